What follows belongs to an exercise in optimizing a design on an open flow for small area; a production flow would make more cautious choices.
In this exercise RTL edits were held to simulation tests only and were not proved equivalent to the original.
The runs stand in the order in which they began. Some may have run side by side, so a run need not build on the results above it, and the first need not be the original design.
The series may have gaps, and a smaller design here may also do less where the tests do not look.
Power is estimated from default activity; no workload was simulated.

[design/flow/config.mk]
export PLATFORM = sky130hd
export DESIGN_NAME = gshare_btb_predictor
export DESIGN_NICKNAME = gshare_btb_predictor
export VERILOG_FILES = /design/flow/design.v
export SDC_FILE = /design/flow/constraint.sdc
export NUM_CORES = 4
export LEC_CHECK = 0
export CAP_MARGIN = 20
export CORE_MARGIN = 2
export CORE_UTILIZATION = 40
export SETUP_SLACK_MARGIN = 0.3
export SLEW_MARGIN = 20
[design/flow/constraint.sdc]
create_clock -name core_clock -period 6.0 [get_ports {clk}]
set_input_delay 1.2000 -clock core_clock [delete_from_list [all_inputs] [get_ports {clk}]]
set_output_delay 1.2000 -clock core_clock [all_outputs]
set_load 0.01 [all_outputs]
[design/flow/design.v]
package bp_pkg;
    typedef enum logic [1:0] {
        CTR_SN = 2'b00,
        CTR_WN = 2'b01,
        CTR_WT = 2'b10,
        CTR_ST = 2'b11
    } ctr_t;
    function automatic logic [31:0] pht_index(input logic [31:0] pc,
                                              input logic [31:0] ghr,
                                              input int unsigned idx_bits);
        logic [31:0] mask;
        mask = (32'd1 << idx_bits) - 32'd1;
        pht_index = ((pc >> 2) ^ ghr) & mask;
    endfunction
    function automatic ctr_t ctr_next(input ctr_t c, input logic taken);
        ctr_t n;
        n = c;
        case (c)
            2'b00:   n = taken ? bp_pkg::CTR_WN : bp_pkg::CTR_SN;
            2'b01:   n = taken ? bp_pkg::CTR_WT : bp_pkg::CTR_SN;
            2'b10:   n = taken ? bp_pkg::CTR_ST : bp_pkg::CTR_WN;
            2'b11:   n = taken ? bp_pkg::CTR_ST : bp_pkg::CTR_WT;
            default: n = c;
        endcase
        ctr_next = n;
    endfunction
endpackage
module sat_counter_table
#(
    parameter int IDX_W = 6
) (
    input  logic             clk,
    input  logic             reset,
    input  logic [IDX_W-1:0] rd_idx,
    output bp_pkg::ctr_t     rd_ctr,
    input  logic             upd_en,
    input  logic [IDX_W-1:0] upd_idx,
    input  logic             upd_taken
);
    localparam int DEPTH = 1 << IDX_W;
    bp_pkg::ctr_t tbl [DEPTH];
    assign rd_ctr = tbl[rd_idx];
    always_ff @(posedge clk or posedge reset) begin
        if (reset) begin
            for (int i = 0; i < DEPTH; i++) tbl[i] <= bp_pkg::CTR_WN;
        end else if (upd_en) begin
            tbl[upd_idx] <= bp_pkg::ctr_next(tbl[upd_idx], upd_taken);
        end
    end
endmodule
module gshare_btb_predictor
#(
    parameter int ENTRIES   = 16,
    parameter int HIST_BITS = 8,
    parameter int PHT_BITS  = 8
) (
    input  logic                 clk,
    input  logic                 reset,
    input  logic                 f_valid,
    input  logic [31:0]          f_pc,
    output logic [31:0]          f_predict_addr,
    output logic                 f_predict_valid,
    output logic                 f_hit,
    output logic [HIST_BITS-1:0] f_ghr,
    input  logic                 d_is_branch,
    input  logic [31:0]          d_pc,
    input  logic [31:0]          d_target_addr,
    input  logic                 x_valid,
    input  logic [31:0]          x_pc,
    input  logic                 x_taken,
    input  logic [HIST_BITS-1:0] x_ghr
);
    localparam int PTR_W = (ENTRIES > 1) ? $clog2(ENTRIES) : 1;
    logic [ENTRIES-1:0]       btb_valid;
    logic [ENTRIES-1:0][31:0] btb_tag;
    logic [ENTRIES-1:0][31:0] btb_tgt;
    logic [PTR_W-1:0]         rpl_ptr;
    logic [HIST_BITS-1:0]     ghr;
    logic [ENTRIES-1:0] f_hit_vec;
    logic [ENTRIES-1:0] d_hit_vec;
    logic               f_hit_any;
    logic               d_hit_any;
    logic [31:0]        f_tgt;
    logic [PTR_W-1:0]   d_idx;
    logic [PHT_BITS-1:0] rd_idx;
    logic [PHT_BITS-1:0] upd_idx;
    bp_pkg::ctr_t               rd_ctr;
    for (genvar i = 0; i < ENTRIES; i++) begin : g_cmp
        assign f_hit_vec[i] = btb_valid[i] && (btb_tag[i] == f_pc);
        assign d_hit_vec[i] = btb_valid[i] && (btb_tag[i] == d_pc);
    end
    always_comb begin
        f_tgt = '0;
        d_idx = '0;
        for (int i = 0; i < ENTRIES; i++) begin
            if (f_hit_vec[i]) f_tgt = f_tgt | btb_tgt[i];
            if (d_hit_vec[i]) d_idx = PTR_W'(i);
        end
    end
    assign f_hit_any = |f_hit_vec;
    assign d_hit_any = |d_hit_vec;
    assign rd_idx  = PHT_BITS'(bp_pkg::pht_index(f_pc, 32'(ghr), PHT_BITS));
    assign upd_idx = PHT_BITS'(bp_pkg::pht_index(x_pc, 32'(x_ghr), PHT_BITS));
    sat_counter_table #(.IDX_W(PHT_BITS)) u_pht (
        .clk       (clk),
        .reset     (reset),
        .rd_idx    (rd_idx),
        .rd_ctr    (rd_ctr),
        .upd_en    (x_valid),
        .upd_idx   (upd_idx),
        .upd_taken (x_taken)
    );
    always_ff @(posedge clk or posedge reset) begin
        if (reset) begin
            f_hit           <= 1'b0;
            f_predict_valid <= 1'b0;
            f_predict_addr  <= '0;
            f_ghr           <= '0;
        end else if (f_valid) begin
            f_hit           <= f_hit_any;
            f_predict_valid <= f_hit_any && rd_ctr[1];
            f_predict_addr  <= f_tgt;
            f_ghr           <= ghr;
        end else begin
            f_hit           <= 1'b0;
            f_predict_valid <= 1'b0;
        end
    end
    always_ff @(posedge clk or posedge reset) begin
        if (reset) begin
            btb_valid <= '0;
            btb_tag   <= '0;
            btb_tgt   <= '0;
            rpl_ptr   <= '0;
        end else if (d_is_branch) begin
            if (d_hit_any) begin
                btb_tgt[d_idx] <= d_target_addr;
            end else begin
                btb_valid[rpl_ptr] <= 1'b1;
                btb_tag[rpl_ptr]   <= d_pc;
                btb_tgt[rpl_ptr]   <= d_target_addr;
                rpl_ptr <= (rpl_ptr == PTR_W'(ENTRIES - 1)) ? '0 : rpl_ptr + PTR_W'(1);
            end
        end
    end
    always_ff @(posedge clk or posedge reset) begin
        if (reset) begin
            ghr <= '0;
        end else if (x_valid) begin
            ghr <= HIST_BITS'({ghr, x_taken});
        end
    end
endmodule
[design/flow/run.sh]
#!/bin/bash
# synth_recipe.tcl (not shown) runs the flow's synth.tcl, then flattens the netlist and writes it again
# the make line also repeats each setting of config.mk as NAME=value (left out here)
make -C /OpenROAD-flow-scripts/flow DESIGN_CONFIG=/design/flow/config.mk WORK_HOME=/design/flow/orfs CLKGATE_MAP_FILE= SYNTH_SCRIPT=/design/flow/synth_recipe.tcl finish
==> impl_metrics.yaml, run 1 <==
floorplanning:
  io_pins: 184
  die_w_um: 472
  dieHeight_um: 472
  dieArea_um2: 222000
  core_um2: 217000
  initial_core_util: 0.403
  num_rows: 171
synth:
  ys_warn_count: 3
  synthAdderAreaFrac: 0.00140
  ys_top_cells_by_count: "1350 x dfrtp_1, 1349 x nand2_1, 639 x xnor2_1"
  synth_edf_count: 0
  syn_nets: 9204
  synthMuxAreaShare: 0.0603
  synth-simple-area-share: 0.155
  synthTopCellsByArea: "dfrtp_1 39%, dfstp_2 7.7%, xnor2_1 6.4%"
  synth_comb_area_leader: "compound AO/OA/AOI/OAI gates"
  synth_seq_cells: 1606
  synth_compound_area_frac: 0.175
  synth_top_area_share: 0.386
  async_reset_ff_frac: 1.00
  synth_xor_area_frac: 0.106
  yosysTopAreaCell: "dfrtp_1"
  netlist_area_um2: 87500
  seq_area_frac_synth: 0.463
  syn_area_per_cell_um2: 9.66
  yosysMostFrequentCell: "dfrtp_1"
  synth-main-ff-cell: "dfrtp_1"
  ys_types: 100
  syn_inst: 9054
routing:
  drt-total-wl_um: 470000
  viasPerCell: 6.60
  dr.pass1.iters: 10
  drt_iter0_markers: 10700
  route.met3.wl_um: 46600
  drc: 0
  wl_per_cell_um: 37.3
  drtAntennaViolNets: 0
  dr_wl_met2_um: 203000
  highest_layer: "met5"
  wl_met1_um: 174000
  vias: 83200
clock_tree:
  cts_root_buf: "clkbuf_16"
  clock-sinks: 1606
  htreeDepth: 4
  cts_buffers: 180
  cts_setup_buffers: 0
  clk_pin_slew_ns: 0.06
  ctsHoldBuffers: 0
  postCtsResizedCells: 0
  cts_tree: "built"
  clk_latency_ns: 0.89
  clk_path_buf_depth: 3
critical_path:
  slowest_stage: "xnor2_2"
  crit_required_ns: 6.70
  path_delay_family: "buffers and inverters"
  r2r_slack_ns: 1.01
  max_stage_delay_ns: 0.57
  critical_path_buf_inv_count: 4
  startpoint_type: "input port"
  end_kind: "flip-flop"
  worst_ep_arrival_time_ns: 6.23
  r2r_end: "btb_tgt[169]"
  cp_max_fo: 39
  cpMostUsedCell: "buf_4"
  r2r_start: "btb_tag[75]"
  criticalPathCategory: "input port to flip-flop"
  path_cells: "clkdlybuf4s50_1 -> xnor2_2 -> buf_4 -> nor4_2 -> buf_4 -> a22oi_1 -> o32ai_1 -> or4_1 -> a2111oi_0 -> nand2_1 -> or4_1 -> o22ai_2 -> maj3_4 -> buf_4 -> o21ai_0"
  reg2reg_depth: 21
  setup.worst_path.end: "u_pht.tbl[189][1]"
  path_depth: 15
  setup.worst_path.start: "x_ghr[6]"
run:
  cap_violations: 0
cells_and_area:
  layout.nets: 9746
  finalNonFillerCells: 12600
  area_growth_pct: 20.6
  fillers: 20100
  final_area_um2: 105000
  layout-drive-gt1-share: 0.212
  final_util: 0.486
global_routing:
  grt_pass1_vias: 80800
  antenna_found_initial: 35
  grt_max_degree: 153
  grt_pass1_wl_um: 648000
  track_usage: 0.413
  overflow: 0
place:
  dp.cells: 12300
  io_buffers: 159
  globalplace.congestion: 1.09
  dp_hpwl_um: 331000
  placed_area_um2: 99200
sta:
  fin_crit_sh: 0.921
  clock.fmax_mhz: 181
  worst_pin_slew_ns: 1.21
  fin_tns_setup_ns: 0
  relSlewSlack: 0.192
  rsz0062_at_grt: "false"
  setup_viol: 0
  period_needed_ns: 5.53
  finalClockSkew_ns: 0.0761
  hold_viol: 0
  maxSlewViolCount: 0
power:
  total_power_w: 0.0435
  powerDensity_nw_per_um2: 413
  power.leakage_nw: 42.4
  vdd_ir_drop_max_mv: 0.317
run_status:
  status: "no timing/DRC/antenna violations"
worst_hold_path:
  hold_path.class: "flip-flop to flip-flop"
-- worst min path at each step --
stage                      start                end  slack (ns)  cells past startpoint
6_report       u_pht.tbl[184][0]  u_pht.tbl[184][0]        0.46                      2
5_1_grt         u_pht.tbl[31][0]   u_pht.tbl[31][0]        0.47                      2
4_1_cts         u_pht.tbl[31][0]   u_pht.tbl[31][0]        0.46                      2
3_5_place_dp    u_pht.tbl[31][0]   u_pht.tbl[31][0]        0.45                      2
3_3_place_gp   u_pht.tbl[184][0]  u_pht.tbl[184][0]        0.45                      2
2_1_floorplan       btb_tgt[295]       btb_tgt[295]        0.44                      2
-- sequential cells by signal, summed over array words and instances, names as in the netlist --
register and flops:
u_pht.tbl 512, btb_tgt 512, f_hit 1, ghr 8, rpl_ptr 4, f_predict_addr 32, f_ghr 8, f_predict_valid 1
btb_tag 512, btb_valid 16
-- area by class of cell --
class	count	area (um^2)	area share
Tap cell	2854	3570	0.0339
Sequential cell	1606	40500	0.384
Antenna cell	16	40.0	0.000380
Inverter	50	194	0.00184
Clock inverter	63	1020	0.00972
Timing Repair Buffer	1098	10600	0.100
Clock buffer	270	5180	0.0491
Multi-Input combinational cell	6660	44400	0.421
-- cell families after synthesis --
group           Yosys count
simple gates           2894
flops                  1606
compound gates         2231
buf+inv                 788
mux                     475
xor+xnor               1050
fa+ha+maj                10
-- tightest hold or removal path, stage by stage, from the launching register on --
cell and delay (ns):
dfstp_2 0.37, nand2_1 0.04, o21ai_1 0.05
-- cell usage in the layout (no fill, tap or decap), types with 46 or more instances in the layout --
cell type | synthesis | routed
a21oi_1 | 187 | 187
a221o_1 | 90 | 90
a221oi_1 | 129 | 129
a22o_1 | 241 | 241
a22oi_1 | 311 | 311
a32oi_1 | 46 | 46
and2_1 | 58 | 57
buf_12 | 0 | 177
buf_2 | 132 | 53
buf_4 | 42 | 764
clkbuf_1 | 506 | 56
clkbuf_16 | 0 | 180
clkdlybuf4s50_1 | 0 | 104
dfrtp_1 | 1350 | 1350
dfstp_2 | 256 | 256
inv_1 | 47 | 46
mux2_2 | 390 | 390
mux2i_1 | 60 | 60
nand2_1 | 1349 | 1349
nand3_1 | 291 | 291
nand4_1 | 282 | 282
nor2_1 | 391 | 376
nor3_1 | 85 | 79
nor4_1 | 244 | 203
o21ai_0 | 328 | 328
o21ai_1 | 491 | 483
o22ai_1 | 50 | 50
o2bb2ai_1 | 143 | 143
xnor2_1 | 639 | 632
xor2_1 | 403 | 395
-- routing by layer --
layer	vias to the layer above	track usage
met3	1866	0.0964
met5	-	0
met2	5588	0.621
met4	34	0.331
met1	41700	0.508
li1	34000	-
-- report_power, final --
group          switching [W]  internal, W  total (W)
registers            0.00335       0.0143     0.0176
clock network        0.00505      0.00665     0.0117
logic                0.00820      0.00601     0.0142
total                 0.0166       0.0269     0.0435
-- per-stage QoR --
stage	hold slack, ns	worst slack [ns]
final	0.463	0.474
after global routing	0.475	0.381
after CTS	0.463	0.633
after detailed placement	0.454	-0.232
after global placement	0.452	-0.282
after floorplan	0.439	-17.25
==> run 2, diff against run 1 <==
==> design/flow/design.v (replaced) <==
package bp_pkg;
    typedef enum logic [1:0] {
        CTR_SN = 2'b00,
        CTR_WN = 2'b01,
        CTR_WT = 2'b10,
        CTR_ST = 2'b11
    } ctr_t;
endpackage
module sat_counter_table
#(
    parameter int IDX_W = 8
) (
    input  logic             clk,
    input  logic             reset,
    input  logic [IDX_W-1:0] rd_idx,
    output logic             rd_taken,
    input  logic             upd_en,
    input  logic [IDX_W-1:0] upd_idx,
    input  logic             upd_taken
);
    localparam int DEPTH = 1 << IDX_W;
    logic [DEPTH-1:0] hi;    
    logic [DEPTH-1:0] lo_n;  
    assign rd_taken = hi[rd_idx];
    for (genvar i = 0; i < DEPTH; i++) begin : g_ctr
        always_ff @(posedge clk or posedge reset) begin
            if (reset) begin
                hi[i]   <= 1'b0;
                lo_n[i] <= 1'b0;
            end else if (upd_en && upd_idx == IDX_W'(i)) begin
                hi[i]   <= (hi[i] & ~lo_n[i]) | (hi[i] & upd_taken) | (~lo_n[i] & upd_taken);
                lo_n[i] <= ~((hi[i] & lo_n[i]) | (hi[i] & upd_taken) | (lo_n[i] & upd_taken));
            end
        end
    end
endmodule
module gshare_btb_predictor
#(
    parameter int ENTRIES   = 16,
    parameter int HIST_BITS = 8,
    parameter int PHT_BITS  = 8
) (
    input  logic                 clk,
    input  logic                 reset,
    input  logic                 f_valid,
    input  logic [31:0]          f_pc,
    output logic [31:0]          f_predict_addr,
    output logic                 f_predict_valid,
    output logic                 f_hit,
    output logic [HIST_BITS-1:0] f_ghr,
    input  logic                 d_is_branch,
    input  logic [31:0]          d_pc,
    input  logic [31:0]          d_target_addr,
    input  logic                 x_valid,
    input  logic [31:0]          x_pc,
    input  logic                 x_taken,
    input  logic [HIST_BITS-1:0] x_ghr
);
    localparam int PTR_W = (ENTRIES > 1) ? $clog2(ENTRIES) : 1;
    logic [ENTRIES-1:0]       btb_valid;
    logic [31:0]              btb_tag [ENTRIES];
    logic [31:0]              btb_tgt [ENTRIES];
    logic [PTR_W-1:0]         rpl_ptr;
    logic [HIST_BITS-1:0]     ghr;
    logic [ENTRIES-1:0] f_hit_vec;
    logic [ENTRIES-1:0] d_hit_vec;
    logic [ENTRIES-1:0] alloc_vec;
    logic               f_hit_any;
    logic               d_hit_any;
    logic [31:0]        f_tgt;
    logic               rd_taken;
    for (genvar i = 0; i < ENTRIES; i++) begin : g_cmp
        assign f_hit_vec[i] = btb_valid[i] && (btb_tag[i] == f_pc);
        assign d_hit_vec[i] = btb_valid[i] && (btb_tag[i] == d_pc);
        assign alloc_vec[i] = (rpl_ptr == PTR_W'(i));
    end
    always_comb begin
        f_tgt = '0;
        for (int i = 0; i < ENTRIES; i++)
            f_tgt = f_tgt | ({32{f_hit_vec[i]}} & btb_tgt[i]);
    end
    assign f_hit_any = |f_hit_vec;
    assign d_hit_any = |d_hit_vec;
    sat_counter_table #(.IDX_W(PHT_BITS)) u_pht (
        .clk       (clk),
        .reset     (reset),
        .rd_idx    (f_pc[PHT_BITS+1:2] ^ PHT_BITS'(ghr)),
        .rd_taken  (rd_taken),
        .upd_en    (x_valid),
        .upd_idx   (x_pc[PHT_BITS+1:2] ^ PHT_BITS'(x_ghr)),
        .upd_taken (x_taken)
    );
    always_ff @(posedge clk or posedge reset) begin
        if (reset) begin
            f_hit           <= 1'b0;
            f_predict_valid <= 1'b0;
        end else begin
            f_hit           <= f_valid && f_hit_any;
            f_predict_valid <= f_valid && f_hit_any && rd_taken;
        end
    end
    always_ff @(posedge clk or posedge reset) begin
        if (reset) begin
            f_predict_addr  <= '0;
            f_ghr           <= '0;
        end else if (f_valid) begin
            f_predict_addr  <= f_tgt;
            f_ghr           <= ghr;
        end
    end
    for (genvar i = 0; i < ENTRIES; i++) begin : g_ent
        always_ff @(posedge clk) begin
            if (d_is_branch && !d_hit_any && alloc_vec[i])
                btb_tag[i] <= d_pc;
            if (d_is_branch && (d_hit_vec[i] || (!d_hit_any && alloc_vec[i])))
                btb_tgt[i] <= d_target_addr;
        end
    end
    always_ff @(posedge clk or posedge reset) begin
        if (reset) begin
            btb_valid <= '0;
            rpl_ptr   <= '0;
        end else if (d_is_branch && !d_hit_any) begin
            btb_valid <= btb_valid | alloc_vec;
            rpl_ptr   <= rpl_ptr + PTR_W'(1);
        end
    end
    always_ff @(posedge clk or posedge reset) begin
        if (reset) begin
            ghr <= '0;
        end else if (x_valid) begin
            ghr <= HIST_BITS'({ghr, x_taken});
        end
    end
endmodule
==> run 2 against run 1 <==
Against the previous run: still clean on timing, DRC and antenna; register-to-register slack improved by 1.1 ns; count of clock-buffer cells in the layout fell by 14; synthesized cell count fell by 28%; first-iteration DRC count fell by 38%; routed wire length fell by 47%.
==> impl_metrics.yaml, run 2 <==
global_routing:
  grt_pass1_vias: 55300
  grt_pass1_wl_um: 366000
  grt_max_degree: 189
  overflow: 0
  track_usage: 0.250
  antenna_found_initial: 15
sta:
  hold_slack_ns: 0.478
  period_needed_ns: 4.31
  layout_setup_ws_ns: 1.69
  finalClockSkew_ns: 0.0713
  setup_viol: 0
  fin_crit_sh: 0.719
  maxSlewViolCount: 0
  fin_tns_setup_ns: 0
  clock.fmax_mhz: 232
  worst_pin_slew_ns: 1.19
  hold_viol: 0
  rsz0062_at_grt: "false"
  relSlewSlack: 0.206
critical_path:
  setup.worst_path.end: "f_predict_addr[25]"
  crit_required_ns: 6.73
  critical_path_buf_inv_count: 3
  r2r_end: "f_predict_valid"
  reg2reg_depth: 8
  path_depth: 11
  r2r_start: "ghr[0]"
  path_delay_family: "buffers and inverters"
  cpMostUsedCell: "buf_4"
  startpoint_type: "input port"
  end_kind: "flip-flop"
  criticalPathCategory: "input port to flip-flop"
  setup.worst_path.start: "f_pc[20]"
  slowest_stage: "clkdlybuf4s50_1"
  path_cells: "clkdlybuf4s50_1 -> buf_4 -> xor2_1 -> nor4_1 -> nand4_1 -> nor3_4 -> buf_4 -> a22o_1 -> a221oi_1 -> and3_1 -> a41oi_1"
  cp_max_fo: 19
  worst_ep_arrival_time_ns: 5.04
  max_stage_delay_ns: 1.25
  r2r_slack_ns: 2.13
clock_tree:
  cts_root_buf: "clkbuf_16"
  clk_latency_ns: 0.84
  clk_path_buf_depth: 3
  clk_pin_slew_ns: 0.06
  htreeDepth: 4
  postCtsResizedCells: 0
  cts_buffers: 176
  clock-sinks: 1606
  cts_tree: "built"
  cts_setup_buffers: 0
  ctsHoldBuffers: 0
place:
  globalplace.congestion: 0.884
  pre_cts_slack_ns: 0.988
  io_buffers: 159
  placed_area_um2: 82400
  dp_hpwl_um: 154000
power:
  switching_share: 0.271
  power.leakage_nw: 30.2
  p_sw_w: 0.00760
  p_comb_frac: 0.127
  vdd_ir_drop_max_mv: 0.264
  internal_power_w: 0.0205
  p_seq_frac: 0.476
  p_clk_frac: 0.396
  powerDensity_nw_per_um2: 318
floorplanning:
  dieHeight_um: 443
  core_um2: 191000
  initial_core_util: 0.404
  num_rows: 160
  dieArea_um2: 196000
  io_pins: 184
  die_w_um: 443
synth:
  syn_nets: 6641
  yosysTopAreaCell: "edfxtp_1"
  syn_inst: 6495
  synth_seq_cells: 1606
  ys_top_cells_by_count: "1024 x edfxtp_1, 668 x xor2_1, 638 x a21oi_1"
  synth_edf_count: 1024
  synthTopCellsByArea: "edfxtp_1 40%, dfrtp_1 19%, xor2_1 7.6%"
  netlist_area_um2: 76900
  seq_area_frac_synth: 0.589
  async_reset_ff_frac: 0.362
  ys_types: 64
  syn_area_per_cell_um2: 11.8
  ys_warn_count: 4
  synth_top_area_share: 0.400
  synth-main-ff-cell: "edfxtp_1"
  yosysMostFrequentCell: "edfxtp_1"
routing:
  dr.pass1.iters: 6
  vias: 56100
  highest_layer: "met4"
  drc: 0
  wl_met1_um: 101000
  route.met3.wl_um: 20000
  wl_per_cell_um: 26.7
  drt-total-wl_um: 250000
  drt_iter0_markers: 6634
  drtAntennaViolNets: 0
  dr_wl_met2_um: 119000
  viasPerCell: 5.99
cells_and_area:
  area_growth_pct: 14.9
  reg.largest.list: "btb_tag x512, btb_tgt x512"
  layout.nets: 6855
  fillers: 17000
  final_area_um2: 88400
  layout_common_cells: "1024 x edfxtp_1, 667 x xor2_1, 638 x a21oi_1, 582 x dfrtp_1, 517 x o21ai_0"
  layout-drive-gt1-share: 0.114
  final_util: 0.464
  final_common_cell: "edfxtp_1"
run_status:
  status: "no timing/DRC/antenna violations"
worst_hold_path:
  hold_path.class: "flip-flop to flip-flop"
run:
  cap_violations: 0
run 2: routing by layer:
metal  GRT usage  up-vias
li1            -    24600
met4       0.100        0
met2       0.407     2454
met5           0        -
met1       0.335    28600
met3      0.0383      496
run 2: worst reg2reg max path, cell delays in order, from the launching register on:
cell	delay, ns
dfrtp_1	0.62
xnor2_4	0.69
mux4_1	0.75
and4_1	0.28
a2111oi_0	0.64
and3_1	0.42
a22oi_1	0.13
nand3_1	0.15
a2111oi_2	0.05
run 2: power by group through the flow:
| stage | logic [W] | clock network (W) | registers, W |
|---|---|---|---|
| 6_report | 0.00357 | 0.0111 | 0.0134 |
| 3_5_place_dp | 0.00352 | 0 | 0.0136 |
| 4_1_cts | 0.00353 | 0.0113 | 0.0134 |
| 3_3_place_gp | 0.00347 | 0 | 0.0135 |
| 5_1_grt | 0.00378 | 0.0117 | 0.0135 |
| 2_1_floorplan | 0.00202 | 0 | 0.0134 |
run 2: layout make-up:
cell class              count  area [um^2]  area share
diodes                      9         22.5    0.000255
clock buffers             256         5020      0.0568
clock inverters            69          853     0.00966
inverters                 164          619     0.00701
multi-input cells        4349        29500       0.334
flip-flops and latches   1606        45300       0.513
well taps                2511         3140      0.0355
repair buffers            412         3900      0.0441
run 2: worst min-delay path by stage:
stage | depth (start not counted) | startpoint | slack, ns | endpoint
2_1_floorplan | 1 | btb_valid[11] | 0.45 | btb_valid[11]
3_3_place_gp | 1 | u_pht.hi[75] | 0.47 | u_pht.lo_n[75]
3_5_place_dp | 1 | u_pht.hi[2] | 0.48 | u_pht.lo_n[2]
4_1_cts | 1 | u_pht.hi[171] | 0.48 | u_pht.lo_n[171]
5_1_grt | 1 | u_pht.hi[175] | 0.51 | u_pht.lo_n[175]
6_report | 1 | u_pht.hi[171] | 0.48 | u_pht.lo_n[171]
run 2: kinds of logic (layout without fill, tap and decap cells):
kind of cell             Yosys count  count (layout)  synth area share
AO/OA/AOI/OAI                   1657            1657             0.129
flip-flops                      1606            1606             0.589
AND/OR/NAND/NOR                 1443            1443            0.0943
XOR/XNOR                        1053            1053             0.121
buffers and inverters            540             901            0.0316
multiplexers                     192             192            0.0348
adder cells (fa/ha/maj)            4               4          0.000651
other                              0               9                 0
run 2: metrics by stage:
step	power, W	cells
CTS	0.0282	9366
finish	0.0281	9376
global route	0.0289	9375
floorplan	0.0155	6495
global placement	0.0170	9040
detailed placement	0.0171	9041
==> run 3, diff against run 2 <==
--- a/design/flow/design.v
+++ b/design/flow/design.v
@@ -18,18 +18,35 @@
     input  logic [IDX_W-1:0] upd_idx,
     input  logic             upd_taken
 );
+    localparam int COL_W = IDX_W / 2;
+    localparam int ROW_W = IDX_W - COL_W;
+    localparam int ROWS  = 1 << ROW_W;
+    localparam int COLS  = 1 << COL_W;
     localparam int DEPTH = 1 << IDX_W;
-    logic [DEPTH-1:0] hi;    
-    logic [DEPTH-1:0] lo_n;  
-    assign rd_taken = hi[rd_idx];
-    for (genvar i = 0; i < DEPTH; i++) begin : g_ctr
-        always_ff @(posedge clk or posedge reset) begin
-            if (reset) begin
-                hi[i]   <= 1'b0;
-                lo_n[i] <= 1'b0;
-            end else if (upd_en && upd_idx == IDX_W'(i)) begin
-                hi[i]   <= (hi[i] & ~lo_n[i]) | (hi[i] & upd_taken) | (~lo_n[i] & upd_taken);
-                lo_n[i] <= ~((hi[i] & lo_n[i]) | (hi[i] & upd_taken) | (lo_n[i] & upd_taken));
+    logic [DEPTH-1:0] hi, lo;
+    logic [ROWS-1:0]  row_ok;
+    logic [ROW_W-1:0] upd_row;
+    logic [COL_W-1:0] upd_col;
+    logic             cur_ok, cur_hi, cur_lo, nxt_hi, nxt_lo;
+    assign upd_row = upd_idx[IDX_W-1:COL_W];
+    assign upd_col = upd_idx[COL_W-1:0];
+    assign rd_taken = hi[rd_idx] & row_ok[rd_idx[IDX_W-1:COL_W]];
+    assign cur_ok = row_ok[upd_row];
+    assign cur_hi = hi[upd_idx] & cur_ok;
+    assign cur_lo = lo[upd_idx] | ~cur_ok;
+    assign nxt_hi = (cur_hi & cur_lo) | (cur_hi & upd_taken) | (cur_lo & upd_taken);
+    assign nxt_lo = (cur_hi & ~cur_lo) | (cur_hi & upd_taken) | (~cur_lo & upd_taken);
+    always_ff @(posedge clk or posedge reset) begin
+        if (reset) row_ok <= '0;
+        else if (upd_en) row_ok[upd_row] <= 1'b1;
+    end
+    for (genvar r = 0; r < ROWS; r++) begin : g_row
+        for (genvar c = 0; c < COLS; c++) begin : g_col
+            always_ff @(posedge clk) begin
+                if (upd_en && upd_row == ROW_W'(r) && (upd_col == COL_W'(c) || !row_ok[r])) begin
+                    hi[r*COLS+c] <= (upd_col == COL_W'(c)) ? nxt_hi : 1'b0;
+                    lo[r*COLS+c] <= (upd_col == COL_W'(c)) ? nxt_lo : 1'b1;
+                end
             end
         end
     end
--- a/design/flow/config.mk
+++ b/design/flow/config.mk
@@ -8,5 +8,5 @@
 export CAP_MARGIN = 20
 export CORE_MARGIN = 2
 export CORE_UTILIZATION = 40
-export SETUP_SLACK_MARGIN = 0.3
+export GPL_TIMING_DRIVEN = 0
 export SLEW_MARGIN = 20
==> run 3 against run 2 <==
Against the previous run: the layout now fails its checks (setup timing); die area decreased by 5.5%; non-clock buffer count up 157; sequential power rose by 4%; utilization grew 1.2 points; critical path depth decreased by 2; highest routed layer is now met5.
==> impl_metrics.yaml, run 3 <==
run_status:
  status: "failed layout checks"
  so_faults: "setup timing"
clock_tree:
  cts_root_buf: "clkbuf_16"
  clk_pin_slew_ns: 0.06
  htreeDepth: 4
  postCtsResizedCells: 30
  ctsHoldBuffers: 0
  cts_buffers: 170
  clock-sinks: 1622
  clk_path_buf_depth: 3
  cts_setup_buffers: 0
  clk_latency_ns: 0.85
  cts_tree: "built"
run:
  cap_violations: 0
routing:
  wl_per_cell_um: 38.7
  drtAntennaViolNets: 0
  drt-total-wl_um: 299000
  dr.pass1.iters: 8
  vias: 49600
  viasPerCell: 6.42
  drt_iter0_markers: 8269
  drc: 0
sta:
  clock.fmax_mhz: 163
  period_needed_ns: 6.13
  setup_viol: 34
  finalClockSkew_ns: 0.0324
  relSlewSlack: 0.149
  worst_pin_slew_ns: 1.28
  fin_crit_sh: 1.02
  hold_slack_ns: 0.507
  maxSlewViolCount: 0
  rsz0062_at_grt: "false"
  layout_setup_ws_ns: -0.125
  hold_viol: 0
global_routing:
  grt_pass1_vias: 47600
  antenna_found_initial: 14
  overflow: 0
  grt_max_degree: 46
  track_usage: 0.319
  grt_pass1_wl_um: 402000
critical_path:
  startpoint_type: "input port"
  cp_max_fo: 10
  end_kind: "flip-flop"
  worst_ep_arrival_time_ns: 6.89
  criticalPathCategory: "input port to flip-flop"
  crit_required_ns: 6.77
power:
  internal_power_w: 0.0211
  p_seq_frac: 0.463
  vdd_ir_drop_max_mv: 0.268
  powerDensity_nw_per_um2: 349
  p_sw_w: 0.00889
  p_comb_frac: 0.180
  switching_share: 0.296
  p_clk_frac: 0.357
  power.leakage_nw: 27.2
synth:
  yosysMostFrequentCell: "edfxtp_1"
  synthTopCellsByArea: "edfxtp_1 63%, xor2_1 7.2%, xnor2_1 5.4%"
  seq_area_frac_synth: 0.665
  async_reset_ff_frac: 0.0530
  synth_seq_cells: 1622
  ys_types: 61
  synth-main-ff-cell: "edfxtp_1"
  synth_edf_count: 1536
  ys_warn_count: 4
  yosysTopAreaCell: "edfxtp_1"
  syn_area_per_cell_um2: 15.2
  synth_top_area_share: 0.635
  netlist_area_um2: 72600
  syn_nets: 4943
  ys_top_cells_by_count: "1536 x edfxtp_1, 600 x xor2_1, 449 x xnor2_1"
  syn_inst: 4793
floorplanning:
  dieHeight_um: 430
  io_pins: 184
  initial_core_util: 0.402
  dieArea_um2: 185000
  core_um2: 181000
  die_w_um: 430
  num_rows: 156
cells_and_area:
  layout.nets: 5350
  layout-drive-gt1-share: 0.158
  final_util: 0.476
  area_growth_pct: 18.3
  reg.largest.list: "btb_tag x512, btb_tgt x512"
  final_common_cell: "edfxtp_1"
  layout_common_cells: "1536 x edfxtp_1, 595 x xor2_1, 446 x xnor2_1, 281 x a21oi_1, 196 x clkbuf_1"
place:
  io_buffers: 126
  globalplace.congestion: 1.02
  dp_hpwl_um: 206000
worst_hold_path:
  hold_path.class: "flip-flop to flip-flop"
[run 3: layout make-up]
type,count,area (um^2)
Clock buffer,238,4680
Clock inverter,77,885
Sequential cell,1622,48300
Inverter,12,50.0
Multi-Input combinational cell,2825,23700
Timing Repair Buffer,264,3990
Tap cell,2370,2970
Fill cell,15500,94600
Antenna cell,9,22.5
Buffer,305,1410
[run 3: through the flow]
| step | cells | TNS, ns | power (W) | cell area (um^2) | setup slack [ns] |
|---|---|---|---|---|---|
| after floorplan | 4793 | 0 | 0.0165 | 72600 | 0.0284 |
| after global placement | 7289 | -6339.93 | 0.0188 | 76900 | -7.29 |
| after detailed placement | 7427 | -1599.91 | 0.0193 | 80200 | -1.70 |
| after CTS | 7725 | -6.15 | 0.0298 | 85900 | -0.111 |
| after global routing | 7717 | 0 | 0.0305 | 85900 | 0.0134 |
| final | 7722 | -0.565 | 0.0300 | 85900 | -0.125 |
[run 3: worst paths after layout]
kind / cells past startpoint / slack, ns / start / end
min in group asynchronous: 2 / 0.79 / reset / f_predict_addr[3]
hold / removal: 1 / 0.51 / f_ghr[4] / f_ghr[4]
setup reg to reg: 7 / 0.73 / ghr[3] / f_predict_valid
max in group asynchronous: 3 / 4.41 / reset / ghr[3]
setup / recovery: 9 / -0.13 / f_pc[5] / f_predict_valid
hold reg to reg: 1 / 0.51 / f_ghr[4] / f_ghr[4]
[run 3: logic make-up (layout without fill, tap and decap cells)]
| group | Yosys count | after routing | synth area share |
|---|---|---|---|
| simple gates | 798 | 798 | 0.0570 |
| mux | 234 | 234 | 0.0607 |
| other cells | 0 | 9 | 0 |
| flops | 1622 | 1622 | 0.665 |
| compound gates | 732 | 732 | 0.0694 |
| buf+inv | 346 | 896 | 0.0198 |
| fa+ha+maj | 10 | 10 | 0.00169 |
| xor+xnor | 1051 | 1051 | 0.127 |
[run 3: critical path: stages]
cell,delay (ns)
buf_2,0.50
buf_4,0.50
xor2_1,1.00
clkbuf_1,0.87
mux2i_1,0.27
a2111oi_0,1.08
a31oi_1,0.27
a2111oi_0,0.89
a22o_1,0.27
[run 3: power by group through the flow]
stage	clock network [W]	logic [W]	registers, W
floorplan	0	0.00255	0.0140
global placement	0	0.00463	0.0142
detailed placement	0	0.00520	0.0141
CTS	0.0107	0.00523	0.0139
global route	0.0112	0.00548	0.0139
finish	0.0107	0.00540	0.0139
[run 3: layer usage]
layer | routed length, um | GRT usage | vias to the layer above
li1 | - | - | 19400
met1 | 107000 | 0.406 | 25300
met2 | 134000 | 0.495 | 3878
met3 | 34700 | 0.0728 | 964
met4 | 23200 | 0.202 | 9
met5 | 149 | 0 | -
==> run 4, diff against run 3 <==
==> design/flow/flow/run.sh (new file) <==
#!/bin/bash
set -euo pipefail
cd "$(dirname "$0")/.."
bash standard.sh \
  "BUFFER_PORTS_ARGS=-buffer_cell sky130_fd_sc_hd__buf_1" \
  "CTS_ARGS=-sink_clustering_enable -repair_clock_nets -dont_use_dummy_load -buf_list {sky130_fd_sc_hd__clkbuf_8} -sink_clustering_size 14 -sink_clustering_max_diameter 50" \
  finish > flow_standard.log 2>&1
==> design/flow/standard.sh (new file) <==
#!/bin/bash
# synth_recipe.tcl (not shown) runs the flow's synth.tcl, then flattens the netlist and writes it again
# the make line also repeats each setting of config.mk as NAME=value (left out here)
make -C /OpenROAD-flow-scripts/flow DESIGN_CONFIG=/design/flow/config.mk WORK_HOME=/design/flow/orfs CLKGATE_MAP_FILE= SYNTH_SCRIPT=/design/flow/synth_recipe.tcl "${@:-finish}"
--- a/design/flow/config.mk
+++ b/design/flow/config.mk
@@ -8,5 +8,5 @@
 export CAP_MARGIN = 20
 export CORE_MARGIN = 2
 export CORE_UTILIZATION = 40
-export GPL_TIMING_DRIVEN = 0
+export SETUP_SLACK_MARGIN = 0.3
 export SLEW_MARGIN = 20
removed: design/flow/run.sh
==> run 4 against run 3 <==
Against the previous run: the run now finishes clean; via count down 6.8%; cell area down 5.7%; highest routed layer unchanged; die area unchanged; critical endpoint is now u_pht.lo[222]; clock skew up 0.12 ns; sequential share of layout area up 3.4 points; first-iteration DRC count down 22%; sequential power about the same; non-clock buffer count down 87; global-route usage down 5.4 points.
==> impl_metrics.yaml, run 4 <==
routing:
  dr.pass1.iters: 7
  wl_per_cell_um: 33.4
  drc: 0
  route.met3.wl_um: 21100
  highest_layer: "met5"
  drt-total-wl_um: 250000
  wl_met1_um: 97900
  vias: 46200
  drtAntennaViolNets: 0
  drt_iter0_markers: 6417
  viasPerCell: 6.18
  dr_wl_met2_um: 119000
sta:
  fin_tns_setup_ns: 0
  fin_crit_sh: 0.773
  hold_viol: 0
  relSlewSlack: 0.207
  clock.fmax_mhz: 216
  period_needed_ns: 4.64
  setup_viol: 0
  rsz0062_at_grt: "false"
  hold_slack_ns: 0.203
  maxSlewViolCount: 0
  finalClockSkew_ns: 0.149
  worst_pin_slew_ns: 1.19
critical_path:
  path_delay_family: "buffers and inverters"
  reg2reg_depth: 9
  criticalPathCategory: "input port to flip-flop"
  startpoint_type: "input port"
  path_depth: 13
  cp_max_fo: 38
  critical_path_buf_inv_count: 4
  max_stage_delay_ns: 0.59
  worst_ep_arrival_time_ns: 5.32
  crit_required_ns: 6.68
  path_cells: "buf_1 -> xnor2_4 -> buf_12 -> mux4_2 -> a22oi_1 -> nand2_1 -> nor4_1 -> o311ai_1 -> buf_4 -> or3_1 -> maj3_2 -> nand3_1 -> buf_4"
  end_kind: "flip-flop"
  cpMostUsedCell: "buf_4"
  slowest_stage: "mux4_2"
floorplanning:
  initial_core_util: 0.402
  num_rows: 156
  core_um2: 181000
  io_pins: 184
  dieArea_um2: 185000
  die_w_um: 430
  dieHeight_um: 430
synth:
  synth_seq_cells: 1622
  synth_top_area_share: 0.635
  netlist_area_um2: 72600
  synth_edf_count: 1536
  async_reset_ff_frac: 0.0530
  syn_nets: 4943
  syn_inst: 4793
  ys_top_cells_by_count: "1536 x edfxtp_1, 600 x xor2_1, 449 x xnor2_1"
  yosysTopAreaCell: "edfxtp_1"
  ys_warn_count: 4
  seq_area_frac_synth: 0.665
  synthTopCellsByArea: "edfxtp_1 63%, xor2_1 7.2%, xnor2_1 5.4%"
  syn_area_per_cell_um2: 15.2
  ys_types: 61
  yosysMostFrequentCell: "edfxtp_1"
  synth-main-ff-cell: "edfxtp_1"
cells_and_area:
  layout.nets: 5256
  layout_common_cells: "1536 x edfxtp_1, 594 x xor2_1, 445 x xnor2_1, 281 x a21oi_1, 244 x buf_4"
  layout-drive-gt1-share: 0.161
  fillers: 15800
  reg.largest.list: "btb_tag x512, btb_tgt x512"
  final_common_cell: "edfxtp_1"
  area_growth_pct: 11.6
  finalNonFillerCells: 7480
run_status:
  status: "no timing/DRC/antenna violations"
power:
  powerDensity_nw_per_um2: 305
  vdd_ir_drop_max_mv: 0.230
  power.leakage_nw: 25.3
clock_tree:
  cts_root_buf: "clkbuf_8"
  cts_setup_buffers: 0
  clk_latency_ns: 0.97
  cts_tree: "built"
  cts_buffers: 163
  ctsHoldBuffers: 0
  postCtsResizedCells: 0
  clk_pin_slew_ns: 0.09
  clk_path_buf_depth: 3
  clock-sinks: 1622
  htreeDepth: 4
global_routing:
  antenna_found_initial: 6
  overflow: 0
  grt_pass1_wl_um: 348000
  grt_max_degree: 49
  grt_pass1_vias: 45600
  track_usage: 0.265
run:
  cap_violations: 0
place:
  dp.cells: 7309
  globalplace.congestion: 0.967
  io_buffers: 159
  dp_hpwl_um: 157000
worst_hold_path:
  hold_path.class: "input port to asynchronous set/reset pin"
-- run 4: cell counts after synthesis --
Identical to the previous run, type by type.
-- run 4: final timing paths --
path | from | endpoint | slack, ns
worst min-delay path | reset | f_predict_addr[22] | 0.20
worst min register to register | f_ghr[2] | f_ghr[2] | 0.51
worst max register to register | u_pht.row_ok[9] | u_pht.hi[24] | 2.09
worst max-delay path | x_ghr[0] | u_pht.lo[222] | 1.36
min in group core_clock | f_ghr[2] | f_ghr[2] | 0.51
max in group asynchronous | reset | f_ghr[2] | 4.56
-- run 4: logic make-up after synthesis --
group,synth area share
mux,0.0607
xor+xnor,0.127
simple gates,0.0570
compound gates,0.0694
buf+inv,0.0198
fa+ha+maj,0.00169
flops,0.665
-- run 4: layer usage --
metal	GRT usage	up-vias
li1	-	19000
met1	0.353	24100
met2	0.431	2686
met3	0.0419	518
met4	0.115	2
met5	0	-
-- run 4: per-stage QoR --
stage                     power (W)  cell area (um^2)  utilization  worst slack (ns)
after floorplan              0.0165             72600            -             0.534
after global placement       0.0187             78800        0.436             0.580
after detailed placement     0.0188             78800        0.436             0.561
after CTS                    0.0247             81000        0.449              1.48
after global routing         0.0254             81100        0.449              1.28
final                        0.0247             81100        0.449              1.36
-- run 4: final cells by class --
cell class,count,area (um^2),share of cell area
Sequential cell,1622,48300,0.596
Multi-Input combinational cell,2825,23400,0.289
Timing Repair Buffer,482,4080,0.0503
Tap cell,2370,2970,0.0366
Clock buffer,163,2240,0.0277
Inverter,12,50.0,0.000617
Antenna cell,6,15.0,0.000185
-- run 4: power breakdown --
part | switching, W | internal (W) | total [W]
Combinational | 0.00308 | 0.00157 | 0.00465
Clock | 0.00368 | 0.00241 | 0.00609
Sequential | 0.000594 | 0.0134 | 0.0139
Total | 0.00736 | 0.0173 | 0.0247
==> run 5, diff against run 4 <==
--- a/design/flow/design.v
+++ b/design/flow/design.v
@@ -75,6 +75,7 @@
 );
     localparam int PTR_W = (ENTRIES > 1) ? $clog2(ENTRIES) : 1;
     logic [ENTRIES-1:0]       btb_valid;
+    logic                     btb_full;
     logic [31:0]              btb_tag [ENTRIES];
     logic [31:0]              btb_tgt [ENTRIES];
     logic [PTR_W-1:0]         rpl_ptr;
@@ -133,13 +134,16 @@
                 btb_tgt[i] <= d_target_addr;
         end
     end
+    for (genvar i = 0; i < ENTRIES; i++) begin : g_valid
+        assign btb_valid[i] = btb_full || (rpl_ptr > PTR_W'(i));
+    end
     always_ff @(posedge clk or posedge reset) begin
         if (reset) begin
-            btb_valid <= '0;
-            rpl_ptr   <= '0;
+            btb_full <= 1'b0;
+            rpl_ptr  <= '0;
         end else if (d_is_branch && !d_hit_any) begin
-            btb_valid <= btb_valid | alloc_vec;
-            rpl_ptr   <= rpl_ptr + PTR_W'(1);
+            if (rpl_ptr == PTR_W'(ENTRIES - 1)) btb_full <= 1'b1;
+            rpl_ptr <= (rpl_ptr == PTR_W'(ENTRIES - 1)) ? '0 : rpl_ptr + PTR_W'(1);
         end
     end
     always_ff @(posedge clk or posedge reset) begin
==> run 5 against run 4 <==
Against the previous run: global-route usage shrank 0.24 points; critical path depth is the same; sequential cell count shrank 15; maximum frequency shrank 5.1%; register-to-register slack lost 0.98 ns; routed wire length shrank 1.0%; via count grew 0.72%; clock skew grew 0.030 ns; hold slack gained 0.037 ns; count of clock-buffer cells in the layout grew 3; sequential share of layout area shrank 0.34 points; worst setup slack lost 0.25 ns; highest routed layer unchanged.
==> impl_metrics.yaml, run 5 <==
synth:
  synth_top_area_share: 0.637
  ys_top_cells_by_count: "1536 x edfxtp_1, 670 x xor2_1, 378 x xnor2_1"
  synth-main-ff-cell: "edfxtp_1"
  async_reset_ff_frac: 0.0442
  syn_area_per_cell_um2: 14.9
  synthTopCellsByArea: "edfxtp_1 64%, xor2_1 8.1%, xnor2_1 4.6%"
  yosysTopAreaCell: "edfxtp_1"
  seq_area_frac_synth: 0.662
  synth_edf_count: 1536
  ys_types: 60
  syn_nets: 5006
  yosysMostFrequentCell: "edfxtp_1"
  syn_inst: 4855
  ys_warn_count: 4
  synth_seq_cells: 1607
  netlist_area_um2: 72400
cells_and_area:
  layout_common_cells: "1536 x edfxtp_1, 663 x xor2_1, 376 x xnor2_1, 299 x buf_4, 291 x a21oi_1"
  area_growth_pct: 11.8
  multi_input_area_um2: 23300
  final_common_cell: "edfxtp_1"
  layout.nets: 5359
  layout-drive-gt1-share: 0.161
  regArea_um2: 47900
  fillers: 16100
  reg.largest.list: "btb_tag x512, btb_tgt x512"
global_routing:
  grt_pass1_vias: 46200
  grt_pass1_wl_um: 346000
  antenna_found_initial: 12
  track_usage: 0.263
  overflow: 0
  grt_max_degree: 47
place:
  globalplace.congestion: 0.929
  io_buffers: 159
  dp_hpwl_um: 158000
routing:
  viasPerCell: 6.14
  drc: 0
  vias: 46600
  dr.pass1.iters: 6
  drt-total-wl_um: 247000
  drtAntennaViolNets: 0
  wl_per_cell_um: 32.6
  drt_iter0_markers: 6013
clock_tree:
  cts_setup_buffers: 0
  postCtsResizedCells: 0
  clk_pin_slew_ns: 0.09
  clk_path_buf_depth: 3
  clk_latency_ns: 0.99
  ctsHoldBuffers: 0
  cts_root_buf: "clkbuf_8"
  cts_tree: "built"
  clock-sinks: 1607
  htreeDepth: 4
  cts_buffers: 166
power:
  internal_power_w: 0.0170
  p_clk_frac: 0.252
  p_seq_frac: 0.560
  power.leakage_nw: 25.9
  p_comb_frac: 0.187
  p_sw_w: 0.00712
  switching_share: 0.295
  powerDensity_nw_per_um2: 298
  total_power_w: 0.0241
  vdd_ir_drop_max_mv: 0.216
sta:
  finalClockSkew_ns: 0.179
  rsz0062_at_grt: "false"
  relSlewSlack: 0.241
  maxSlewViolCount: 0
  setup_viol: 0
  hold_viol: 0
  worst_pin_slew_ns: 1.14
  hold_slack_ns: 0.240
  fin_crit_sh: 0.814
  clock.fmax_mhz: 205
  period_needed_ns: 4.89
run_status:
  status: "no timing/DRC/antenna violations"
floorplanning:
  io_pins: 184
  dieHeight_um: 429
  initial_core_util: 0.401
  die_w_um: 429
  core_um2: 180000
  num_rows: 156
  dieArea_um2: 184000
critical_path:
  cp_max_fo: 32
  startpoint_type: "flip-flop"
  criticalPathCategory: "flip-flop to flip-flop"
  crit_required_ns: 6.53
  worst_ep_arrival_time_ns: 5.41
  end_kind: "flip-flop"
worst_hold_path:
  hold_path.class: "input port to asynchronous set/reset pin"
run:
  cap_violations: 0
==> run 5: changes by cell type in the layout (fill, tap and decap cells not counted), moves of 54 or more <==
cell / before / now
xor2_1: 594 / 663
buf_4: 244 / 299
a221oi_1: 97 / 43
a22oi_1: 74 / 143
xnor2_1: 445 / 376
a22o_1: 99 / 30
==> run 5: area by class of cell <==
cell class	instances	share of cell area
inverters	32	0.00152
flip-flops and latches	1607	0.592
well taps	2370	0.0367
clock buffers	166	0.0282
diodes	5	0.000155
repair buffers	527	0.0532
multi-input cells	2874	0.288
==> run 5: metal layers <==
metal,track usage,vias to the layer above,share of wire
li1,-,19200,-
met1,0.347,24000,0.39
met2,0.426,2822,0.47
met3,0.0501,540,0.094
met4,0.110,8,0.044
met5,0,-,0.00022
==> run 5: stage by stage <==
stage	util	TNS, ns	instance area (um^2)	std cells	setup slack [ns]
6_report	0.449	0	80900	7581	1.11
5_1_grt	0.449	0	80900	7581	1.00
4_1_cts	0.448	0	80900	7576	1.18
3_5_place_dp	0.436	0	78600	7410	0.429
3_3_place_gp	0.436	0	78600	7410	0.419
2_1_floorplan	-	-51.88	72400	4855	-0.265
==> run 5: path summary, 6_finish.rpt <==
check                                         from            endpoint  slack (ns)  cells past startpoint
min in group core_clock         f_predict_addr[20]  f_predict_addr[20]        0.51                      1
worst max-delay path                    rpl_ptr[1]     btb_tgt[10][20]        1.11                     13
worst min register to register  f_predict_addr[20]  f_predict_addr[20]        0.51                      1
max in group asynchronous                    reset          rpl_ptr[2]        4.61                      3
worst min-delay path                         reset               f_hit        0.24                      2
worst max register to register          rpl_ptr[1]     btb_tgt[10][20]        1.11                     13
==> run 5: worst max-delay path: stages, from the launching register on <==
cell	delay, ns
dfrtp_1	0.52
inv_1	0.26
ha_1	0.25
nor2_1	0.10
a31oi_1	0.45
or4_1	0.39
nand4_1	0.16
nor4_1	0.31
nand2_1	0.10
nor4_2	0.53
buf_4	0.25
nand3_1	0.31
o21ai_4	0.23
buf_4	0.57
==> run 5: cells by family after synthesis <==
logic type / Yosys count / share of synthesized area
muxes: 269 / 0.0610
DFF: 1607 / 0.662
AOI/OAI and AO/OA: 746 / 0.0674
adders and majority gates: 11 / 0.00187
buffers and inverters: 374 / 0.0232
and+or+nand+nor: 799 / 0.0578
xor gates and xnor gates: 1049 / 0.127
==> run 5: power by group through the flow <==
| stage | Clock, W | Sequential (W) | Combinational [W] |
|---|---|---|---|
| 2_1_floorplan | 0 | 0.0136 | 0.00246 |
| 3_3_place_gp | 0 | 0.0137 | 0.00441 |
| 3_5_place_dp | 0 | 0.0138 | 0.00442 |
| 4_1_cts | 0.00618 | 0.0135 | 0.00444 |
| 5_1_grt | 0.00654 | 0.0136 | 0.00469 |
| 6_report | 0.00609 | 0.0135 | 0.00452 |
==> run 6, diff against run 5 <==
==> design/flow/flow/run.sh (replaced) <==
#!/bin/bash
set -euo pipefail
cd "$(dirname "$0")/.."
bash standard.sh \
  "BUFFER_PORTS_ARGS=-buffer_cell sky130_fd_sc_hd__buf_1" \
  "CTS_ARGS=-sink_clustering_enable -repair_clock_nets -dont_use_dummy_load -buf_list {sky130_fd_sc_hd__clkbuf_4 sky130_fd_sc_hd__clkbuf_8} -root_buf sky130_fd_sc_hd__clkbuf_8 -tree_buf sky130_fd_sc_hd__clkbuf_4 -sink_clustering_buffer sky130_fd_sc_hd__clkbuf_8 -sink_clustering_size 14 -sink_clustering_max_diameter 50" \
  finish > flow_standard.log 2>&1
--- a/design/flow/config.mk
+++ b/design/flow/config.mk
@@ -8,5 +8,6 @@
 export CAP_MARGIN = 20
 export CORE_MARGIN = 2
 export CORE_UTILIZATION = 40
-export SETUP_SLACK_MARGIN = 0.3
+export GPL_TIMING_DRIVEN = 0
+export SETUP_SLACK_MARGIN = 0.6
 export SLEW_MARGIN = 20
==> run 6 against run 5 <==
Against the previous run: still clean; power is 2.4% higher; non-clock buffer count increased by 80; highest routed layer unchanged; first-iteration DRC count is 50% higher; clock power hardly changed; critical endpoint is now u_pht.hi[176]; sequential share of layout area fell by 0.34 points; synthesized cell count stayed put; hold slack better by 0.025 ns; cell area is 0.57% higher; sequential cell count is the same; sequential power barely moved; global-route usage increased by 5.9 points; critical path depth is the same.
==> impl_metrics.yaml, run 6 <==
critical_path:
  end_kind: "flip-flop"
  startpoint_type: "input port"
  worst_ep_arrival_time_ns: 6.36
  r2r_end: "btb_tag[3][1]"
  reg2reg_depth: 16
  r2r_slack_ns: 0.78
  crit_required_ns: 6.79
  criticalPathCategory: "input port to flip-flop"
  r2r_start: "rpl_ptr[0]"
  cp_max_fo: 10
routing:
  dr.pass1.iters: 9
  drtAntennaViolNets: 0
  viasPerCell: 6.49
  drt_iter0_markers: 9017
  wl_per_cell_um: 39.5
  drc: 0
  vias: 49800
  drt-total-wl_um: 303000
synth:
  netlist_area_um2: 72400
  ys_top_cells_by_count: "1536 x edfxtp_1, 670 x xor2_1, 378 x xnor2_1"
  yosysTopAreaCell: "edfxtp_1"
  synthTopCellsByArea: "edfxtp_1 64%, xor2_1 8.1%, xnor2_1 4.6%"
  synth_edf_count: 1536
  synth-main-ff-cell: "edfxtp_1"
  async_reset_ff_frac: 0.0442
  ys_types: 60
  syn_nets: 5006
  yosysMostFrequentCell: "edfxtp_1"
  syn_area_per_cell_um2: 14.9
  ys_warn_count: 4
  synth_seq_cells: 1607
  seq_area_frac_synth: 0.662
  syn_inst: 4855
  synth_top_area_share: 0.637
clock_tree:
  clock-sinks: 1607
  clk_latency_ns: 1.12
  ctsHoldBuffers: 0
  htreeDepth: 4
  cts_tree: "built"
  cts_root_buf: "clkbuf_8"
  cts_buffers: 166
  clk_pin_slew_ns: 0.09
  clk_path_buf_depth: 3
floorplanning:
  dieHeight_um: 429
  die_w_um: 429
  io_pins: 184
  core_um2: 180000
  initial_core_util: 0.401
  dieArea_um2: 184000
  num_rows: 156
sta:
  fin_crit_sh: 0.929
  maxSlewViolCount: 0
  finalClockSkew_ns: 0.200
  setup_viol: 0
  period_needed_ns: 5.57
  rsz0062_at_grt: "true"
  layout_setup_ws_ns: 0.428
  hold_viol: 0
  worst_pin_slew_ns: 1.27
  clock.fmax_mhz: 179
  relSlewSlack: 0.151
  fin_tns_setup_ns: 0
global_routing:
  overflow: 0
  grt_pass1_vias: 48200
  antenna_found_initial: 25
  grt_max_degree: 45
  grt_pass1_wl_um: 404000
  track_usage: 0.322
cells_and_area:
  area_growth_pct: 12.4
  final_common_cell: "edfxtp_1"
  final_area_um2: 81400
  layout-drive-gt1-share: 0.150
  reg.largest.list: "btb_tag x512, btb_tgt x512"
  layout_common_cells: "1536 x edfxtp_1, 663 x xor2_1, 376 x xnor2_1, 291 x a21oi_1"
  fillers: 16200
  final_util: 0.451
  layout.nets: 5439
power:
  total_power_w: 0.0247
  powerDensity_nw_per_um2: 304
  power.leakage_nw: 25.8
  vdd_ir_drop_max_mv: 0.237
run:
  cap_violations: 0
place:
  globalplace.congestion: 0.999
  placed_area_um2: 78500
  dp_hpwl_um: 201000
  io_buffers: 125
  pre_cts_slack_ns: -1.57
worst_hold_path:
  hold_path.class: "input port to asynchronous set/reset pin"
run_status:
  status: "no timing/DRC/antenna violations"
## run 6: cell families (layout without fill, tap and decap cells)
family	Yosys count	in the layout	synth area share
flops	1607	1607	0.662
xor+xnor	1049	1049	0.127
simple gates	799	799	0.0578
compound gates	746	746	0.0674
buf+inv	374	805	0.0232
mux	269	269	0.0610
fa+ha+maj	11	11	0.00187
other cells	0	13	0
## run 6: where the power goes
group,internal (W),leakage [nW],switching (W)
combinational,0.00152,10.0,0.00369
clock,0.00231,1.15,0.00376
sequential,0.0131,14.7,0.000349
## run 6: metrics by stage
step | hold slack [ns] | std cells
3_5_place_dp | 0.498 | 7465
4_1_cts | 0.209 | 7644
2_1_floorplan | 0.519 | 4855
6_report | 0.265 | 7669
3_3_place_gp | 0.495 | 7350
5_1_grt | 0.277 | 7666
## run 6: final cells by class
| class | instances | area, um^2 | area share |
|---|---|---|---|
| diodes | 13 | 32.5 | 0.000400 |
| plain buffers | 342 | 1760 | 0.0217 |
| clock buffers | 166 | 2180 | 0.0269 |
| inverters | 32 | 123 | 0.00151 |
| multi-input cells | 2874 | 23500 | 0.289 |
| flip-flops and latches | 1607 | 47900 | 0.589 |
| well taps | 2370 | 2970 | 0.0364 |
| repair buffers | 265 | 2910 | 0.0357 |
## run 6: what timing repair did
item | 4_1_cts | 5_1_grt
gates resized for setup | 67 | 49
setup buffers | 13 | 12
pin swaps | 8 | 4
setup endpoints to repair | 1165 | 787
## run 6: worst max-delay path by stage
| stage | startpoint | to | cells after the start |
|---|---|---|---|
| after global routing | d_pc[26] | btb_tag[3][1] | 19 |
| after floorplan | d_pc[9] | btb_tgt[11][0] | 13 |
| after CTS | x_ghr[0] | u_pht.lo[141] | 15 |
| after detailed placement | d_pc[13] | btb_tgt[3][30] | 17 |
| after global placement | d_pc[30] | btb_tgt[7][30] | 14 |
| final | x_ghr[3] | u_pht.hi[176] | 13 |
## run 6: layer usage
layer,vias up,global-route usage,routed length [um]
met5,-,0,51
met4,10,0.208,23800
met3,938,0.0673,35600
met2,4092,0.493,135000
met1,25300,0.417,109000
li1,19400,-,-
## run 6: critical path: stages
cell and delay (ns):
buf_1 0.12, xnor2_2 0.32, nand2_1 0.48, clkbuf_1 0.95
nor2_1 0.34, nor4_1 0.73, o22ai_1 0.19, a211oi_1 0.37
nand4_1 0.18, maj3_2 0.48, buf_6 0.23, nor2_2 0.49
buf_6 0.25
==> run 7, diff against run 6 <==
==> design/flow/flow/run.sh (replaced) <==
#!/bin/bash
set -euo pipefail
cd "$(dirname "$0")/.."
bash standard.sh \
  "BUFFER_PORTS_ARGS=-buffer_cell sky130_fd_sc_hd__buf_1" \
  "CTS_ARGS=-sink_clustering_enable -repair_clock_nets -dont_use_dummy_load -buf_list {sky130_fd_sc_hd__clkbuf_4 sky130_fd_sc_hd__clkbuf_8} -root_buf sky130_fd_sc_hd__clkbuf_8 -tree_buf sky130_fd_sc_hd__clkbuf_4 -sink_clustering_buffer sky130_fd_sc_hd__clkbuf_8 -sink_clustering_size 16 -sink_clustering_max_diameter 50" \
  finish > flow_standard.log 2>&1
--- a/design/flow/config.mk
+++ b/design/flow/config.mk
@@ -9,5 +9,5 @@
 export CORE_MARGIN = 2
 export CORE_UTILIZATION = 40
 export GPL_TIMING_DRIVEN = 0
-export SETUP_SLACK_MARGIN = 0.6
+export SETUP_SLACK_MARGIN = 0.5
 export SLEW_MARGIN = 20
==> run 7 against run 6 <==
Against the previous run: combinational power is 2% lower; sequential cell count stayed put; power decreased by 1.1%; hold slack got worse by 0.14 ns; synthesized cell count stayed put; utilization is 0.13 points lower; non-clock buffer count shrank 8; via count fell by 0.33%; area after synthesis did not move; first-iteration DRC count decreased by 0.92%; critical endpoint is now f_predict_addr[24]; largest power group unchanged; highest routed layer unchanged.
==> impl_metrics.yaml, run 7 <==
critical_path:
  max_stage_delay_ns: 0.80
  reg2reg_depth: 15
  slowest_stage: "buf_1"
  critical_path_buf_inv_count: 5
  crit_required_ns: 6.98
  end_kind: "flip-flop"
  cpMostUsedCell: "buf_2"
  cp_max_fo: 10
  path_delay_family: "buffers and inverters"
  worst_ep_arrival_time_ns: 6.58
  startpoint_type: "input port"
  path_depth: 13
  path_cells: "clkbuf_1 -> buf_2 -> xor2_1 -> nor4_1 -> nand3_1 -> nor4_2 -> buf_2 -> buf_2 -> buf_1 -> a221oi_1 -> nand3_1 -> o21ai_0 -> o21ai_0"
  criticalPathCategory: "input port to flip-flop"
sta:
  rsz0062_at_grt: "false"
  layout_setup_ws_ns: 0.399
  finalClockSkew_ns: 0.175
  maxSlewViolCount: 0
  clock.fmax_mhz: 179
  fin_tns_setup_ns: 0
  fin_crit_sh: 0.933
  period_needed_ns: 5.60
  hold_viol: 0
  hold_slack_ns: 0.125
  setup_viol: 0
  worst_pin_slew_ns: 1.24
  relSlewSlack: 0.176
place:
  pre_cts_slack_ns: -1.42
  dp_hpwl_um: 197000
  io_buffers: 125
  globalplace.congestion: 1.02
synth:
  synth_edf_count: 1536
  yosysTopAreaCell: "edfxtp_1"
  syn_area_per_cell_um2: 14.9
  ys_top_cells_by_count: "1536 x edfxtp_1, 670 x xor2_1, 378 x xnor2_1"
  synth-main-ff-cell: "edfxtp_1"
  synth_seq_cells: 1607
  async_reset_ff_frac: 0.0442
  synth_top_area_share: 0.637
  ys_warn_count: 4
  synthTopCellsByArea: "edfxtp_1 64%, xor2_1 8.1%, xnor2_1 4.6%"
  ys_types: 60
  seq_area_frac_synth: 0.662
  yosysMostFrequentCell: "edfxtp_1"
  netlist_area_um2: 72400
  syn_nets: 5006
  syn_inst: 4855
global_routing:
  grt_max_degree: 39
  top_usage_layer: "met2"
  antenna_found_initial: 23
  met3_usage: 0.0741
  grt_pass1_wl_um: 395000
  gr-usage-met2: 0.478
  grt_pass1_vias: 47900
  met1_usage: 0.397
  track_usage: 0.314
  overflow: 0
clock_tree:
  cts_root_buf: "clkbuf_8"
  htreeDepth: 4
  cts_tree: "built"
  clk_latency_ns: 1.12
  clock-sinks: 1607
  cts_buffers: 157
  clk_pin_slew_ns: 0.10
  clk_path_buf_depth: 3
  ctsHoldBuffers: 0
cells_and_area:
  final_util: 0.450
  layout-drive-gt1-share: 0.145
  layout_common_cells: "1536 x edfxtp_1, 663 x xor2_1, 377 x xnor2_1, 291 x a21oi_1, 190 x nand2_1"
  reg.largest.list: "btb_tag x512, btb_tgt x512"
  fillers: 16100
  final_common_cell: "edfxtp_1"
  area_growth_pct: 12.1
  layout.nets: 5422
power:
  power.leakage_nw: 25.7
  powerDensity_nw_per_um2: 301
  vdd_ir_drop_max_mv: 0.232
  total_power_w: 0.0244
floorplanning:
  num_rows: 156
  core_um2: 180000
  dieArea_um2: 184000
  io_pins: 184
  die_w_um: 429
  initial_core_util: 0.401
  dieHeight_um: 429
routing:
  drt-total-wl_um: 296000
  drtAntennaViolNets: 0
  viasPerCell: 6.48
  wl_per_cell_um: 38.6
  drt_iter0_markers: 8934
  vias: 49600
  dr.pass1.iters: 6
  drc: 0
worst_hold_path:
  hold_path.class: "input port to asynchronous set/reset pin"
run_status:
  status: "no timing/DRC/antenna violations"
run:
  cap_violations: 0
run 7: cell counts after synthesis:
No cell type changed its count.
run 7: cell type report:
type / instances / area, um^2 / area share
Sequential cell: 1607 / 47900 / 0.590
Buffer: 342 / 1760 / 0.0217
Tap cell: 2370 / 2970 / 0.0366
Antenna cell: 16 / 40.0 / 0.000494
Clock buffer: 157 / 2060 / 0.0254
Multi-Input combinational cell: 2874 / 23500 / 0.289
Inverter: 32 / 123 / 0.00151
Timing Repair Buffer: 257 / 2800 / 0.0345
run 7: stage by stage:
stage          std cells  instance area [um^2]
6_report            7655                 81100
5_1_grt             7650                 81100
4_1_cts             7630                 80800
3_5_place_dp        7465                 78500
3_3_place_gp        7350                 75800
2_1_floorplan       4855                 72400
run 7: logic make-up (layout without fill, tap and decap cells):
| kind of cell | Yosys count | count (layout) | synth area share |
|---|---|---|---|
| simple gates | 799 | 799 | 0.0578 |
| other cells | 0 | 16 | 0 |
| xor+xnor | 1049 | 1049 | 0.127 |
| flops | 1607 | 1607 | 0.662 |
| mux | 269 | 269 | 0.0610 |
| compound gates | 746 | 746 | 0.0674 |
| buf+inv | 374 | 788 | 0.0232 |
| fa+ha+maj | 11 | 11 | 0.00187 |
run 7: metal layers:
metal | wire length, um | vias to the layer above
met5 | 58 | -
met4 | 24500 | 10
met3 | 35100 | 1018
met2 | 131000 | 4047
met1 | 105000 | 25200
li1 | - | 19400
run 7: power breakdown:
part / switching, W / internal [W]
registers: 0.000349 / 0.0131
clock network: 0.00369 / 0.00218
logic: 0.00362 / 0.00150
total: 0.00766 / 0.0168
run 7: timing repair:
item | in CTS | in global routing
setup buffers | 8 | 7
endpoints found under the setup margin | 928 | 723
gates resized for setup | 49 | 54
pin swaps | 7 | 2
run 7: path summary, 6_finish.rpt:
kind | startpoint | slack [ns] | endpoint
min in group core_clock | x_taken | 0.40 | ghr[0]
max | f_pc[1] | 0.40 | f_predict_addr[24]
min reg2reg | f_predict_addr[9] | 0.51 | f_predict_addr[9]
max reg2reg | rpl_ptr[1] | 0.65 | btb_tag[3][1]
min | reset | 0.12 | u_pht.row_ok[6]
max in group asynchronous | reset | 5.18 | rpl_ptr[3]
==> run 8, diff against run 7 <==
--- a/design/flow/config.mk
+++ b/design/flow/config.mk
@@ -8,6 +8,5 @@
 export CAP_MARGIN = 20
 export CORE_MARGIN = 2
 export CORE_UTILIZATION = 40
-export GPL_TIMING_DRIVEN = 0
-export SETUP_SLACK_MARGIN = 0.5
+export SETUP_SLACK_MARGIN = 0.3
 export SLEW_MARGIN = 20
==> run 8 against run 7 <==
Against the previous run: non-clock buffer count shrank 72; routed wire length shrank 16%; hold slack lost 0.0054 ns; register-to-register slack gained 0.42 ns; largest cell class unchanged; combinational power shrank 12%; first-iteration DRC count shrank 36%; sequential share of layout area grew 0.28 points; critical path depth is the same; highest routed layer unchanged; sequential cell count is the same; cell count shrank 0.93%.
==> impl_metrics.yaml, run 8 <==
global_routing:
  grt_pass1_wl_um: 346000
  overflow: 0
  grt_pass1_vias: 46000
  track_usage: 0.263
  antenna_found_initial: 13
  grt_max_degree: 47
critical_path:
  r2r_start: "rpl_ptr[1]"
  r2r_slack_ns: 1.07
  setup.worst_path.start: "rpl_ptr[1]"
  cpMostUsedCell: "buf_4"
  criticalPathCategory: "flip-flop to flip-flop"
  slowest_stage: "buf_4"
  end_kind: "flip-flop"
  max_stage_delay_ns: 0.57
  worst_ep_arrival_time_ns: 5.59
  crit_required_ns: 6.66
  cp_max_fo: 32
  startpoint_type: "flip-flop"
  path_cells: "inv_1 -> ha_1 -> nor2_1 -> a31oi_1 -> or4_1 -> nand4_1 -> nor4_1 -> nand2_1 -> nor4_2 -> buf_4 -> nand3_1 -> o21ai_4 -> buf_4"
synth:
  seq_area_frac_synth: 0.662
  async_reset_ff_frac: 0.0442
  ys_types: 60
  yosysTopAreaCell: "edfxtp_1"
  synth_top_area_share: 0.637
  ys_top_cells_by_count: "1536 x edfxtp_1, 670 x xor2_1, 378 x xnor2_1"
  synth_edf_count: 1536
  syn_nets: 5006
  netlist_area_um2: 72400
  synthTopCellsByArea: "edfxtp_1 64%, xor2_1 8.1%, xnor2_1 4.6%"
  synthMuxAreaShare: 0.0610
  yosysMostFrequentCell: "edfxtp_1"
  ys_warn_count: 4
  syn_area_per_cell_um2: 14.9
  syn_inst: 4855
  synth_compound_area_frac: 0.0674
  synth_comb_area_leader: "XOR/XNOR gates"
  synthAdderAreaFrac: 0.00187
  synth-main-ff-cell: "edfxtp_1"
  synth_xor_area_frac: 0.127
  synth-simple-area-share: 0.0578
  synth_seq_cells: 1607
routing:
  drc: 0
  drtAntennaViolNets: 0
  viasPerCell: 6.14
  vias: 46500
  dr.pass1.iters: 8
  wl_per_cell_um: 32.7
  drt_iter0_markers: 5750
  drt-total-wl_um: 248000
floorplanning:
  die_w_um: 429
  core_um2: 180000
  num_rows: 156
  dieHeight_um: 429
  initial_core_util: 0.401
  io_pins: 184
  dieArea_um2: 184000
cells_and_area:
  area_growth_pct: 11.6
  final_common_cell: "edfxtp_1"
  fillers: 16100
  layout_common_cells: "1536 x edfxtp_1, 663 x xor2_1, 376 x xnor2_1, 299 x buf_4, 291 x a21oi_1"
  layout-drive-gt1-share: 0.160
  multi_input_area_um2: 23300
  regArea_um2: 47900
  final_area_um2: 80700
  layout.nets: 5354
  reg.largest.list: "btb_tag x512, btb_tgt x512"
  finalNonFillerCells: 7584
run_status:
  status: "no timing/DRC/antenna violations"
sta:
  finalClockSkew_ns: 0.229
  rsz0062_at_grt: "false"
  period_needed_ns: 4.93
  fin_crit_sh: 0.822
  clock.fmax_mhz: 203
  hold_viol: 0
  setup_viol: 0
  hold_slack_ns: 0.119
  maxSlewViolCount: 0
  worst_pin_slew_ns: 1.13
  relSlewSlack: 0.245
clock_tree:
  cts_buffers: 161
  cts_setup_buffers: 0
  clock-sinks: 1607
  ctsHoldBuffers: 0
  cts_root_buf: "clkbuf_8"
  postCtsResizedCells: 0
  clk_latency_ns: 1.12
  clk_path_buf_depth: 3
  htreeDepth: 4
  clk_pin_slew_ns: 0.10
  cts_tree: "built"
power:
  powerDensity_nw_per_um2: 296
  power.leakage_nw: 25.9
  vdd_ir_drop_max_mv: 0.211
place:
  dp_hpwl_um: 158000
  placed_area_um2: 78600
  dp.cells: 7410
  globalplace.congestion: 0.929
  io_buffers: 159
worst_hold_path:
  hold_path.class: "input port to asynchronous set/reset pin"
run:
  cap_violations: 0
-- run 8: cell types whose count changed in the layout (fill, tap and decap cells not counted), sizes merged --
| cell | change |
|---|---|
| diode | -3 |
| clkdlybuf4s15 | -9 |
| clkbuf | -116 |
| buf | +57 |
-- run 8: kinds of logic after synthesis --
| group | count (synthesis) |
|---|---|
| AND/OR/NAND/NOR | 799 |
| flip-flops | 1607 |
| multiplexers | 269 |
| buffers and inverters | 374 |
| XOR/XNOR | 1049 |
| adder cells (fa/ha/maj) | 11 |
| AO/OA/AOI/OAI | 746 |
-- run 8: per-layer routing --
layer	track usage	part of all wire
met5	0	0.00021
met4	0.103	0.042
met3	0.0463	0.094
met2	0.429	0.48
met1	0.350	0.39
-- run 8: final timing paths --
| path | end | cells after the start |
|---|---|---|
| min in group core_clock | f_predict_addr[20] | 1 |
| worst max-delay path | btb_tgt[10][17] | 13 |
| max in group asynchronous | rpl_ptr[2] | 3 |
| worst min-delay path | f_hit | 2 |
| worst min register to register | f_predict_addr[20] | 1 |
| worst max register to register | btb_tgt[10][17] | 13 |
-- run 8: metrics by stage --
step / power (W) / util / setup TNS [ns] / setup slack (ns)
floorplan: 0.0161 / - / -51.88 / -0.265
global placement: 0.0181 / 0.436 / 0 / 0.419
detailed placement: 0.0182 / 0.436 / 0 / 0.429
CTS: 0.0239 / 0.448 / 0 / 1.16
global route: 0.0246 / 0.448 / 0 / 0.996
finish: 0.0239 / 0.448 / 0 / 1.07
-- run 8: cell type report --
type                            count  area share
Clock buffer                      161      0.0262
Tap cell                         2370      0.0367
Sequential cell                  1607       0.593
Antenna cell                       13    0.000403
Inverter                           32     0.00152
Timing Repair Buffer              527      0.0533
Multi-Input combinational cell   2874       0.289
-- run 8: power by group --
group / switching (W) / total [W] / internal, W
Clock: 0.00364 / 0.00588 / 0.00224
Sequential: 0.000439 / 0.0135 / 0.0131
Combinational: 0.00305 / 0.00452 / 0.00148
Total: 0.00713 / 0.0239 / 0.0168
-- run 8: critical path, delay by kind of cell, from the launching register on --
family | cells | cell delay [ns]
adders and majority gates | 1 | 0.25
and+or+nand+nor | 7 | 1.95
DFF | 1 | 0.51
buffers and inverters | 3 | 1.07
AOI/OAI and AO/OA | 2 | 0.71
==> run 9, diff against run 8 <==
==> design/flow/flow/run.sh (replaced) <==
#!/bin/bash
set -euo pipefail
cd "$(dirname "$0")/.."
bash standard.sh \
  "BUFFER_PORTS_ARGS=-buffer_cell sky130_fd_sc_hd__buf_1" \
  "CTS_ARGS=-sink_clustering_enable -repair_clock_nets -dont_use_dummy_load -buf_list {sky130_fd_sc_hd__clkbuf_4 sky130_fd_sc_hd__clkbuf_8} -root_buf sky130_fd_sc_hd__clkbuf_8 -tree_buf sky130_fd_sc_hd__clkbuf_4 -sink_clustering_buffer sky130_fd_sc_hd__clkbuf_8 -sink_clustering_size 14 -sink_clustering_max_diameter 50" \
  finish > flow_standard.log 2>&1
==> run 9 against run 8 <==
Against the previous run: die area unchanged; count of clock-buffer cells in the layout increased by 5; global-route usage about the same; utilization about the same; critical path depth unchanged; power increased by 0.20%; highest routed layer unchanged.
==> impl_metrics.yaml, run 9 <==
synth:
  ys_top_cells_by_count: "1536 x edfxtp_1, 670 x xor2_1, 378 x xnor2_1"
  ys_types: 60
  syn_inst: 4855
  yosysTopAreaCell: "edfxtp_1"
  synth_edf_count: 1536
  syn_nets: 5006
  synthTopCellsByArea: "edfxtp_1 64%, xor2_1 8.1%, xnor2_1 4.6%"
  synth_top_area_share: 0.637
  synth_seq_cells: 1607
  ys_warn_count: 4
  yosysMostFrequentCell: "edfxtp_1"
  synth-main-ff-cell: "edfxtp_1"
  netlist_area_um2: 72400
  async_reset_ff_frac: 0.0442
  seq_area_frac_synth: 0.662
  syn_area_per_cell_um2: 14.9
floorplanning:
  core_um2: 180000
  io_pins: 184
  die_w_um: 429
  dieArea_um2: 184000
  dieHeight_um: 429
  num_rows: 156
  initial_core_util: 0.401
clock_tree:
  cts_tree: "built"
  cts_buffers: 166
  cts_root_buf: "clkbuf_8"
  htreeDepth: 4
  ctsHoldBuffers: 0
  postCtsResizedCells: 0
  clk_latency_ns: 1.10
  clk_pin_slew_ns: 0.09
  cts_setup_buffers: 0
  clk_path_buf_depth: 3
  clock-sinks: 1607
worst_hold_path:
  hold_path.class: "input port to asynchronous set/reset pin"
critical_path:
  r2r_start: "rpl_ptr[1]"
  criticalPathCategory: "flip-flop to flip-flop"
  cp_max_fo: 32
  end_kind: "flip-flop"
  reg2reg_depth: 13
  r2r_end: "btb_tgt[10][18]"
  r2r_slack_ns: 1.08
  crit_required_ns: 6.58
  worst_ep_arrival_time_ns: 5.50
  startpoint_type: "flip-flop"
cells_and_area:
  layout-drive-gt1-share: 0.161
  area_growth_pct: 11.6
  final_common_cell: "edfxtp_1"
  reg.largest.list: "btb_tag x512, btb_tgt x512"
  layout.nets: 5359
  layout_common_cells: "1536 x edfxtp_1, 663 x xor2_1, 376 x xnor2_1, 299 x buf_4, 291 x a21oi_1"
  final_util: 0.448
global_routing:
  track_usage: 0.263
  top_usage_layer: "met2"
  overflow: 0
  met1_usage: 0.348
  met3_usage: 0.0502
  gr-usage-met2: 0.426
  grt_max_degree: 47
  grt_pass1_wl_um: 346000
  grt_pass1_vias: 46200
  antenna_found_initial: 13
place:
  io_buffers: 159
  globalplace.congestion: 0.929
  dp_hpwl_um: 158000
power:
  switching_share: 0.296
  p_clk_frac: 0.248
  p_seq_frac: 0.564
  p_sw_w: 0.00710
  p_comb_frac: 0.188
  powerDensity_nw_per_um2: 297
  power.leakage_nw: 25.9
  vdd_ir_drop_max_mv: 0.193
  internal_power_w: 0.0169
sta:
  fin_crit_sh: 0.820
  worst_pin_slew_ns: 1.13
  maxSlewViolCount: 0
  finalClockSkew_ns: 0.288
  fin_tns_setup_ns: 0
  setup_viol: 0
  period_needed_ns: 4.92
  rsz0062_at_grt: "false"
  hold_viol: 0
  clock.fmax_mhz: 203
  relSlewSlack: 0.245
routing:
  viasPerCell: 6.13
  wl_per_cell_um: 32.6
  dr.pass1.iters: 8
  drt_iter0_markers: 5972
  drtAntennaViolNets: 0
  vias: 46500
  drc: 0
  drt-total-wl_um: 247000
run:
  cap_violations: 0
run_status:
  status: "no timing/DRC/antenna violations"
[run 9: critical path, stage by stage (launching register included)]
cell and delay, ns:
dfrtp_1 0.51, inv_1 0.26, ha_1 0.25, nor2_1 0.09
a31oi_1 0.48, or4_1 0.39, nand4_1 0.15, nor4_1 0.31
nand2_1 0.10, nor4_2 0.54, buf_4 0.26, nand3_1 0.31
o21ai_4 0.23, buf_4 0.57
[run 9: area by class of cell]
type | instances | area (um^2)
repair buffers | 527 | 4300
diodes | 10 | 25.0
multi-input cells | 2874 | 23300
well taps | 2370 | 2970
clock buffers | 166 | 2180
flip-flops and latches | 1607 | 47900
fillers | 16100 | 99500
inverters | 32 | 123
[run 9: per-stage QoR]
| stage | hold WS, ns | instances | cell area (um^2) | total power (W) | setup slack (ns) |
|---|---|---|---|---|---|
| floorplan | 0.519 | 4855 | 72400 | 0.0161 | -0.265 |
| global placement | 0.492 | 7410 | 78600 | 0.0181 | 0.419 |
| detailed placement | 0.498 | 7410 | 78600 | 0.0182 | 0.429 |
| CTS | 0.0698 | 7576 | 80800 | 0.0240 | 1.18 |
| global route | 0.121 | 7586 | 80800 | 0.0247 | 0.993 |
| finish | 0.159 | 7586 | 80800 | 0.0240 | 1.08 |
[run 9: per-layer routing]
layer / part of all wire / routed length, um
met1: 0.39 / 95600
met4: 0.042 / 10400
met2: 0.48 / 118000
met3: 0.096 / 23800
met5: 0.00022 / 55
[run 9: how the worst max path moves through the flow]
stage	from	end	slack, ns	cells after the start
2_1_floorplan	d_pc[9]	btb_tgt[11][0]	-0.26	13
3_3_place_gp	d_pc[22]	btb_tgt[10][3]	0.42	14
3_5_place_dp	x_ghr[0]	u_pht.lo[167]	0.43	13
4_1_cts	rpl_ptr[1]	btb_tgt[10][28]	1.18	13
5_1_grt	rpl_ptr[1]	btb_tgt[10][18]	0.99	13
6_report	rpl_ptr[1]	btb_tgt[10][18]	1.08	13
[run 9: power groups by stage]
stage               clock [W]  sequential [W]  combinational [W]
global placement            0          0.0137            0.00441
detailed placement          0          0.0138            0.00442
CTS                   0.00603          0.0135            0.00444
global route          0.00639          0.0136            0.00469
finish                0.00594          0.0135            0.00452
floorplan                   0          0.0136            0.00246
[run 9: cell families (layout without fill, tap and decap cells)]
kind of cell,after synthesis,after routing,share of synthesized area
and+or+nand+nor,799,799,0.0578
adders and majority gates,11,11,0.00187
AOI/OAI and AO/OA,746,746,0.0674
muxes,269,269,0.0610
other,0,10,0
xor gates and xnor gates,1049,1049,0.127
DFF,1607,1607,0.662
buffers and inverters,374,725,0.0232
==> run 10, diff against run 9 <==
==> design/flow/flow/run.sh (replaced) <==
#!/bin/bash
set -euo pipefail
cd "$(dirname "$0")/.."
bash standard.sh \
  "BUFFER_PORTS_ARGS=-buffer_cell sky130_fd_sc_hd__buf_1" \
  "CTS_ARGS=-sink_clustering_enable -repair_clock_nets -dont_use_dummy_load -buf_list {sky130_fd_sc_hd__clkbuf_4 sky130_fd_sc_hd__clkbuf_8} -root_buf sky130_fd_sc_hd__clkbuf_8 -tree_buf sky130_fd_sc_hd__clkbuf_4 -sink_clustering_buffer sky130_fd_sc_hd__clkbuf_8 -sink_clustering_size 18 -sink_clustering_max_diameter 50" \
  finish > flow_standard.log 2>&1
==> run 10 against run 9 <==
Against the previous run: still clean on timing, DRC and antenna; die area stayed put; clock skew is 0.024 ns lower; sequential power hardly changed; routed wire length is 0.16% lower; maximum frequency is 0.87% higher; global-route usage hardly changed; register-to-register slack better by 0.04 ns; sequential cell count stayed put; power is 0.20% lower; critical path type unchanged; critical endpoint is now btb_tgt[10][29]; largest cell class unchanged.
==> impl_metrics.yaml, run 10 <==
sta:
  maxSlewViolCount: 0
  rsz0062_at_grt: "false"
  finalClockSkew_ns: 0.265
  period_needed_ns: 4.88
  hold_slack_ns: 0.163
  clock.fmax_mhz: 205
  worst_pin_slew_ns: 1.09
  hold_viol: 0
  relSlewSlack: 0.258
  fin_crit_sh: 0.813
  setup_viol: 0
  layout_setup_ws_ns: 1.12
critical_path:
  end_kind: "flip-flop"
  slowest_stage: "buf_4"
  cp_max_fo: 32
  cpMostUsedCell: "buf_4"
  worst_ep_arrival_time_ns: 5.49
  criticalPathCategory: "flip-flop to flip-flop"
  startpoint_type: "flip-flop"
  crit_required_ns: 6.62
  max_stage_delay_ns: 0.58
  reg2reg_depth: 13
  path_cells: "inv_1 -> ha_1 -> nor2_1 -> a31oi_1 -> or4_1 -> nand4_1 -> nor4_1 -> nand2_1 -> nor4_2 -> buf_4 -> nand3_1 -> o21ai_4 -> buf_4"
global_routing:
  grt_pass1_vias: 46100
  track_usage: 0.263
  grt_max_degree: 47
  overflow: 0
  grt_pass1_wl_um: 346000
  antenna_found_initial: 13
place:
  pre_cts_slack_ns: 0.429
  dp_hpwl_um: 158000
  dp.cells: 7410
  globalplace.congestion: 0.929
  io_buffers: 159
  placed_area_um2: 78600
synth:
  async_reset_ff_frac: 0.0442
  synth_edf_count: 1536
  synth_top_area_share: 0.637
  synth_comb_area_leader: "XOR/XNOR gates"
  synth_seq_cells: 1607
  seq_area_frac_synth: 0.662
  yosysMostFrequentCell: "edfxtp_1"
  yosysTopAreaCell: "edfxtp_1"
  synth_xor_area_frac: 0.127
  netlist_area_um2: 72400
  synth-simple-area-share: 0.0578
  synthAdderAreaFrac: 0.00187
  ys_types: 60
  synth_compound_area_frac: 0.0674
  synthMuxAreaShare: 0.0610
  ys_top_cells_by_count: "1536 x edfxtp_1, 670 x xor2_1, 378 x xnor2_1"
  ys_warn_count: 4
  syn_inst: 4855
  syn_nets: 5006
  syn_area_per_cell_um2: 14.9
  synthTopCellsByArea: "edfxtp_1 64%, xor2_1 8.1%, xnor2_1 4.6%"
  synth-main-ff-cell: "edfxtp_1"
floorplanning:
  io_pins: 184
  die_w_um: 429
  num_rows: 156
  core_um2: 180000
  dieArea_um2: 184000
  initial_core_util: 0.401
  dieHeight_um: 429
routing:
  drtAntennaViolNets: 0
  viasPerCell: 6.13
  vias: 46400
  drc: 0
  dr.pass1.iters: 7
  drt_iter0_markers: 5753
  drt-total-wl_um: 247000
  wl_per_cell_um: 32.6
clock_tree:
  cts_buffers: 161
  clk_latency_ns: 1.12
  postCtsResizedCells: 0
  htreeDepth: 4
  cts_setup_buffers: 0
  cts_tree: "built"
  cts_root_buf: "clkbuf_8"
  clk_path_buf_depth: 3
  clk_pin_slew_ns: 0.09
  clock-sinks: 1607
  ctsHoldBuffers: 0
cells_and_area:
  regArea_um2: 47900
  multi_input_area_um2: 23300
  layout.nets: 5354
  final_common_cell: "edfxtp_1"
  fillers: 16100
  layout-drive-gt1-share: 0.160
  final_util: 0.448
  reg.largest.list: "btb_tag x512, btb_tgt x512"
  finalNonFillerCells: 7581
  layout_common_cells: "1536 x edfxtp_1, 663 x xor2_1, 376 x xnor2_1, 299 x buf_4, 291 x a21oi_1"
  final_area_um2: 80700
  area_growth_pct: 11.5
run:
  cap_violations: 0
power:
  powerDensity_nw_per_um2: 296
  vdd_ir_drop_max_mv: 0.199
  power.leakage_nw: 25.9
run_status:
  status: "no timing/DRC/antenna violations"
worst_hold_path:
  hold_path.class: "input port to asynchronous set/reset pin"
run 10: changes by cell type in the layout (fill, tap and decap cells not counted):
cell      before  now
clkbuf_8     150  145
run 10: area by class of cell:
type	count	share of cell area
flip-flops and latches	1607	0.593
multi-input cells	2874	0.289
repair buffers	527	0.0533
well taps	2370	0.0367
clock buffers	161	0.0262
inverters	32	0.00152
diodes	10	0.000310
run 10: logic make-up after synthesis:
group,after synthesis
flip-flops,1607
AO/OA/AOI/OAI,746
AND/OR/NAND/NOR,799
buffers and inverters,374
XOR/XNOR,1049
adder cells (fa/ha/maj),11
multiplexers,269
run 10: worst max-delay path, delay by kind of cell, from the launching register on:
family / cells / cell delay, ns
flops: 1 / 0.51
fa+ha+maj: 1 / 0.25
simple gates: 7 / 1.88
buf+inv: 3 / 1.10
compound gates: 2 / 0.69
run 10: per-stage QoR:
stage / power [W] / setup TNS (ns)
2_1_floorplan: 0.0161 / -51.88
3_3_place_gp: 0.0181 / 0
3_5_place_dp: 0.0182 / 0
4_1_cts: 0.0239 / 0
5_1_grt: 0.0246 / 0
6_report: 0.0239 / 0
run 10: path summary, 6_finish.rpt:
| kind | from | endpoint | slack (ns) |
|---|---|---|---|
| worst max-delay path | rpl_ptr[1] | btb_tgt[10][29] | 1.12 |
| worst min-delay path | reset | f_predict_addr[21] | 0.16 |
| worst max register to register | rpl_ptr[1] | btb_tgt[10][29] | 1.12 |
| worst min register to register | f_predict_addr[20] | f_predict_addr[20] | 0.51 |
| max in group asynchronous | reset | rpl_ptr[2] | 4.69 |
| min in group core_clock | f_predict_addr[20] | f_predict_addr[20] | 0.51 |
run 10: report_power, final:
group | internal [W] | leakage [nW] | switching [W]
Sequential | 0.0131 | 14.7 | 0.000440
Clock | 0.00224 | 1.12 | 0.00364
Combinational | 0.00148 | 10.1 | 0.00305
Total | 0.0168 | 25.9 | 0.00713
run 10: metal layers:
metal  up-vias  part of all wire  track usage
met3       535             0.091       0.0491
met1     24000              0.39        0.349
met4         8             0.042        0.106
li1      19200                 -            -
met5         -           0.00021            0
met2      2669              0.47        0.426

[what the ideal ports hide]
The results above use ideal ports. As a check the final layouts listed here were re-extracted and re-timed, cells and wires unchanged.
Step 1 (the two cells are an assumption about what drives the block):
set clk [get_ports {clk}]
set_driving_cell -lib_cell sky130_fd_sc_hd__clkbuf_16 $clk
set_driving_cell -lib_cell sky130_fd_sc_hd__buf_2 [delete_from_list [all_inputs] $clk]
Step 2 moves the port delays by t, midway between the first and last clock arrival at a register: inputs arrive t later, outputs are due t later. That takes back most of the time a late clock gives input paths.
a / b / c = ideal / step 1 / step 2; a / b = the first two.
run	t (ns)	setup slack, ns	worst register clock-pin slew, ns
run 1	0.954	0.474 / 0.540 / -0.414	0.07 / 0.07
run 2	0.895	1.687 / 1.756 / 0.862	0.07 / 0.07
run 3	0.915	-0.125 / -0.062 / -0.978	0.07 / 0.07
run 4	0.976	1.363 / 1.389 / 0.413	0.10 / 0.10
run 5	0.982	1.115 / 1.115 / 0.311	0.10 / 0.10
run 6	1.089	0.428 / 0.492 / -0.597	0.10 / 0.10
run 7	1.104	0.399 / 0.451 / -0.653	0.11 / 0.11
run 8	1.090	1.068 / 1.068 / 0.253	0.11 / 0.11
run 9	1.032	1.082 / 1.082 / 0.269	0.10 / 0.10
run 10	1.066	1.125 / 1.125 / 0.225	0.12 / 0.12
Met with ideal ports but missed after step 2: setup timing in run 1, run 6 and run 7. The setup slack of run 7, which loses most, moves by +0.052 ns with the drivers and by -1.052 ns with both steps.
